This design comes from an exercise in tuning for small area and few clock cycles per item on the open sky130 flow, not from production work.
Only simulation tests tie the RTL to the original design; equivalence was not proved.
Order is by start time. A run may have started before the one above it ended, and the first run may already hold edits.
The series may have gaps, and a smaller design here may also do less where the tests do not look.
No activity file was given, so power comes from the tool's default toggle rates.

<file path="design/flow/run.sh">
#!/bin/bash
# synth_recipe.tcl (not shown) runs the flow's synth.tcl, then flattens the netlist and writes it again
# the make line also repeats each setting of config.mk as NAME=value (left out here)
make -C /OpenROAD-flow-scripts/flow DESIGN_CONFIG=/design/flow/config.mk WORK_HOME=/design/flow/orfs CLKGATE_MAP_FILE= SYNTH_SCRIPT=/design/flow/synth_recipe.tcl finish
</file>
<file path="design/flow/config.mk">
export PLATFORM = sky130hd
export DESIGN_NAME = transposed_fir_filter_top
export DESIGN_NICKNAME = transposed_fir_filter_top
export VERILOG_FILES = /design/flow/design.v
export SDC_FILE = /design/flow/constraint.sdc
export NUM_CORES = 4
export LEC_CHECK = 0
export CAP_MARGIN = 20
export CORE_MARGIN = 2
export CORE_UTILIZATION = 45
export PLACE_DENSITY = 0.6
export SLEW_MARGIN = 20
</file>
<file path="design/flow/constraint.sdc">
create_clock -name core_clock -period 8.5 [get_ports {aclk}]
set_input_delay 1.7000 -clock core_clock [delete_from_list [all_inputs] [get_ports {aclk}]]
set_output_delay 1.7000 -clock core_clock [all_outputs]
set_load 0.01 [all_outputs]
</file>
<file path="design/flow/design.v">
package tfir_pkg;
    localparam int MAX_ORDER_DEF   = 6;
    localparam int SAMPLE_BITS_DEF = 16;
    localparam int COEF_BITS       = 16;
    localparam int COEF_FRAC       = 15;
    localparam int ACC_BITS        = 40;
    localparam int ORDER_BITS      = 3;
    localparam int CFG_IDX_BITS    = 3;
    localparam int CFG_DATA_BITS   = 16;
    localparam logic [CFG_IDX_BITS-1:0] REG_FILTER_ORDER = 3'd0;
    localparam logic [CFG_IDX_BITS-1:0] REG_COEF_BASE    = 3'd1;
    typedef struct packed {
        logic load;
        logic update;
        logic active;
        logic tail;
    } cell_ctrl_t;
endpackage
module tfir_cell #(
    parameter int SAMPLE_BITS = tfir_pkg::SAMPLE_BITS_DEF
) (
    input  logic                                 aclk,
    input  logic                                 aresetn,
    input  tfir_pkg::cell_ctrl_t                 ctrl,
    input  logic signed [tfir_pkg::COEF_BITS-1:0] coef,
    input  logic signed [SAMPLE_BITS-1:0]        sample,
    input  logic signed [tfir_pkg::ACC_BITS-1:0] sum_in,
    output logic signed [tfir_pkg::ACC_BITS-1:0] sum_out
);
    localparam int PROD_W = SAMPLE_BITS + tfir_pkg::COEF_BITS;
    localparam int AW     = tfir_pkg::ACC_BITS;
    logic signed [PROD_W-1:0] prod_reg;
    logic signed [AW-1:0]     sum_reg;
    logic signed [AW-1:0]     sum_next;
    always_ff @(posedge aclk) begin
        if (ctrl.load) begin
            prod_reg <= coef * sample;
        end
    end
    always_comb begin
        if (ctrl.active) begin
            sum_next = AW'(prod_reg) + (ctrl.tail ? sum_in : '0);
        end else begin
            sum_next = '0;
        end
    end
    always_ff @(posedge aclk) begin
        if (!aresetn) begin
            sum_reg <= '0;
        end else if (ctrl.update) begin
            sum_reg <= sum_next;
        end
    end
    assign sum_out = sum_reg;
endmodule
module tfir_out #(
    parameter int SAMPLE_BITS = tfir_pkg::SAMPLE_BITS_DEF
) (
    input  logic                                 aclk,
    input  logic                                 aresetn,
    input  logic                                 in_valid,
    output logic                                 in_ready,
    input  logic signed [tfir_pkg::ACC_BITS-1:0] acc,
    input  logic                                 frame_end,
    output logic                                 m_valid,
    input  logic                                 m_ready,
    output logic signed [SAMPLE_BITS-1:0]        m_sample_out,
    output logic                                 m_clipped,
    output logic                                 m_frame_end_out
);
    localparam int AW = tfir_pkg::ACC_BITS;
    localparam int FR = tfir_pkg::COEF_FRAC;
    localparam int RW = AW + 1 - FR;
    localparam logic signed [RW-1:0] MAXV = RW'((64'sd1 <<< (SAMPLE_BITS - 1)) - 64'sd1);
    localparam logic signed [RW-1:0] MINV = RW'(-(64'sd1 <<< (SAMPLE_BITS - 1)));
    logic                          valid_reg;
    logic signed [SAMPLE_BITS-1:0] sample_reg;
    logic                          clip_reg;
    logic                          frame_reg;
    logic signed [AW:0]            biased;
    logic signed [RW-1:0]          rounded;
    logic signed [SAMPLE_BITS-1:0] sample_next;
    logic                          clip_next;
    assign in_ready = !valid_reg || m_ready;
    always_comb begin
        biased  = (AW+1)'(acc) + (AW+1)'(64'sd1 <<< (FR - 1));
        rounded = RW'(biased >>> FR);
        if (rounded > MAXV) begin
            sample_next = SAMPLE_BITS'(MAXV);
            clip_next   = 1'b1;
        end else if (rounded < MINV) begin
            sample_next = SAMPLE_BITS'(MINV);
            clip_next   = 1'b1;
        end else begin
            sample_next = rounded[SAMPLE_BITS-1:0];
            clip_next   = 1'b0;
        end
    end
    always_ff @(posedge aclk) begin
        if (!aresetn) begin
            valid_reg <= 1'b0;
        end else if (in_ready) begin
            valid_reg <= in_valid;
        end
    end
    always_ff @(posedge aclk) begin
        if (in_valid && in_ready) begin
            sample_reg <= sample_next;
            clip_reg   <= clip_next;
            frame_reg  <= frame_end;
        end
    end
    assign m_valid         = valid_reg;
    assign m_sample_out    = sample_reg;
    assign m_clipped       = clip_reg;
    assign m_frame_end_out = frame_reg;
endmodule
module transposed_fir_filter_top #(
    parameter int MAX_ORDER   = tfir_pkg::MAX_ORDER_DEF,
    parameter int SAMPLE_BITS = tfir_pkg::SAMPLE_BITS_DEF
) (
    input  logic                                      aclk,
    input  logic                                      aresetn,
    input  logic                                      cfg_valid,
    output logic                                      cfg_ready,
    input  logic [tfir_pkg::CFG_IDX_BITS-1:0]         cfg_index,
    input  logic [tfir_pkg::CFG_DATA_BITS-1:0]        cfg_data,
    input  logic                                      s_valid,
    output logic                                      s_ready,
    input  logic signed [SAMPLE_BITS-1:0]             s_sample_in,
    input  logic                                      s_frame_end_in,
    output logic                                      m_valid,
    input  logic                                      m_ready,
    output logic signed [SAMPLE_BITS-1:0]             m_sample_out,
    output logic                                      m_clipped,
    output logic                                      m_frame_end_out
);
    localparam int AW     = tfir_pkg::ACC_BITS;
    localparam int CW     = tfir_pkg::COEF_BITS;
    localparam int OW     = tfir_pkg::ORDER_BITS;
    localparam int IW     = tfir_pkg::CFG_IDX_BITS;
    localparam int PROD_W = SAMPLE_BITS + CW;
    logic [OW-1:0]           order_reg;
    logic [OW-1:0]           order_eff;
    logic signed [CW-1:0]    coef_reg [MAX_ORDER+1];
    logic                    p_valid_reg;
    logic                    p_frame_reg;
    logic signed [PROD_W-1:0] prod0_reg;
    logic                    a_valid_reg;
    logic                    a_frame_reg;
    logic signed [AW-1:0]    acc_reg;
    logic signed [AW-1:0]    acc_next;
    logic                    out_ready;
    logic                    a_adv;
    logic                    p_adv;
    logic                    load_en;
    logic                    upd_en;
    logic signed [AW-1:0]    sums   [MAX_ORDER];
    logic signed [AW-1:0]    sum_in [MAX_ORDER];
    assign cfg_ready = 1'b1;
    always_ff @(posedge aclk) begin
        if (!aresetn) begin
            order_reg <= '0;
        end else if (cfg_valid && cfg_index == tfir_pkg::REG_FILTER_ORDER) begin
            order_reg <= cfg_data[OW-1:0];
        end
    end
    for (genvar j = 0; j <= MAX_ORDER; j++) begin : g_coef
        always_ff @(posedge aclk) begin
            if (!aresetn) begin
                coef_reg[j] <= '0;
            end else if (cfg_valid && cfg_index == tfir_pkg::REG_COEF_BASE + IW'(j)) begin
                coef_reg[j] <= cfg_data[CW-1:0];
            end
        end
    end
    assign order_eff = (order_reg > OW'(MAX_ORDER)) ? OW'(MAX_ORDER) : order_reg;
    assign a_adv   = !a_valid_reg || out_ready;
    assign p_adv   = !p_valid_reg || a_adv;
    assign s_ready = p_adv;
    assign load_en = s_valid && s_ready;
    assign upd_en  = p_valid_reg && a_adv;
    always_ff @(posedge aclk) begin
        if (!aresetn) begin
            p_valid_reg <= 1'b0;
            a_valid_reg <= 1'b0;
        end else begin
            if (p_adv) begin
                p_valid_reg <= s_valid;
            end
            if (a_adv) begin
                a_valid_reg <= p_valid_reg;
            end
        end
    end
    always_ff @(posedge aclk) begin
        if (load_en) begin
            prod0_reg   <= coef_reg[0] * s_sample_in;
            p_frame_reg <= s_frame_end_in;
        end
    end
    assign acc_next = AW'(prod0_reg) + ((order_eff != '0) ? sums[0] : '0);
    always_ff @(posedge aclk) begin
        if (upd_en) begin
            acc_reg     <= acc_next;
            a_frame_reg <= p_frame_reg;
        end
    end
    for (genvar i = 0; i < MAX_ORDER; i++) begin : g_cell
        if (i == MAX_ORDER - 1) begin : g_last
            assign sum_in[i] = '0;
        end else begin : g_mid
            assign sum_in[i] = sums[i+1];
        end
        tfir_pkg::cell_ctrl_t ctrl;
        assign ctrl = {load_en, upd_en, (order_eff > OW'(i)), (order_eff > OW'(i + 1))};
        tfir_cell #(
            .SAMPLE_BITS(SAMPLE_BITS)
        ) u_cell (
            .aclk    (aclk),
            .aresetn (aresetn),
            .ctrl    (ctrl),
            .coef    (coef_reg[i+1]),
            .sample  (s_sample_in),
            .sum_in  (sum_in[i]),
            .sum_out (sums[i])
        );
    end
    tfir_out #(
        .SAMPLE_BITS(SAMPLE_BITS)
    ) u_out (
        .aclk            (aclk),
        .aresetn         (aresetn),
        .in_valid        (a_valid_reg),
        .in_ready        (out_ready),
        .acc             (acc_reg),
        .frame_end       (a_frame_reg),
        .m_valid         (m_valid),
        .m_ready         (m_ready),
        .m_sample_out    (m_sample_out),
        .m_clipped       (m_clipped),
        .m_frame_end_out (m_frame_end_out)
    );
endmodule
</file>
==> flow_summary.json, run 1 <==
{
  "run_status": "timing/DRC/antenna clean",
  "fin_nets": 13510,
  "worstRegToRegCells": 22,
  "largest_register_ffs": 232,
  "floorplan.io_pins": 62,
  "r2r_start": "coef_reg[1][11]$_SDFFE_PN0P_",
  "async_flop_share_pct": 0,
  "layout-drive-gt1-share_pct": 4.252,
  "worst_slew_pin_slew_ps": 1143,
  "cts_hold_repair.buffers": 0,
  "synthesis.area_mm2": 0.1009,
  "layout.cells.most_common": "inv_1",
  "route.met3.wl_mm": 18.09,
  "path_cells": "buf_4 -> buf_12 -> nand2_1 -> fa_1 -> fa_1 -> fa_1 -> inv_1 -> fa_1 -> fa_1 -> inv_1 -> fa_1 -> inv_1 -> ha_1 -> a21o_1 -> a21o_1 -> a21oi_1 -> o211ai_1 -> a311o_1 -> a21oi_1 -> o21ai_0 -> o41ai_1 -> o21bai_1 -> a21oi_1 -> xnor2_1",
  "power.clock.fraction_pct": 29.9,
  "period_minus_slack_ps": 7882,
  "p_int_mw": 7.418,
  "min_delay_path_depth": 0,
  "wire_length_of_the_first_global_routing_pass_mm": 450.2,
  "numPortBuffers": 60,
  "syn_avg_cell_area_um2": 9.275,
  "placedInstanceArea_mm2": 0.1058,
  "crit_path_slowest_cell": "o41ai_1",
  "die_area_mm2": 0.2281,
  "placed_cells": 13720,
  "setup.worst_path.class": "in -> reg",
  "globalRoute.totalOverflow": 0,
  "cap_violations": 0,
  "pin_count_of_the_biggest_net_entering_global_routing": 131,
  "cp_slowest_stage_delay_ps": 560,
  "cts_root_buf": "clkbuf_16",
  "p_switching_mw": 4.648,
  "drtPass1Iterations": 6,
  "timing.critical_path.to_type": "register",
  "final_cell_count_no_fill": 13870,
  "startpoint_type": "input pin",
  "synth-main-ff-cell": "dfxtp_1",
  "hold_path_class": "reg -> reg",
  "finalMaxSlewViolations": 0,
  "worstSkewPairLatency_ps": 740,
  "final.period_utilization_pct": 92.72,
  "layout_common_cells": "2,059 x inv_1, 1,839 x fa_1, 1,307 x nand2_1, 1,031 x and2_1, 801 x ha_1",
  "switching_share_pct": 38.52,
  "power.leakage_nw": 53.83,
  "multi_input_area_mm2": 0.07642,
  "tritoncts_clock_tree": "done",
  "sequentialPowerShare_pct": 31.6,
  "flow.area_growth_from_synthesis_pct": 7.641,
  "rows": 173,
  "required_time_worst_endpoint_ps": 8960,
  "postRouteAntennaNets": 0,
  "fp.dieW_um": 477.6,
  "iteration_0_drc_count_of_the_detailed_router": 5067,
  "synthDistinctLibCells": 89,
  "postLayoutCoreUtil_pct": 48.82,
  "routed_wire_length_per_instance_um": 20.50,
  "pwr-share-comb_pct": 38.6,
  "finalHoldViolations": 0,
  "synthesis.yosys.warnings": 8,
  "cp_data_arrival_time_ps": 8340,
  "critPathMaxFanout": 24,
  "synth-edff-count": 270,
  "synth_largest_area_cell": "fa_1",
  "filler_cell_count": 20940,
  "dieHeight_um": 477.6,
  "post_drt_via_cell_ratio": 5.274,
  "grt_util_all_layers_pct": 25.39,
  "cts_repair_resize_count": 0,
  "setup_viol_count_final": 0,
  "syn_inst": 10880,
  "initial_core_util_pct": 45.35,
  "regToRegSetupSlack_ps": 1390,
  "ys_ff_latch": 620,
  "antenna_found_initial": 15,
  "cts.sink_count": 620,
  "highest_layer": "met5",
  "unrepaired_setup_endpoints_after_global_routing": "false",
  "detail_route.wirelength.met1_mm": 119.8,
  "routability_congestion": 0.9193,
  "num_vias": 73160,
  "met2WireLength_mm": 132.6,
  "yosys.area.top_type_share_pct": 36.48,
  "vdd_ir_drop_max_mv": 0.1452,
  "place_hpwl_mm": 230.1,
  "area.sequential_mm2": 0.01512,
  "cp_dominant_cell_by_count": "fa_1",
  "finish.instance_area_mm2": 0.1086,
  "htree_num_levels": 3,
  "cts_setup_buffers": 0,
  "clock_path_buffers": 3,
  "detail_route.drc_violations": 0,
  "timing.rr.end": "g_cell[0].u_cell.prod_reg[31]$_DFFE_PP_",
  "ys_seq_area_share_pct": 14.98,
  "totalWireLength_mm": 284.3,
  "clock_skews_ps": 30.70,
  "hold_path.startpoint": "p_frame_reg$_DFFE_PP_",
  "worst_hold_path.endpoint": "a_frame_reg$_DFFE_PP_",
  "power-per-cell-area_mw_per_mm2": 111.1,
  "numCtsBuffers": 80,
  "slew_headroom_pct": 23.54,
  "clkTransAtPathRegs_ps": 50,
  "fp.coreArea_mm2": 0.2225,
  "max_freq_mhz": 126.9,
  "grt_pass1_vias": 77810,
  "biggest_area_contributors_in_the_synthesized_netlist": "fa_1 36%, ha_1 9.9%, edfxtp_1 8.0%, inv_1 7.7%, dfxtp_1 6.9%"
}
how the worst max path moves through the flow:
stage | start | to | slack [ps]
after floorplan | s_sample_in[7] | g_cell[3].u_cell.prod_reg[30]$_DFFE_PP_ | 390
after global routing | s_sample_in[2] | g_cell[0].u_cell.prod_reg[31]$_DFFE_PP_ | 330
after CTS | s_sample_in[2] | g_cell[0].u_cell.prod_reg[31]$_DFFE_PP_ | 700
after global placement | s_sample_in[2] | g_cell[0].u_cell.prod_reg[31]$_DFFE_PP_ | -110
final | s_sample_in[2] | g_cell[0].u_cell.prod_reg[31]$_DFFE_PP_ | 620
after detailed placement | s_sample_in[2] | g_cell[0].u_cell.prod_reg[31]$_DFFE_PP_ | -120
layer usage:
| metal | track usage [%] | vias up |
|---|---|---|
| met5 | 0 | - |
| met4 | 10.72 | 4 |
| met3 | 4.250 | 468 |
| met2 | 41.33 | 1930 |
| met1 | 33.49 | 37190 |
| li1 | - | 33570 |
through the flow:
step	total power, mW	hold slack (ps)	setup TNS, ps	setup WS [ps]
finish	12.07	418.5	0	618.4
global route	12.80	435.2	0	334.0
CTS	12.20	420.0	0	695.4
detailed placement	8.525	406.5	-209.1	-120.2
global placement	8.460	402.7	-210.8	-109.5
floorplan	6.800	400.3	0	391.9
power by group through the flow:
stage	clock network [mW]	logic [mW]	registers, mW
finish	3.61	4.65	3.81
global route	3.79	5.18	3.82
CTS	3.69	4.68	3.82
detailed placement	0	4.65	3.88
global placement	0	4.58	3.88
floorplan	0	3.14	3.66
area by class of cell:
cell class / instances / area share, %
diodes: 6 / 0.01382
clock inverters: 42 / 0.4596
repair buffers: 318 / 2.639
well taps: 2975 / 3.427
clock buffers: 105 / 2.072
flip-flops and latches: 620 / 13.92
multi-input cells: 7744 / 70.35
inverters: 2061 / 7.125
Yosys cell counts (146+ instances only):
cell type and n:
inv_1 2060, fa_1 1839, nand2_1 1308, and2_1 1033, ha_1 801, clkbuf_1 437
a21oi_1 354, dfxtp_1 350, xnor2_1 314, edfxtp_1 270, nor2_1 255, o21ai_0 254
a21o_1 213, a21boi_0 174, nor2b_1 163, xor2_1 146
worst max-delay path: cells and delay by family:
family                     cells  cell delay, ps
AOI/OAI and AO/OA             10            2210
xor gates and xnor gates       1              90
adders and majority gates      7            3330
buffers and inverters          5             850
and+or+nand+nor                1             110
cells by family after synthesis:
family / after synthesis / synth area share, %
flip-flops: 620 / 14.98
multiplexers: 7 / 0.07067
AO/OA/AOI/OAI: 1433 / 9.363
other: 1 / 0.003716
adder cells (fa/ha/maj): 2640 / 46.41
AND/OR/NAND/NOR: 3203 / 15.82
buffers and inverters: 2516 / 9.363
XOR/XNOR: 460 / 3.992
Testbench counts, summed over its fixed seeds: cycles 16,352, items 16,000.
--- run 2: outline of the changes from run 1 ---
design/flow/design.v: 244 -> 2701 lines; modules unchanged: 0
  tfir_fa: new, 4 lines
  tfir_ha: new, 4 lines
  tfir_hn: new, 4 lines
  tfir_sel: new, 3 lines
  tfir_cell: edited, 37 -> 2569 lines, shown in part
  tfir_out: edited, 62 -> 15 lines
  transposed_fir_filter_top: edited, 127 -> 84 lines
==> module tfir_fa as of run 2 <==
module tfir_fa (input logic a, b, c, output logic s, co);
    assign s  = a ^ b ^ c;
    assign co = (a & b) | (a & c) | (b & c);
endmodule
==> module tfir_ha as of run 2 <==
module tfir_ha (input logic a, b, output logic s, co);
    assign s  = a ^ b;
    assign co = a & b;
endmodule
==> module tfir_hn as of run 2 <==
module tfir_hn (input logic a, b, output logic s, co);
    assign s  = ~(a ^ b);
    assign co = a | b;
endmodule
==> module tfir_sel as of run 2 <==
module tfir_sel (input logic s1, s2, s3, a, b, c, output logic yn);
    assign yn = ~((s1 & a) | (s2 & b) | (s3 & c));
endmodule
==> module tfir_cell, changes in run 2, first 51 of 2604 lines <==
@@ -1,37 +1,2569 @@
-module tfir_cell #(
-    parameter int SAMPLE_BITS = tfir_pkg::SAMPLE_BITS_DEF
-) (
-    input  logic                                 aclk,
-    input  logic                                 aresetn,
-    input  tfir_pkg::cell_ctrl_t                 ctrl,
-    input  logic signed [tfir_pkg::COEF_BITS-1:0] coef,
-    input  logic signed [SAMPLE_BITS-1:0]        sample,
-    input  logic signed [tfir_pkg::ACC_BITS-1:0] sum_in,
-    output logic signed [tfir_pkg::ACC_BITS-1:0] sum_out
+module tfir_cell (
+    input  logic [16*7-1:0] c,
+    input  logic [17*7-1:0] m3,    
+    input  logic [16*7-1:0] x,
+    output logic [18:0] hi_a,    
+    output logic [18:0] hi_b,
+    output logic        hi_c
 );
-    localparam int PROD_W = SAMPLE_BITS + tfir_pkg::COEF_BITS;
-    localparam int AW     = tfir_pkg::ACC_BITS;
-    logic signed [PROD_W-1:0] prod_reg;
-    logic signed [AW-1:0]     sum_reg;
-    logic signed [AW-1:0]     sum_next;
-    always_ff @(posedge aclk) begin
-        if (ctrl.load) begin
-            prod_reg <= coef * sample;
-        end
-    end
-    always_comb begin
-        if (ctrl.active) begin
-            sum_next = AW'(prod_reg) + (ctrl.tail ? sum_in : '0);
-        end else begin
-            sum_next = '0;
-        end
-    end
-    always_ff @(posedge aclk) begin
-        if (!aresetn) begin
-            sum_reg <= '0;
-        end else if (ctrl.update) begin
-            sum_reg <= sum_next;
-        end
+    logic signed [17:0] m1_0, m2_0, m3_0;
+    logic signed [15:0] cs_0;
+    assign cs_0 = c[15:0];
+    assign m1_0 = 18'(cs_0);
+    assign m2_0 = m1_0 <<< 1;
+    assign m3_0 = {m3[16:0], c[0]};
+    logic d1_0_0, d2_0_0, d3_0_0;
+    assign d1_0_0 = x[0] & ~x[1];
+    assign d2_0_0 = ~x[0] & x[1];
==> module tfir_out as of run 2 <==
module tfir_out (
    input  logic [18:0]        a,
    input  logic [18:0]        b,
    input  logic               ci,
    output logic signed [15:0] y,
    output logic               clip
);
    logic signed [18:0] r;
    assign r = a + b + 19'(ci);
    always_comb begin
        if (r > 19'sd32767)       begin y = 16'sh7fff; clip = 1'b1; end
        else if (r < -19'sd32768) begin y = 16'sh8000; clip = 1'b1; end
        else                      begin y = r[15:0];   clip = 1'b0; end
    end
endmodule
==> module transposed_fir_filter_top as of run 2 <==
module transposed_fir_filter_top #(
    parameter int MAX_ORDER   = tfir_pkg::MAX_ORDER_DEF,
    parameter int SAMPLE_BITS = tfir_pkg::SAMPLE_BITS_DEF
) (
    input  logic                                      aclk,
    input  logic                                      aresetn,
    input  logic                                      cfg_valid,
    output logic                                      cfg_ready,
    input  logic [tfir_pkg::CFG_IDX_BITS-1:0]         cfg_index,
    input  logic [tfir_pkg::CFG_DATA_BITS-1:0]        cfg_data,
    input  logic                                      s_valid,
    output logic                                      s_ready,
    input  logic signed [SAMPLE_BITS-1:0]             s_sample_in,
    input  logic                                      s_frame_end_in,
    output logic                                      m_valid,
    input  logic                                      m_ready,
    output logic signed [SAMPLE_BITS-1:0]             m_sample_out,
    output logic                                      m_clipped,
    output logic                                      m_frame_end_out
);
    logic [2:0]         order_reg;
    logic [16*7-1:0]    coef_reg;    
    logic [17*7-1:0]    c3_reg;      
    logic [16*7-1:16]   hist;        
    logic [16*7-1:0]    xs;
    logic               valid_reg;
    logic               frame_reg;
    logic [18:0]        ra_reg, rb_reg;
    logic               rc_reg;
    logic               accept;
    logic signed [17:0] c3_in;
    logic [18:0]        ra, rb;
    logic               rc;
    assign cfg_ready = 1'b1;
    assign s_ready   = !valid_reg || m_ready;
    assign accept    = s_valid && s_ready;
    always_ff @(posedge aclk) begin
        if (!aresetn) begin
            order_reg <= '0;
        end else if (cfg_valid && cfg_index == 3'd0) begin
            order_reg <= cfg_data[2:0];
        end
    end
    logic signed [15:0] cfg_coef;
    assign cfg_coef = cfg_data;
    assign c3_in = 18'(cfg_coef) + (18'(cfg_coef) <<< 1);
    for (genvar j = 0; j < 7; j++) begin : g_coef
        always_ff @(posedge aclk) begin
            if (!aresetn || (cfg_valid && cfg_index == 3'(j + 1))) begin
                coef_reg[16*j +: 16] <= aresetn ? cfg_data : '0;
                c3_reg[17*j +: 17]   <= aresetn ? c3_in[17:1] : '0;
            end
        end
    end
    for (genvar k = 1; k < 7; k++) begin : g_hist
        always_ff @(posedge aclk) begin
            if (!aresetn) begin
                hist[16*k +: 16] <= '0;
            end else if (accept && order_reg >= 3'(k)) begin
                hist[16*k +: 16] <= xs[16*(k-1) +: 16];
            end
        end
    end
    assign xs = {hist, s_sample_in};
    tfir_cell u_mac (.c(coef_reg), .m3(c3_reg), .x(xs), .hi_a(ra), .hi_b(rb), .hi_c(rc));
    always_ff @(posedge aclk) begin
        if (!aresetn) begin
            valid_reg <= 1'b0;
        end else if (s_ready) begin
            valid_reg <= s_valid;
        end
    end
    always_ff @(posedge aclk) begin
        if (accept) begin
            ra_reg    <= ra;
            rb_reg    <= rb;
            rc_reg    <= rc;
            frame_reg <= s_frame_end_in;
        end
    end
    tfir_out u_out (.a(ra_reg), .b(rb_reg), .ci(rc_reg), .y(m_sample_out), .clip(m_clipped));
    assign m_valid         = valid_reg;
    assign m_frame_end_out = frame_reg;
endmodule
--- a/design/flow/config.mk
+++ b/design/flow/config.mk
@@ -11,2 +11,4 @@
 export PLACE_DENSITY = 0.6
 export SLEW_MARGIN = 20
+export SYNTH_HIERARCHICAL = 1
+export SYNTH_MINIMUM_KEEP_SIZE = 0
==> run 2 against run 1 <==
Hold slack improved by 63 ps; utilization grew 2.7 points; wire length fell by 14%; register-to-register slack lost 190 ps; non-clock buffer count decreased by 9; sequential share of layout area increased by 5.3 points; combinational power increased by 6.9%; clock power shrank about 40%; die area is 54% lower; critical path depth decreased by 8.
==> flow_summary.json, run 2 <==
{
  "worstSkewPairLatency_ps": 690,
  "tritoncts_clock_tree": "done",
  "hold_slack_ps": 481.5,
  "cp_dominant_cell_by_count": "fa_1",
  "floorplan.io_pins": 62,
  "grt_pass1_vias": 41110,
  "clock_path_buffers": 3,
  "r2r_start": "hist[81]$_SDFFE_PN0P_",
  "routed_wire_length_per_instance_um": 45.99,
  "rows": 116,
  "globalRoute.totalOverflow": 0,
  "switching_share_pct": 43.68,
  "clock_skews_ps": 71.04,
  "grt_util_all_layers_pct": 46.74,
  "slew_headroom_pct": 5.911,
  "p_int_mw": 5.653,
  "cts_setup_buffers": 0,
  "setup.worst_path.class": "reg -> reg",
  "layout.cells.most_common": "a222oi_1",
  "crit_path_slowest_cell": "fa_1",
  "critPathMaxFanout": 18,
  "period_minus_slack_ps": 7299,
  "hold_path.startpoint": "hist[105]$_SDFFE_PN0P_",
  "totalWireLength_mm": 243.9,
  "sequentialPowerShare_pct": 28.9,
  "syn_avg_cell_area_um2": 12.97,
  "power.clock.fraction_pct": 21.6,
  "p_switching_mw": 4.385,
  "timing.critical_path.to_type": "register",
  "setup_tns_final_ps": 0,
  "post_drt_via_cell_ratio": 7.964,
  "cts_repair_resize_count": 0,
  "pin_count_of_the_biggest_net_entering_global_routing": 62,
  "initial_core_util_pct": 45.54,
  "syn_inst": 3521,
  "pwr-share-comb_pct": 49.5,
  "layout_common_cells": "1,008 x a222oi_1, 949 x fa_1, 323 x inv_1, 264 x edfxtp_1, 241 x buf_4",
  "detail_route.drc_violations": 0,
  "routability_congestion": 1.099,
  "path_cells": "and2_1 -> a222oi_1 -> fa_1 -> fa_1 -> fa_1 -> fa_1 -> fa_1 -> fa_1 -> fa_1 -> fa_1 -> inv_1 -> ha_1 -> a21oi_2 -> nand2_1 -> a2111oi_1 -> o21ai_1",
  "cts_hold_repair.buffers": 0,
  "numCtsBuffers": 48,
  "largest_register_ffs": 114,
  "power-per-cell-area_mw_per_mm2": 194.3,
  "unrepaired_setup_endpoints_after_global_routing": "false",
  "synthesis.yosys.warnings": 8,
  "flow.area_growth_from_synthesis_pct": 13.09,
  "hold_path_class": "reg -> reg",
  "iteration_0_drc_count_of_the_detailed_router": 11740,
  "vdd_ir_drop_max_mv": 0.3513,
  "totalPowerFinal_mw": 10.04,
  "antenna_found_initial": 14,
  "postLayoutCoreUtil_pct": 51.50,
  "layout-drive-gt1-share_pct": 9.400,
  "setup_viol_count_final": 0,
  "run_status": "timing/DRC/antenna clean",
  "cp_data_arrival_time_ps": 7700,
  "critPathLaunch": "hist[81]$_SDFFE_PN0P_",
  "htree_num_levels": 2,
  "fp.dieW_um": 322.6,
  "clkTransAtPathRegs_ps": 60,
  "power.leakage_nw": 14.38,
  "fp.coreArea_mm2": 0.1003,
  "fin_nets": 4961,
  "max_freq_mhz": 137.0,
  "worst_slew_pin_slew_ps": 1411,
  "drtPass1Iterations": 21,
  "cts_root_buf": "clkbuf_16",
  "cts.sink_count": 364,
  "finalHoldViolations": 0,
  "dieHeight_um": 322.6,
  "cp_slowest_stage_delay_ps": 870,
  "num_vias": 42240,
  "required_time_worst_endpoint_ps": 8900,
  "postRouteAntennaNets": 0,
  "finalMaxSlewViolations": 0,
  "die_area_mm2": 0.1041,
  "numPortBuffers": 60,
  "cap_violations": 0,
  "final.period_utilization_pct": 85.87,
  "synthesis.area_mm2": 0.04567,
  "place_hpwl_mm": 196.4,
  "filler_cell_count": 8748,
  "startpoint_type": "register",
  "wire_length_of_the_first_global_routing_pass_mm": 334.0
}
run 2: cell types whose count changed in the layout (fill, tap and decap cells not counted), moves of 727 or more:
cell / delta
inv_1: -1736
nand2_1: -1112
a222oi_1: +1008
and2_1: -956
fa_1: -890
ha_1: -727
run 2: worst max-delay path, delay by kind of cell, from the launching register on:
kind | cells | cell delay, ps
and+or+nand+nor | 2 | 490
AOI/OAI and AO/OA | 4 | 1450
adders and majority gates | 9 | 4690
buffers and inverters | 1 | 40
DFF | 1 | 350
run 2: final cells by class:
type	instances	area (um^2)	area share, %
Tap cell	1357	1698	3.287
Timing Repair Buffer	309	2505	4.849
Sequential cell	364	9930	19.22
Multi-Input combinational cell	2850	34660	67.10
Clock inverter	32	381.6	0.7388
Antenna cell	11	27.53	0.05329
Inverter	324	1217	2.357
Clock buffer	57	1235	2.391
run 2: worst paths after layout:
path	to	slack, ps	cells after the start
setup / recovery	rc_reg$_DFFE_PP_	1200	16
hold / removal	hist[105]$_SDFFE_PN0P_	480	2
setup reg to reg	rc_reg$_DFFE_PP_	1200	16
hold reg to reg	hist[105]$_SDFFE_PN0P_	480	2
run 2: metal layers:
metal / vias to the layer above / routed length (um) / part of all wire [%] / GRT usage [%]
met2: 4044 / 101600 / 42 / 67.85
met3: 856 / 40350 / 17 / 22.53
li1: 15740 / - / - / -
met5: - / 70 / 0.029 / 0.4630
met1: 21590 / 84170 / 35 / 56.58
met4: 12 / 17710 / 7.3 / 26.84
run 2: per-stage QoR:
stage / setup slack (ps) / instance area, um^2 / instances
2_1_floorplan: 1094 / 45880 / 3575
3_3_place_gp: 555.4 / 49910 / 5196
3_5_place_dp: 643.3 / 49920 / 5197
4_1_cts: 1281 / 51530 / 5286
5_1_grt: 999.2 / 51630 / 5293
6_report: 1201 / 51650 / 5304
run 2: power groups by stage:
stage	clock (mW)	combinational, mW	sequential, mW
floorplan	0	3.22	2.66
global placement	0	4.86	2.89
detailed placement	0	4.94	2.88
CTS	2.18	4.97	2.85
global route	2.23	5.62	2.88
finish	2.17	4.97	2.90
Testbench counts for the RTL of run 2, summed over its fixed seeds: cycles 16,288, items 16,000.
==> run 3: too many edits to list; what changed since run 2 <==
design/flow/design.v: 2701 -> 2846 lines; modules unchanged: 3
  tfir_xnor: new, 3 lines
  tfir_or: new, 3 lines
  tfir_cell: edited, 2569 -> 2687 lines, shown in part
  tfir_out: edited, 15 -> 40 lines
  transposed_fir_filter_top: edited, 84 -> 84 lines
  removed: tfir_hn
==> module tfir_xnor as of run 3 <==
module tfir_xnor (input logic a, b, output logic y);
    assign y = ~(a ^ b);
endmodule
==> module tfir_or as of run 3 <==
module tfir_or (input logic a, b, output logic y);
    assign y = a | b;
endmodule
==> module tfir_cell, changes in run 3, first 49 of 2900 lines <==
@@ -1,12 +1,12 @@
 module tfir_cell (
     input  logic [16*7-1:0] c,
-    input  logic [17*7-1:0] m3,    
+    input  logic [17*7-1:0] m3,      
     input  logic [16*7-1:0] x,
-    output logic [18:0] hi_a,    
-    output logic [18:0] hi_b,
-    output logic        hi_c
+    output logic [18:0]     hi_an,   
+    output logic [18:0]     hi_bn,
+    output logic            hi_c
 );
-    logic signed [17:0] m1_0, m2_0, m3_0;
     logic signed [15:0] cs_0;
+    logic signed [17:0] m1_0, m2_0, m3_0;
     assign cs_0 = c[15:0];
     assign m1_0 = 18'(cs_0);
@@ -14,85 +14,101 @@
     assign m3_0 = {m3[16:0], c[0]};
     logic d1_0_0, d2_0_0, d3_0_0;
+    logic [17:0] pn_0_0;   
     assign d1_0_0 = x[0] & ~x[1];
     assign d2_0_0 = ~x[0] & x[1];
     assign d3_0_0 = x[0] & x[1];
-    logic [17:0] pn_0_0;   
-    for (genvar j = 0; j < 18; j++) begin : g_0_0
+    assign pn_0_0[0] = ~(x[0] & c[0]);
+    assign pn_0_0[17] = 1'b0;   
+    for (genvar j = 1; j < 17; j++) begin : g_0_0
         tfir_sel u_sel (.s1(d1_0_0), .s2(d2_0_0), .s3(d3_0_0), .a(m1_0[j]), .b(m2_0[j]), .c(m3_0[j]), .yn(pn_0_0[j]));
     end
     logic ps_0_0;
-    assign ps_0_0 = ~pn_0_0[17];
+    assign ps_0_0 = (x[0] | x[1]) & c[15];
     logic d1_0_1, d2_0_1, d3_0_1;
+    logic [17:0] pn_0_1;   
     assign d1_0_1 = x[2] & ~x[3];
     assign d2_0_1 = ~x[2] & x[3];
     assign d3_0_1 = x[2] & x[3];
-    logic [17:0] pn_0_1;   
-    for (genvar j = 0; j < 18; j++) begin : g_0_1
+    assign pn_0_1[0] = ~(x[2] & c[0]);
+    assign pn_0_1[17] = 1'b0;   
+    for (genvar j = 1; j < 17; j++) begin : g_0_1
         tfir_sel u_sel (.s1(d1_0_1), .s2(d2_0_1), .s3(d3_0_1), .a(m1_0[j]), .b(m2_0[j]), .c(m3_0[j]), .yn(pn_0_1[j]));
     end
     logic ps_0_1;
-    assign ps_0_1 = ~pn_0_1[17];
==> module tfir_out as of run 3 <==
module tfir_out (
    input  logic [18:0]        an,
    input  logic [18:0]        bn,
    input  logic               ci,
    output logic signed [15:0] y,
    output logic               clip
);
    localparam int NB = 3;
    logic [18:7]   s0n, s1n;       
    logic [NB:0]   cb;             
    logic [18:0]   sn;             
    logic [18:0]   r;
    for (genvar b = 0; b < NB; b++) begin : g_blk
        localparam int BL = (b == 0) ? 0 : (b == 1) ? 7 : 13;
        localparam int BH = (b == 0) ? 7 : (b == 1) ? 13 : 19;
        logic [19:0] c0n, c1n;     
        if (b == 0) begin : g_rip
            assign c0n[0] = ~ci;
            for (genvar j = 0; j < BH; j++) begin : g_bit
                tfir_fa u_fa (.a(an[j]), .b(bn[j]), .c(c0n[j]), .s(sn[j]), .co(c0n[j+1]));
            end
            assign cb[1] = ~c0n[BH];
        end else begin : g_sel
            assign c0n[BL] = 1'b1;
            assign c1n[BL] = 1'b0;
            for (genvar j = BL; j < BH; j++) begin : g_bit
                tfir_fa u_fa0 (.a(an[j]), .b(bn[j]), .c(c0n[j]), .s(s0n[j]), .co(c0n[j+1]));
                tfir_fa u_fa1 (.a(an[j]), .b(bn[j]), .c(c1n[j]), .s(s1n[j]), .co(c1n[j+1]));
            end
            assign sn[BH-1:BL] = cb[b] ? s1n[BH-1:BL] : s0n[BH-1:BL];
            assign cb[b+1] = cb[b] ? ~c1n[BH] : ~c0n[BH];
        end
    end
    assign r = ~sn;
    always_comb begin
        clip = (r[18:15] != 4'b0000) && (r[18:15] != 4'b1111);
        if (clip) y = r[18] ? 16'sh8000 : 16'sh7fff;
        else      y = r[15:0];
    end
endmodule
==> module transposed_fir_filter_top, changes in run 3 <==
@@ -63,5 +63,5 @@
     end
     assign xs = {hist, s_sample_in};
-    tfir_cell u_mac (.c(coef_reg), .m3(c3_reg), .x(xs), .hi_a(ra), .hi_b(rb), .hi_c(rc));
+    tfir_cell u_mac (.c(coef_reg), .m3(c3_reg), .x(xs), .hi_an(ra), .hi_bn(rb), .hi_c(rc));
     always_ff @(posedge aclk) begin
         if (!aresetn) begin
@@ -79,5 +79,5 @@
         end
     end
-    tfir_out u_out (.a(ra_reg), .b(rb_reg), .ci(rc_reg), .y(m_sample_out), .clip(m_clipped));
+    tfir_out u_out (.an(ra_reg), .bn(rb_reg), .ci(rc_reg), .y(m_sample_out), .clip(m_clipped));
     assign m_valid         = valid_reg;
     assign m_frame_end_out = frame_reg;
--- a/design/flow/config.mk
+++ b/design/flow/config.mk
@@ -9,5 +9,10 @@
 export CORE_MARGIN = 2
 export CORE_UTILIZATION = 45
+export CTS_BUF_LIST = sky130_fd_sc_hd__clkbuf_16
+export CTS_CLUSTER_DIAMETER = 80
+export CTS_CLUSTER_SIZE = 25
+export GPL_TIMING_DRIVEN = 0
 export PLACE_DENSITY = 0.6
+export SETUP_SLACK_MARGIN = 0.3
 export SLEW_MARGIN = 20
 export SYNTH_HIERARCHICAL = 1
==> run 3 against run 2 <==
Design area decreased by 4.5%; worst setup slack got worse by 840 ps; still clean on timing, DRC and antenna; die area decreased by 2.2%; final cell count decreased by 7.8%; non-clock buffer count decreased by 124; power increased by 9.1%; highest routed layer unchanged.
==> flow_summary.json, run 3 <==
{
  "run_status": "timing/DRC/antenna clean",
  "async_flop_share_pct": 0,
  "iteration_0_drc_count_of_the_detailed_router": 13070,
  "required_time_worst_endpoint_ps": 8900,
  "cap_violations": 0,
  "yosysMostFrequentCell": "fa_1",
  "numPortBuffers": 60,
  "share_of_synthesized_area_spent_on_multiplexers_pct": 0.5042,
  "period_minus_slack_ps": 8134,
  "biggest_area_contributors_in_the_synthesized_netlist": "fa_1 44%, a222oi_1 20%, edfxtp_1 18%, dfxtp_1 4.5%, nand2_1 2.3%",
  "syn_inst": 3403,
  "clock_path_buffers": 3,
  "synth_compound_gate_area_share_pct": 22.69,
  "placed_cells": 4791,
  "synth-main-ff-cell": "edfxtp_1",
  "place_hpwl_mm": 192.7,
  "slew_headroom_pct": 12.58,
  "vdd_ir_drop_max_mv": 0.3945,
  "final_cell_count_no_fill": 4888,
  "finalHoldViolations": 0,
  "syn_avg_cell_area_um2": 13.13,
  "startpoint_type": "register",
  "fp.dieW_um": 319.1,
  "clkTransAtPathRegs_ps": 80,
  "floorplan.io_pins": 62,
  "routed_wire_length_per_instance_um": 49.59,
  "synth_largest_area_cell": "fa_1",
  "setup.worst_path.class": "reg -> reg",
  "unrepaired_setup_endpoints_after_global_routing": "false",
  "cts_setup_buffers": 0,
  "dieHeight_um": 319.1,
  "worstSkewPairLatency_ps": 700,
  "detail_route.drc_violations": 0,
  "flow.area_growth_from_synthesis_pct": 10.49,
  "numCtsBuffers": 31,
  "routability_congestion": 1.095,
  "die_area_mm2": 0.1018,
  "synthesis.area_mm2": 0.04467,
  "synth-edff-count": 264,
  "timing.critical_path.to_type": "register",
  "antenna_found_initial": 23,
  "fin_nets": 4597,
  "critPathMaxFanout": 16,
  "layout-drive-gt1-share_pct": 9.065,
  "cts_root_buf": "clkbuf_16",
  "num_vias": 40270,
  "multi_input_area_mm2": 0.03414,
  "rows": 115,
  "worst_slew_pin_slew_ps": 1311,
  "area.sequential_mm2": 0.009930,
  "grt_pass1_vias": 38980,
  "synthDistinctLibCells": 59,
  "filler_cell_count": 8747,
  "power.leakage_nw": 12.15,
  "synth_simple_gate_area_share_pct": 6.645,
  "finalMaxSlewViolations": 0,
  "htree_num_levels": 1,
  "post_drt_via_cell_ratio": 8.238,
  "power-per-cell-area_mw_per_mm2": 221.9,
  "postRouteAntennaNets": 0,
  "tritoncts_clock_tree": "done",
  "ys_ff_latch": 364,
  "ys_top_cells_by_count": "982 x fa_1, 896 x a222oi_1, 274 x nand2_1",
  "cts.sink_count": 364,
  "synthesis.yosys.warnings": 8,
  "final.period_utilization_pct": 95.70,
  "initial_core_util_pct": 45.38,
  "post_synth_fa_ha_maj_area_fraction_pct": 44.99,
  "clock_skews_ps": 39.44,
  "layout_common_cells": "982 x fa_1, 896 x a222oi_1, 274 x nand2_1, 264 x edfxtp_1, 149 x inv_1",
  "totalWireLength_mm": 242.4,
  "max_freq_mhz": 122.9,
  "drtPass1Iterations": 23,
  "globalRoute.totalOverflow": 0,
  "ys_seq_area_share_pct": 22.23,
  "pin_count_of_the_biggest_net_entering_global_routing": 46,
  "layout.cells.most_common": "fa_1",
  "synth_comb_area_leader": "adder cells",
  "fp.coreArea_mm2": 0.09842,
  "placedInstanceArea_mm2": 0.04797,
  "yosys.area_share.xor_xnor_pct": 0.4510,
  "cp_data_arrival_time_ps": 8540,
  "wire_length_of_the_first_global_routing_pass_mm": 326.7,
  "yosys.area.top_type_share_pct": 44.01,
  "hold_path_class": "reg -> reg",
  "finish.instance_area_mm2": 0.04935,
  "largest_register_ffs": 114,
  "setup_viol_count_final": 0,
  "grt_util_all_layers_pct": 46.88
}
run 3: metal layers:
metal	global-route usage, %	part of all wire (%)
met3	17.79	14
met2	66.85	41
met4	31.70	9.1
met5	0	0.057
met1	59.19	35
run 3: modules after synthesis, one instance, submodules excluded:
module | area [um^2] | flops+latches | copies in the design | cells inside
transposed_fir_filter_top | 12470 | 364 | 1 | 861
tfir_cell | 2878 | 0 | 1 | 570
tfir_out | 415.4 | 0 | 1 | 61
tfir_fa | 20.02 | 0 | 981 | 1
tfir_ha | 12.51 | 0 | 7 | 1
tfir_sel | 10.01 | 0 | 896 | 1
tfir_xnor | 8.758 | 0 | 14 | 1
tfir_or | 6.256 | 0 | 13 | 1
run 3: path summary, 6_finish.rpt:
| kind | start | end | slack, ps | cells after the start |
|---|---|---|---|---|
| worst max-delay path | hist[26]$_SDFFE_PN0P_ | rc_reg$_DFFE_PP_ | 370 | 17 |
| worst min register to register | hist[31]$_SDFFE_PN0P_ | hist[31]$_SDFFE_PN0P_ | 540 | 2 |
| worst max register to register | hist[26]$_SDFFE_PN0P_ | rc_reg$_DFFE_PP_ | 370 | 17 |
| worst min-delay path | hist[31]$_SDFFE_PN0P_ | hist[31]$_SDFFE_PN0P_ | 540 | 2 |
run 3: cells by family (layout without fill, tap and decap cells):
kind of cell,after synthesis,in the layout
AND/OR/NAND/NOR,634,634
AO/OA/AOI/OAI,1101,1101
adder cells (fa/ha/maj),1017,1017
multiplexers,20,20
other,3,43
flip-flops,364,364
buffers and inverters,241,399
XOR/XNOR,23,23
run 3: area by class of cell:
type	instances	share of cell area (%)
tap	1287	3.263
multi-input combinational	2800	69.19
buffer	84	1.042
clock inverter	25	0.8164
antenna	38	0.1927
clock buffer	32	1.623
timing repair buffer	101	2.561
sequential	364	20.12
inverter	157	1.194
run 3: timing repair:
action | CTS | global route
resized for setup | 0 | 3
hold buffers | 0 | 0
setup endpoints to repair | 0 | 1
run 3: through the flow:
step / power, mW / setup slack [ps] / TNS [ps] / hold WS (ps) / util, %
after global routing: 11.52 / 315.8 / 0 / 561.3 / 50.05
after floorplan: 6.415 / 1144 / 0 / 458.1 / -
after detailed placement: 9.118 / -366.5 / -366.5 / 522.9 / 48.74
after global placement: 9.007 / -471.5 / -471.5 / 493.3 / 47.64
final: 10.95 / 365.7 / 0 / 544.0 / 50.14
after CTS: 10.82 / 328.5 / 0 / 536.1 / 49.97
run 3: power breakdown:
part	internal, mW	total (mW)	switching, mW
Sequential	2.35	2.92	0.574
Combinational	3.01	6.31	3.30
Clock	0.795	1.71	0.920
run 3: critical path, stage by stage (launching register included):
cell	delay (ps)
dfxtp_1	620
nor2b_2	880
a222oi_1	300
fa_1	550
fa_1	810
fa_1	520
fa_1	500
fa_1	620
fa_1	490
fa_1	580
fa_1	430
fa_1	520
inv_1	60
ha_1	290
nand4_1	160
nor2_1	70
a2111oi_1	370
o21ai_1	110
Testbench counts for the RTL of run 3, summed over its fixed seeds: cycles 16,288, items 16,000.
==> run 4: changes to the inputs <==
--- a/design/flow/config.mk
+++ b/design/flow/config.mk
@@ -10,6 +10,6 @@
 export CORE_UTILIZATION = 45
 export CTS_BUF_LIST = sky130_fd_sc_hd__clkbuf_16
-export CTS_CLUSTER_DIAMETER = 80
-export CTS_CLUSTER_SIZE = 25
+export CTS_CLUSTER_DIAMETER = 60
+export CTS_CLUSTER_SIZE = 20
 export GPL_TIMING_DRIVEN = 0
 export PLACE_DENSITY = 0.6
==> run 4 against run 3 <==
Critical path type unchanged; design area is 0.86% higher; sequential cell count stayed put; non-clock buffer count is 2 lower; clock power is 25% higher; utilization is 0.43 points higher; still clean; die area stayed put; largest power group unchanged; largest cell class unchanged.
==> flow_summary.json, run 4 <==
{
  "run_status": "timing/DRC/antenna clean",
  "pin_count_of_the_biggest_net_entering_global_routing": 46,
  "grt_util_all_layers_pct": 47.08,
  "floorplan.io_pins": 62,
  "yosysMostFrequentCell": "fa_1",
  "postRouteAntennaNets": 0,
  "fp.coreArea_mm2": 0.09842,
  "finish.instance_area_mm2": 0.04977,
  "power.leakage_nw": 12.39,
  "setup.worst_path.class": "reg -> reg",
  "synth_largest_area_cell": "fa_1",
  "power-per-cell-area_mw_per_mm2": 228.4,
  "max_freq_mhz": 123.9,
  "dieHeight_um": 319.1,
  "clkTransAtPathRegs_ps": 70,
  "filler_cell_count": 8718,
  "layout_common_cells": "982 x fa_1, 896 x a222oi_1, 274 x nand2_1, 264 x edfxtp_1, 153 x inv_1",
  "iteration_0_drc_count_of_the_detailed_router": 13340,
  "numPortBuffers": 60,
  "finalMaxSlewViolations": 0,
  "layout-drive-gt1-share_pct": 9.766,
  "fp.dieW_um": 319.1,
  "unrepaired_setup_endpoints_after_global_routing": "false",
  "period_minus_slack_ps": 8070,
  "timing.critical_path.to_type": "register",
  "finalHoldViolations": 0,
  "vdd_ir_drop_max_mv": 0.3944,
  "fin_nets": 4612,
  "timing.rr.end": "rc_reg$_DFFE_PP_",
  "cap_violations": 0,
  "async_flop_share_pct": 0,
  "die_area_mm2": 0.1018,
  "worstRegToRegCells": 17,
  "routed_wire_length_per_instance_um": 49.43,
  "synthesis.yosys.warnings": 8,
  "post-route-worst-setup-slack_ps": 430.5,
  "syn_avg_cell_area_um2": 13.13,
  "critPathMaxFanout": 16,
  "detail_route.drc_violations": 0,
  "rows": 115,
  "drtPass1Iterations": 22,
  "worst_slew_pin_slew_ps": 1320,
  "initial_core_util_pct": 45.38,
  "cp_data_arrival_time_ps": 8450,
  "hold_path.startpoint": "hist[31]$_SDFFE_PN0P_",
  "setup_viol_count_final": 0,
  "ys_top_cells_by_count": "982 x fa_1, 896 x a222oi_1, 274 x nand2_1",
  "htree_num_levels": 2,
  "clock_skews_ps": 38.38,
  "cts_root_buf": "clkbuf_16",
  "yosys.area.top_type_share_pct": 44.01,
  "preCtsSetupSlack_ps": -366.5,
  "worstSkewPairLatency_ps": 670,
  "num_vias": 40300,
  "syn_inst": 3403,
  "synth-main-ff-cell": "edfxtp_1",
  "cts.sink_count": 364,
  "layout.cells.most_common": "fa_1",
  "min_delay_path_depth": 2,
  "required_time_worst_endpoint_ps": 8880,
  "hold_path_class": "reg -> reg",
  "globalRoute.totalOverflow": 0,
  "flow.area_growth_from_synthesis_pct": 11.43,
  "final.period_utilization_pct": 94.94,
  "wire_length_of_the_first_global_routing_pass_mm": 327.2,
  "antenna_found_initial": 22,
  "synthDistinctLibCells": 59,
  "place_hpwl_mm": 192.7,
  "synthesis.area_mm2": 0.04467,
  "startpoint_type": "register",
  "regToRegSetupSlack_ps": 430,
  "routability_congestion": 1.095,
  "tritoncts_clock_tree": "done",
  "r2r_start": "hist[26]$_SDFFE_PN0P_",
  "clock_path_buffers": 3,
  "grt_pass1_vias": 39020,
  "worst_hold_path.endpoint": "hist[31]$_SDFFE_PN0P_",
  "slew_headroom_pct": 12.02,
  "biggest_area_contributors_in_the_synthesized_netlist": "fa_1 44%, a222oi_1 20%, edfxtp_1 18%, dfxtp_1 4.5%, nand2_1 2.3%",
  "synth-edff-count": 264,
  "placedInstanceArea_mm2": 0.04797,
  "ys_ff_latch": 364,
  "totalWireLength_mm": 242.7,
  "ys_seq_area_share_pct": 22.23,
  "post_drt_via_cell_ratio": 8.210,
  "largest_register_ffs": 114,
  "numCtsBuffers": 48
}
==> run 4: cell count changes in the layout (fill, tap and decap cells not counted), moves of 4 or more <==
cell,previous run,this run
clkinv_8,3,7
clkinv_2,1,5
diode_2,38,28
inv_1,149,153
inv_12,6,2
clkbuf_16,32,50
clkinv_16,4,0
inv_8,3,7
==> run 4: metrics by stage <==
step / hold slack [ps] / setup TNS, ps / total power, mW / util [%] / instances
3_5_place_dp: 522.9 / -366.5 / 9.118 / 48.74 / 4791
4_1_cts: 534.4 / 0 / 11.25 / 50.43 / 4881
5_1_grt: 559.5 / 0 / 11.93 / 50.51 / 4885
2_1_floorplan: 458.1 / 0 / 6.415 / - / 3405
6_report: 532.0 / 0 / 11.37 / 50.57 / 4909
3_3_place_gp: 493.3 / -471.5 / 9.007 / 47.64 / 4752
==> run 4: kinds of logic after synthesis <==
| family | synth area share [%] |
|---|---|
| xor+xnor | 0.4510 |
| flops | 22.23 |
| simple gates | 6.645 |
| fa+ha+maj | 44.99 |
| compound gates | 22.69 |
| other cells | 0.02521 |
| mux | 0.5042 |
| buf+inv | 2.462 |
==> run 4: report_power, final <==
part           switching (mW)  leakage [nW]  internal (mW)
logic                    3.29          8.20           3.01
clock network           0.978         0.829           1.16
registers               0.572          3.36           2.35
==> run 4: final cells by class <==
class	instances	area, um^2	share of cell area (%)
antenna	28	70.07	0.1408
timing repair buffer	99	1249	2.509
clock buffer	50	1251	2.514
clock inverter	40	412.9	0.8296
buffer	84	514.2	1.033
sequential	364	9930	19.95
tap	1287	1610	3.235
inverter	157	589.3	1.184
multi-input combinational	2800	34150	68.60
==> run 4: what timing repair did <==
item	CTS	global route
setup endpoints to repair	0	1
setup buffers	0	0
resized for setup	0	3
hold buffers	0	0
endpoints found under the hold margin	0	0
==> run 4: worst max path at each step <==
stage	start	to	slack, ps	cells after the start
after floorplan	s_sample_in[0]	rc_reg$_DFFE_PP_	1140	16
after global placement	s_sample_in[0]	rc_reg$_DFFE_PP_	-470	17
after detailed placement	s_sample_in[6]	rc_reg$_DFFE_PP_	-370	17
after CTS	s_sample_in[6]	rc_reg$_DFFE_PP_	310	17
after global routing	s_sample_in[0]	rc_reg$_DFFE_PP_	300	17
final	hist[26]$_SDFFE_PN0P_	rc_reg$_DFFE_PP_	430	17
==> run 4: worst max-delay path: stages, from the launching register on <==
cell	delay, ps
dfxtp_1	600
nor2b_2	870
a222oi_1	300
fa_1	540
fa_1	760
fa_1	500
fa_1	500
fa_1	620
fa_1	500
fa_1	580
fa_1	430
fa_1	520
inv_1	60
ha_1	290
nand4_1	160
nor2_1	70
a2111oi_1	380
o21ai_1	110
==> run 4: Yosys stat by module (local to each module, per instance) <==
module,flops+latches,cells,area [um^2],copies in the design
transposed_fir_filter_top,364,861,12470,1
tfir_out,0,61,415.4,1
tfir_sel,0,1,10.01,896
tfir_ha,0,1,12.51,7
tfir_cell,0,570,2878,1
tfir_xnor,0,1,8.758,14
tfir_or,0,1,6.256,13
tfir_fa,0,1,20.02,981
==> run 4: metal layers <==
| metal | vias to the layer above | track usage [%] | routed length [um] |
|---|---|---|---|
| met5 | - | 0 | 52 |
| met4 | 8 | 32.04 | 21900 |
| met3 | 868 | 18.23 | 37090 |
| met2 | 4149 | 67.01 | 100400 |
| met1 | 20710 | 59.25 | 83250 |
| li1 | 14570 | - | - |
==> run 5: changes to the inputs <==
--- a/design/flow/config.mk
+++ b/design/flow/config.mk
@@ -6,14 +6,14 @@
 export NUM_CORES = 4
 export LEC_CHECK = 0
-export CAP_MARGIN = 20
+export CAP_MARGIN = 5
 export CORE_MARGIN = 2
 export CORE_UTILIZATION = 45
 export CTS_BUF_LIST = sky130_fd_sc_hd__clkbuf_16
-export CTS_CLUSTER_DIAMETER = 60
-export CTS_CLUSTER_SIZE = 20
+export CTS_CLUSTER_DIAMETER = 80
+export CTS_CLUSTER_SIZE = 25
 export GPL_TIMING_DRIVEN = 0
 export PLACE_DENSITY = 0.6
 export SETUP_SLACK_MARGIN = 0.3
-export SLEW_MARGIN = 20
+export SLEW_MARGIN = 5
 export SYNTH_HIERARCHICAL = 1
 export SYNTH_MINIMUM_KEEP_SIZE = 0
==> run 5 against run 4 <==
Now fails the layout checks on max-capacitance violations, max-slew violations; via count up 0.16%; synthesized area is the same; synthesized cell count is the same; power fell by 4.3%; hold slack got worse by 3.1 ps; non-clock buffer count shrank 7; register-to-register slack better by 30 ps; final cell count fell by 0.81%; critical path depth unchanged; sequential share of layout area increased by 0.31 points; sequential power about the same; worst setup slack gained 26 ps.
==> flow_summary.json, run 5 <==
{
  "dieHeight_um": 319.1,
  "r2r_start": "hist[76]$_SDFFE_PN0P_",
  "postRouteAntennaNets": 0,
  "die_area_mm2": 0.1018,
  "routed_wire_length_per_instance_um": 50.10,
  "cp_slowest_stage_delay_ps": 1110,
  "synth_largest_area_cell": "fa_1",
  "worst_slew_pin_slew_ps": 1665,
  "finalHoldViolations": 0,
  "cts.sink_count": 364,
  "biggest_area_contributors_in_the_synthesized_netlist": "fa_1 44%, a222oi_1 20%, edfxtp_1 18%, dfxtp_1 4.5%, nand2_1 2.3%",
  "hold_path.startpoint": "hist[31]$_SDFFE_PN0P_",
  "synth-edff-count": 264,
  "cp_dominant_cell_by_count": "fa_1",
  "async_flop_share_pct": 0,
  "power-per-cell-area_mw_per_mm2": 222.1,
  "layout_common_cells": "982 x fa_1, 896 x a222oi_1, 274 x nand2_1, 264 x edfxtp_1, 149 x inv_1",
  "htree_num_levels": 1,
  "ys_seq_area_share_pct": 22.23,
  "clkTransAtPathRegs_ps": 90,
  "layout-drive-gt1-share_pct": 7.487,
  "finalMaxSlewViolations": 38,
  "cp_data_arrival_time_ps": 8460,
  "fp.dieW_um": 319.1,
  "setup_viol_count_final": 0,
  "clock_path_buffers": 3,
  "max_freq_mhz": 124.3,
  "preCtsSetupSlack_ps": -413.2,
  "flow.area_growth_from_synthesis_pct": 9.737,
  "required_time_worst_endpoint_ps": 8920,
  "antenna_found_initial": 19,
  "hold_path_class": "reg -> reg",
  "totalPowerFinal_mw": 10.89,
  "final.period_utilization_pct": 94.64,
  "numPortBuffers": 60,
  "post_drt_via_cell_ratio": 8.291,
  "floorplan.io_pins": 62,
  "violatedChecks": "max-capacitance violations, max-slew violations",
  "unrepaired_setup_endpoints_after_global_routing": "false",
  "syn_avg_cell_area_um2": 13.13,
  "regToRegSetupSlack_ps": 460,
  "ys_top_cells_by_count": "982 x fa_1, 896 x a222oi_1, 274 x nand2_1",
  "vdd_ir_drop_max_mv": 0.4783,
  "worstRegToRegCells": 17,
  "iteration_0_drc_count_of_the_detailed_router": 12320,
  "crit_path_slowest_cell": "nor2b_1",
  "place_hpwl_mm": 192.4,
  "totalWireLength_mm": 243.9,
  "run_status": "complete, but fails checks",
  "post-route-worst-setup-slack_ps": 456.0,
  "slew_headroom_pct": -10.98,
  "fin_nets": 4587,
  "layout.cells.most_common": "fa_1",
  "cts_root_buf": "clkbuf_16",
  "clock_skews_ps": 22.87,
  "startpoint_type": "register",
  "hold_slack_ps": 528.9,
  "power.leakage_nw": 12.05,
  "wire_length_of_the_first_global_routing_pass_mm": 329.3,
  "path_cells": "nor2b_1 -> a222oi_1 -> fa_1 -> fa_1 -> fa_1 -> fa_1 -> fa_1 -> xnor2_1 -> fa_1 -> fa_1 -> fa_1 -> inv_1 -> ha_1 -> nand4_1 -> nor2_1 -> a2111oi_1 -> o21ai_1",
  "drtPass1Iterations": 29,
  "synthesis.yosys.warnings": 8,
  "pin_count_of_the_biggest_net_entering_global_routing": 46,
  "num_vias": 40370,
  "finish.instance_area_mm2": 0.04901,
  "globalRoute.totalOverflow": 0,
  "synthDistinctLibCells": 59,
  "routability_congestion": 1.095,
  "grt_pass1_vias": 39280,
  "numCtsBuffers": 30,
  "initial_core_util_pct": 45.38,
  "worst_hold_path.endpoint": "hist[31]$_SDFFE_PN0P_",
  "postLayoutCoreUtil_pct": 49.80,
  "largest_register_ffs": 114,
  "synth-main-ff-cell": "edfxtp_1",
  "ys_ff_latch": 364,
  "setup.worst_path.class": "reg -> reg",
  "synthesis.area_mm2": 0.04467,
  "fp.coreArea_mm2": 0.09842,
  "placed_cells": 4780,
  "placedInstanceArea_mm2": 0.04761,
  "grt_util_all_layers_pct": 47.18,
  "detail_route.drc_violations": 0,
  "final_cell_count_no_fill": 4869,
  "setup_tns_final_ps": 0,
  "timing.rr.end": "rc_reg$_DFFE_PP_",
  "period_minus_slack_ps": 8044,
  "timing.critical_path.to_type": "register",
  "yosys.area.top_type_share_pct": 44.01,
  "tritoncts_clock_tree": "done",
  "cap_violations": 4,
  "critPathMaxFanout": 16,
  "worstSkewPairLatency_ps": 690,
  "yosysMostFrequentCell": "fa_1",
  "rows": 115,
  "min_delay_path_depth": 2,
  "syn_inst": 3403
}
==> run 5: cell counts after synthesis <==
Identical to the previous run, type by type.
==> run 5: worst max-delay path by stage <==
stage                                     start               end  slack, ps  depth (start not counted)
after floorplan                  s_sample_in[0]  rc_reg$_DFFE_PP_       1140                         16
after global placement           s_sample_in[0]  rc_reg$_DFFE_PP_       -470                         17
after detailed placement         s_sample_in[2]  rc_reg$_DFFE_PP_       -410                         17
after CTS                        s_sample_in[2]  rc_reg$_DFFE_PP_        310                         17
after global routing      hist[76]$_SDFFE_PN0P_  rc_reg$_DFFE_PP_        300                         17
final                     hist[76]$_SDFFE_PN0P_  rc_reg$_DFFE_PP_        460                         17
==> run 5: where the power goes <==
part           leakage (nW)  total, mW  internal [mW]  switching [mW]
clock                 0.555       1.68          0.751           0.927
sequential             3.36       2.93           2.35           0.578
combinational          8.13       6.28           3.00            3.28
total                  12.0       10.9           6.10            4.78
==> run 5: area by class of cell <==
class | count | area (um^2)
diodes | 29 | 72.57
well taps | 1287 | 1610
repair buffers | 92 | 1126
multi-input cells | 2800 | 34030
plain buffers | 84 | 511.7
clock buffers | 31 | 775.7
inverters | 157 | 589.3
clock inverters | 25 | 371.6
fillers | 8817 | 49400
flip-flops and latches | 364 | 9930
==> run 5: repair_timing <==
| item | 4_1_cts | 5_1_grt |
|---|---|---|
| hold buffers | 0 | 0 |
| endpoints found under the setup margin | 1 | 1 |
| setup buffers | 0 | 0 |
| resized for setup | 1 | 33 |
==> run 5: layer usage <==
layer	GRT usage (%)	vias to the layer above	wire [um]
li1	-	14510	-
met1	60.07	20870	85430
met3	17.39	887	35370
met2	66.91	4095	101000
met5	0	-	121
met4	32.30	12	22040
==> run 5: Yosys stat by module, one instance, submodules excluded <==
module | cell area, um^2 | copies in the design | cells inside
tfir_out | 415.4 | 1 | 61
tfir_or | 6.256 | 13 | 1
tfir_cell | 2878 | 1 | 570
tfir_fa | 20.02 | 981 | 1
transposed_fir_filter_top | 12470 | 1 | 861
tfir_ha | 12.51 | 7 | 1
tfir_xnor | 8.758 | 14 | 1
tfir_sel | 10.01 | 896 | 1
==> run 5: critical path, delay by kind of cell (launching register included) <==
family / cells / cell delay, ps
adders and majority gates: 9 / 4720
and+or+nand+nor: 3 / 1310
AOI/OAI and AO/OA: 3 / 810
DFF: 1 / 600
xor gates and xnor gates: 1 / 260
buffers and inverters: 1 / 60
==> run 5: cell families (layout without fill, tap and decap cells) <==
| logic type | count (synthesis) | after routing | share of synthesized area [%] |
|---|---|---|---|
| other | 3 | 34 | 0.02521 |
| multiplexers | 20 | 20 | 0.5042 |
| buffers and inverters | 241 | 389 | 2.462 |
| flip-flops | 364 | 364 | 22.23 |
| AO/OA/AOI/OAI | 1101 | 1101 | 22.69 |
| AND/OR/NAND/NOR | 634 | 634 | 6.645 |
| XOR/XNOR | 23 | 23 | 0.4510 |
| adder cells (fa/ha/maj) | 1017 | 1017 | 44.99 |
==> run 6: changes to the inputs <==
--- a/design/flow/config.mk
+++ b/design/flow/config.mk
@@ -10,5 +10,5 @@
 export CORE_UTILIZATION = 45
 export CTS_BUF_LIST = sky130_fd_sc_hd__clkbuf_16
-export CTS_CLUSTER_DIAMETER = 80
+export CTS_CLUSTER_DIAMETER = 100
 export CTS_CLUSTER_SIZE = 25
 export GPL_TIMING_DRIVEN = 0
==> run 6 against run 5 <==
Still fails the layout checks on max-capacitance violations, max-slew violations; register-to-register slack worse by 98 ps; maximum frequency is 1.2% lower; wire length about the same.
==> flow_summary.json, run 6 <==
{
  "fp.dieW_um": 319.1,
  "synth-main-ff-cell": "edfxtp_1",
  "final.period_utilization_pct": 95.79,
  "area.sequential_mm2": 0.009930,
  "preCtsSetupSlack_ps": -413.2,
  "grt_pass1_vias": 39120,
  "slew_headroom_pct": -8.212,
  "floorplan.io_pins": 62,
  "unrepaired_setup_endpoints_after_global_routing": "false",
  "cap_violations": 3,
  "post-route-worst-setup-slack_ps": 357.8,
  "power.leakage_nw": 11.95,
  "numCtsBuffers": 25,
  "period_minus_slack_ps": 8142,
  "worstSkewPairLatency_ps": 670,
  "power-per-cell-area_mw_per_mm2": 218.5,
  "htree_num_levels": 1,
  "final_cell_count_no_fill": 4862,
  "regToRegSetupSlack_ps": 360,
  "timing.critical_path.to_type": "register",
  "clock_path_buffers": 3,
  "die_area_mm2": 0.1018,
  "place_hpwl_mm": 192.4,
  "globalRoute.totalOverflow": 0,
  "worstRegToRegCells": 17,
  "violatedChecks": "max-capacitance violations, max-slew violations",
  "timing.rr.end": "rc_reg$_DFFE_PP_",
  "switching_share_pct": 43.84,
  "yosys.area.top_type_share_pct": 44.01,
  "layout.cells.most_common": "fa_1",
  "grt_util_all_layers_pct": 47.20,
  "routability_congestion": 1.095,
  "layout-drive-gt1-share_pct": 7.054,
  "postRouteAntennaNets": 0,
  "syn_avg_cell_area_um2": 13.13,
  "finalHoldViolations": 0,
  "synthesis.yosys.warnings": 8,
  "multi_input_area_mm2": 0.03402,
  "async_flop_share_pct": 0,
  "largest_register_ffs": 114,
  "clock_skews_ps": 25.71,
  "worst_slew_pin_slew_ps": 1623,
  "iteration_0_drc_count_of_the_detailed_router": 12620,
  "p_int_mw": 5.989,
  "routed_wire_length_per_instance_um": 50.17,
  "finalMaxSlewViolations": 36,
  "pwr-share-comb_pct": 58.9,
  "syn_inst": 3403,
  "setup_tns_final_ps": 0,
  "fp.coreArea_mm2": 0.09842,
  "postLayoutCoreUtil_pct": 49.59,
  "critPathMaxFanout": 16,
  "critPathLaunch": "hist[21]$_SDFFE_PN0P_",
  "vdd_ir_drop_max_mv": 0.4723,
  "cts.sink_count": 364,
  "ys_ff_latch": 364,
  "cts_hold_repair.buffers": 0,
  "synth_largest_area_cell": "fa_1",
  "yosysMostFrequentCell": "fa_1",
  "layout_common_cells": "982 x fa_1, 896 x a222oi_1, 274 x nand2_1, 264 x edfxtp_1, 151 x inv_1",
  "antenna_found_initial": 23,
  "numPortBuffers": 60,
  "placed_cells": 4780,
  "totalWireLength_mm": 243.9,
  "synthDistinctLibCells": 59,
  "post_drt_via_cell_ratio": 8.314,
  "drtPass1Iterations": 22,
  "synth-edff-count": 264,
  "pin_count_of_the_biggest_net_entering_global_routing": 46,
  "clkTransAtPathRegs_ps": 100,
  "cts_root_buf": "clkbuf_16",
  "ys_top_cells_by_count": "982 x fa_1, 896 x a222oi_1, 274 x nand2_1",
  "filler_cell_count": 8848,
  "biggest_area_contributors_in_the_synthesized_netlist": "fa_1 44%, a222oi_1 20%, edfxtp_1 18%, dfxtp_1 4.5%, nand2_1 2.3%",
  "required_time_worst_endpoint_ps": 8920,
  "sequentialPowerShare_pct": 27.5,
  "rows": 115,
  "tritoncts_clock_tree": "done",
  "p_switching_mw": 4.675,
  "cp_data_arrival_time_ps": 8560,
  "hold_path_class": "reg -> reg",
  "dieHeight_um": 319.1,
  "startpoint_type": "register",
  "timing.critical_path.to": "rc_reg$_DFFE_PP_",
  "ys_seq_area_share_pct": 22.23,
  "num_vias": 40420,
  "cts_setup_buffers": 0,
  "power.clock.fraction_pct": 13.6,
  "run_status": "complete, but fails checks",
  "fin_nets": 4583,
  "wire_length_of_the_first_global_routing_pass_mm": 329.5,
  "setup_viol_count_final": 0,
  "detail_route.drc_violations": 0,
  "initial_core_util_pct": 45.38,
  "flow.area_growth_from_synthesis_pct": 9.270,
  "max_freq_mhz": 122.8,
  "setup.worst_path.class": "reg -> reg",
  "r2r_start": "hist[21]$_SDFFE_PN0P_",
  "synthesis.area_mm2": 0.04467
}
## run 6: worst min path at each step
| stage | endpoint | cells after the start | startpoint | slack [ps] |
|---|---|---|---|---|
| after floorplan | hist[111]$_SDFFE_PN0P_ | 2 | hist[111]$_SDFFE_PN0P_ | 460 |
| after global placement | hist[31]$_SDFFE_PN0P_ | 2 | hist[31]$_SDFFE_PN0P_ | 490 |
| after detailed placement | hist[31]$_SDFFE_PN0P_ | 2 | hist[31]$_SDFFE_PN0P_ | 500 |
| after CTS | hist[31]$_SDFFE_PN0P_ | 2 | hist[31]$_SDFFE_PN0P_ | 520 |
| after global routing | hist[111]$_SDFFE_PN0P_ | 2 | hist[95]$_SDFFE_PN0P_ | 540 |
| final | hist[31]$_SDFFE_PN0P_ | 2 | hist[31]$_SDFFE_PN0P_ | 530 |
## run 6: layout make-up
type,count,share of cell area (%)
repair buffers,93,2.364
multi-input cells,2800,69.70
clock buffers,25,1.282
flip-flops and latches,364,20.35
inverters,157,1.207
diodes,31,0.1589
clock inverters,21,0.5999
plain buffers,84,1.049
well taps,1287,3.299
## run 6: per-layer routing
layer	vias to the layer above	GRT usage [%]	part of all wire, %
li1	14490	-	-
met1	20960	59.82	35
met2	4100	67.19	42
met3	864	18.00	15
met4	16	31.51	8.9
met5	-	0	0.049
## run 6: logic make-up after synthesis
group / count (synthesis) / share of synthesized area [%]
compound gates: 1101 / 22.69
xor+xnor: 23 / 0.4510
fa+ha+maj: 1017 / 44.99
buf+inv: 241 / 2.462
flops: 364 / 22.23
mux: 20 / 0.5042
other cells: 3 / 0.02521
simple gates: 634 / 6.645
## run 6: repair_timing
action	in CTS	in global routing
cloned	0	0
endpoints found under the setup margin	1	1
gates resized for setup	1	27
endpoints found under the hold margin	0	0
## run 6: per-stage QoR
step / total power [mW] / hold WS (ps) / area, um^2
floorplan: 6.415 / 458.1 / 44670
global placement: 9.007 / 493.3 / 46880
detailed placement: 9.138 / 499.8 / 47610
CTS: 10.57 / 515.7 / 48530
global route: 11.25 / 536.1 / 48750
finish: 10.66 / 529.0 / 48810
## run 6: power by group through the flow
stage	combinational [mW]	sequential [mW]	clock, mW
floorplan	3.73	2.69	0
global placement	6.07	2.93	0
detailed placement	6.22	2.92	0
CTS	6.23	2.88	1.46
global route	6.80	2.94	1.51
finish	6.28	2.93	1.45
## run 6: critical path, cell delays in order, from the launching register on
cell and delay [ps]:
dfxtp_1 580, nor2b_1 1150, a222oi_1 240, fa_1 560, fa_1 730, fa_1 510, fa_1 500, fa_1 610
fa_1 490, fa_1 580, fa_1 430, fa_1 510, inv_1 60, ha_1 280, nand4_1 140, nor2_1 60
a2111oi_1 340, o21ai_1 110
## run 6: per-module statistics from Yosys, one instance, submodules excluded
module	cell area, um^2	cells inside	times used	flip-flops and latches
tfir_cell	2878	570	1	0
tfir_or	6.256	1	13	0
transposed_fir_filter_top	12470	861	1	364
tfir_xnor	8.758	1	14	0
tfir_sel	10.01	1	896	0
tfir_out	415.4	61	1	0
tfir_ha	12.51	1	7	0
tfir_fa	20.02	1	981	0

-- what the ideal ports hide --
No port has a modelled driver above. Below, the same layouts with a new extraction and two added sets of constraints. Step 1 (the two cells are an assumption about what drives the block):
set clk [get_ports {aclk}]
set_driving_cell -lib_cell sky130_fd_sc_hd__clkbuf_16 $clk
set_driving_cell -lib_cell sky130_fd_sc_hd__buf_2 [delete_from_list [all_inputs] $clk]
Step 2 times the ports against the registers' clock, not the clock port: input delays grow and output delays shrink by t, the midpoint of the rising clock arrivals with the driver on. Three values: no drivers, after step 1, after step 2; two values: the first two.
run	shift t [ns]	slack for setup (ns)	worst data-port slew with drivers (ns)	cell pins on the clock port's net
run 1	0.826	0.618 / 0.600 / -0.226	0.16	1
run 2	0.736	1.201 / 1.201 / 0.634	0.06	1
run 3	0.760	0.366 / 0.366 / -0.141	0.05	1
run 4	0.730	0.430 / 0.430 / -0.146	0.05	1
run 5	0.764	0.456 / 0.456 / -0.109	0.05	1
run 6	0.744	0.358 / 0.358 / -0.090	0.05	1
The setup slack of run 1, which loses most, moves by -0.018 ns with the drivers and by -0.844 ns with both steps.
